What follows belongs to an exercise in optimizing a design on an open flow for small area; a production flow would make more cautious choices. The RTL was checked by simulation tests, not by an equivalence proof against the original design. Runs are listed by start time; runs that overlapped did not see each other's results, and the first one shown may already differ from the original design. The series may have gaps, and a smaller design here may also do less where the tests do not look. Power figures rest on the tool's default switching activity, not on a simulated workload.

## config.mk

```make
export PLATFORM = sky130hd
export DESIGN_NAME = draw_pixelgen_px
export DESIGN_NICKNAME = draw_pixelgen_px
export VERILOG_FILES = /design/flow/design.v
export SDC_FILE = /design/flow/constraint.sdc
export NUM_CORES = 4
export LEC_CHECK = 0
export CAP_MARGIN = 20
export CELL_PAD_IN_SITES_DETAIL_PLACEMENT = 1
export CELL_PAD_IN_SITES_GLOBAL_PLACEMENT = 2
export CORE_MARGIN = 2
export CORE_UTILIZATION = 35
export SLEW_MARGIN = 20
```

## constraint.sdc

```tcl
create_clock -name core_clock -period 9.0 [get_ports {CLK}]
set_input_delay 1.8000 -clock core_clock [delete_from_list [all_inputs] [get_ports {CLK}]]
set_output_delay 1.8000 -clock core_clock [all_outputs]
set_load 0.01 [all_outputs]
```

## design.v

```verilog
module draw_pixelgen_px #(
  parameter  int unsigned LANES = 2,
  parameter  int unsigned CW    = 8,
  localparam int unsigned PW    = 4 * CW,
  localparam int unsigned DW    = LANES * PW
) (
  input  logic          CLK,
  input  logic          RST_X,
  input  logic          INIT,
  input  logic          START,
  input  logic [15:0]   REG_COUNT,
  input  logic          REG_PATMODE,
  input  logic [PW-1:0] REG_FCOLOR,
  input  logic          REG_ST_ON,
  input  logic [3:0]    REG_SCOLOR_MASK,
  input  logic [PW-1:0] REG_SCOLOR_L,
  input  logic [PW-1:0] REG_SCOLOR_H,
  input  logic          REG_BLEND_ON,
  input  logic [2:0]    REG_SEL_A,
  input  logic [2:0]    REG_SEL_B,
  input  logic [2:0]    REG_SEL_C,
  input  logic [2:0]    REG_SEL_D,
  input  logic [2:0]    REG_SEL_E,
  input  logic [CW-1:0] REG_SRCCA,
  input  logic [PW-1:0] REG_COEF0,
  input  logic [PW-1:0] REG_COEF1,
  input  logic [DW-1:0] SRC_DATA,
  input  logic [DW-1:0] DST_DATA,
  input  logic          SRC_EMPTY,
  input  logic          DST_EMPTY,
  input  logic          WR_AFULL,
  output logic          SRC_RD,
  output logic          DST_RD,
  output logic          WR_WR,
  output logic [DW-1:0] PIXEL_DATA,
  output logic          BUSY,
  output logic          DONE,
  output logic [1:0]    ERROR
);
  localparam int unsigned SW = 2 * CW + 1;
  localparam logic [CW-1:0] CMAX = '1;
  typedef enum logic [1:0] {
    ST_IDLE  = 2'd0,
    ST_RUN   = 2'd1,
    ST_DRAIN = 2'd2
  } state_t;
  state_t      state;
  logic [15:0] rem;
  logic        v1;
  logic        v2;
  logic        issue_c;
  logic [LANES-1:0]                trans_c, trans_q;
  logic [LANES-1:0][PW-1:0]        src_px_c, src_q;
  logic [LANES-1:0][PW-1:0]        dst_px_c, dst_q;
  logic [LANES-1:0][3:0][CW-1:0]   opa_c, opb_c, opc_c, opd_c, ope_c;
  logic [LANES-1:0][3:0][CW-1:0]   opa_q, opb_q, opc_q, opd_q, ope_q;
  logic [DW-1:0]                   src_w_c;
  logic [DW-1:0]                   pix_c;
  function automatic logic [CW-1:0] sel_op(
    input logic [2:0]    sel,
    input logic [CW-1:0] s_ch, d_ch, s_a, d_a, ca, c0, c1
  );
    logic [CW-1:0] r;
    case (sel)
      3'd0:    r = s_ch;
      3'd1:    r = d_ch;
      3'd2:    r = ca;
      3'd3:    r = s_a;
      3'd4:    r = d_a;
      3'd5:    r = c0;
      3'd6:    r = c1;
      default: r = '0;
    endcase
    sel_op = r;
  endfunction
  assign issue_c = (state == ST_RUN) && !INIT && !WR_AFULL && !DST_EMPTY &&
                   (REG_PATMODE || !SRC_EMPTY);
  assign DST_RD  = issue_c;
  assign SRC_RD  = issue_c && !REG_PATMODE;
  always_ff @(posedge CLK or negedge RST_X) begin
    if (!RST_X) begin
      state <= ST_IDLE;
      rem   <= '0;
      BUSY  <= 1'b0;
      DONE  <= 1'b0;
      ERROR <= '0;
    end else if (INIT) begin
      state <= ST_IDLE;
      rem   <= '0;
      BUSY  <= 1'b0;
      DONE  <= 1'b0;
      ERROR <= '0;
    end else begin
      DONE <= 1'b0;
      if (START && BUSY) ERROR[0] <= 1'b1;
      case (state)
        ST_IDLE: begin
          if (START) begin
            if (REG_COUNT == 16'd0) begin
              DONE     <= 1'b1;
              ERROR[1] <= 1'b1;
            end else begin
              rem   <= REG_COUNT;
              BUSY  <= 1'b1;
              state <= ST_RUN;
            end
          end
        end
        ST_RUN: begin
          if (issue_c) begin
            rem <= rem - 16'd1;
            if (rem == 16'd1) state <= ST_DRAIN;
          end
        end
        ST_DRAIN: begin
          if (!v1 && !v2) begin
            state <= ST_IDLE;
            BUSY  <= 1'b0;
            DONE  <= 1'b1;
          end
        end
        default: state <= ST_IDLE;
      endcase
    end
  end
  always_ff @(posedge CLK or negedge RST_X) begin
    if (!RST_X) begin
      v1    <= 1'b0;
      v2    <= 1'b0;
      WR_WR <= 1'b0;
    end else if (INIT) begin
      v1    <= 1'b0;
      v2    <= 1'b0;
      WR_WR <= 1'b0;
    end else begin
      v1    <= issue_c;
      v2    <= v1;
      WR_WR <= v2;
    end
  end
  always_comb begin
    trans_c  = '0;
    src_px_c = '0;
    dst_px_c = '0;
    opa_c    = '0;
    opb_c    = '0;
    opc_c    = '0;
    opd_c    = '0;
    ope_c    = '0;
    src_w_c  = REG_PATMODE ? {LANES{REG_FCOLOR}} : SRC_DATA;
    for (int i = 0; i < LANES; i++) begin
      logic [PW-1:0] s_px;
      logic [PW-1:0] d_px;
      logic          key;
      s_px = src_w_c[DW-1-i*PW -: PW];
      d_px = DST_DATA[DW-1-i*PW -: PW];
      key  = 1'b1;
      for (int c = 0; c < 4; c++) begin
        if (REG_SCOLOR_MASK[c] &&
            ((s_px[c*CW +: CW] < REG_SCOLOR_L[c*CW +: CW]) ||
             (s_px[c*CW +: CW] > REG_SCOLOR_H[c*CW +: CW])))
          key = 1'b0;
        opa_c[i][c] = sel_op(REG_SEL_A, s_px[c*CW +: CW], d_px[c*CW +: CW], s_px[PW-1 -: CW],
                             d_px[PW-1 -: CW], REG_SRCCA, REG_COEF0[c*CW +: CW], REG_COEF1[c*CW +: CW]);
        opb_c[i][c] = sel_op(REG_SEL_B, s_px[c*CW +: CW], d_px[c*CW +: CW], s_px[PW-1 -: CW],
                             d_px[PW-1 -: CW], REG_SRCCA, REG_COEF0[c*CW +: CW], REG_COEF1[c*CW +: CW]);
        opc_c[i][c] = sel_op(REG_SEL_C, s_px[c*CW +: CW], d_px[c*CW +: CW], s_px[PW-1 -: CW],
                             d_px[PW-1 -: CW], REG_SRCCA, REG_COEF0[c*CW +: CW], REG_COEF1[c*CW +: CW]);
        opd_c[i][c] = sel_op(REG_SEL_D, s_px[c*CW +: CW], d_px[c*CW +: CW], s_px[PW-1 -: CW],
                             d_px[PW-1 -: CW], REG_SRCCA, REG_COEF0[c*CW +: CW], REG_COEF1[c*CW +: CW]);
        ope_c[i][c] = sel_op(REG_SEL_E, s_px[c*CW +: CW], d_px[c*CW +: CW], s_px[PW-1 -: CW],
                             d_px[PW-1 -: CW], REG_SRCCA, REG_COEF0[c*CW +: CW], REG_COEF1[c*CW +: CW]);
      end
      trans_c[i]  = REG_ST_ON && key;
      src_px_c[i] = s_px;
      dst_px_c[i] = d_px;
    end
  end
  always_ff @(posedge CLK or negedge RST_X) begin
    if (!RST_X) begin
      trans_q <= '0;
      src_q   <= '0;
      dst_q   <= '0;
      opa_q   <= '0;
      opb_q   <= '0;
      opc_q   <= '0;
      opd_q   <= '0;
      ope_q   <= '0;
    end else if (v1) begin
      trans_q <= trans_c;
      src_q   <= src_px_c;
      dst_q   <= dst_px_c;
      opa_q   <= opa_c;
      opb_q   <= opb_c;
      opc_q   <= opc_c;
      opd_q   <= opd_c;
      ope_q   <= ope_c;
    end
  end
  always_comb begin
    pix_c = '0;
    for (int i = 0; i < LANES; i++) begin
      logic [PW-1:0] blend_px;
      logic [PW-1:0] out_px;
      logic [SW-1:0] acc;
      blend_px = '0;
      out_px   = '0;
      acc      = '0;
      for (int c = 0; c < 4; c++) begin
        acc = SW'(opa_q[i][c]) * SW'(opb_q[i][c]) + SW'(opc_q[i][c]) * SW'(opd_q[i][c]);
        acc = (acc >> CW) + SW'(ope_q[i][c]);
        blend_px[c*CW +: CW] = (acc > SW'(CMAX)) ? CMAX : CW'(acc);
      end
      if (trans_q[i])        out_px = dst_q[i];
      else if (REG_BLEND_ON) out_px = blend_px;
      else                   out_px = src_q[i];
      pix_c[DW-1-i*PW -: PW] = out_px;
    end
  end
  always_ff @(posedge CLK or negedge RST_X) begin
    if (!RST_X)  PIXEL_DATA <= '0;
    else if (INIT) PIXEL_DATA <= '0;
    else if (v2) PIXEL_DATA <= pix_c;
  end
endmodule
```

## run.sh

```bash
#!/bin/bash
# synth_recipe.tcl (not shown) runs the flow's synth.tcl, then flattens the netlist and writes it again
# the make line also repeats each setting of config.mk as NAME=value (left out here)
make -C /OpenROAD-flow-scripts/flow DESIGN_CONFIG=/design/flow/config.mk WORK_HOME=/design/flow/orfs CLKGATE_MAP_FILE= SYNTH_SCRIPT=/design/flow/synth_recipe.tcl finish
```

==> summary.txt, run 1 <==
- Run status: no timing/DRC/antenna violations
- CP delay by family, top: adder cells
- Most frequent cells in the layout: 1,405 x inv_1, 1,081 x nor2_1, 776 x fa_1, 698 x ha_1, 541 x nand2_1
- Buf+Inv Stages, Crit Path: 3
- Via density: ~5.7
- Total CTS buffers: 75
- Top FF cell, synth: dfrtp_1
- Hold_buf cts: 0
- #FFs+latches synth: approximately 540
- Worst-Skew Late Latency: 0.73 ns
- # nets final: ~10,000
- DRT Pass-1 Iters: 6
- Hold crit path type: reg -> reg
- Routed WL: approximately 330 mm
- Relative slew slack: 10.5%
- 1st-iter DRT viols: 4,989
- IO Pins: slightly above 400
- Post-CTS Resized: 0
- Post-synthesis cell type count: 80
- Pin count of the biggest net entering global routing: 168
- Antenna violations before repair: 48
- GP Congestion: 0.968
- Post-synth top area share: a little under a quarter
- Fin Setup TNS: 0 ns
- Cell depth of the worst setup path: 24
- FMAX: between 100 and 150 MHz
- P&R area growth vs syn: 16.5%
- Critical path class: reg -> reg
- Arrival @ worst endpoint: 8.57 ns
- Cell count after synthesis: 7,636
- DIE WIDTH: 440 um
- Highest cell delay on the worst timing path: 0.67 ns
- Worst Tran Pin Value: 1.33 ns
- # setup viols final: 0
- Async SR Flop Fraction: 100%
- Ys Warns: 1
- Mean post-synth cell area: 8.73 um^2
- Sequential share of the synthesized area: between 20% and 30%
- Vias: just over 60,000
- EDFF count, synth: 0
- Type of origin of the critical path: flip-flop
- Mapped Area: between 60,000 and 70,000 um^2
- H-Tree Depth: 3
- GRT Overall Usage: 33.5%
- Hold path cells: 1
- Top cells by area, synth: fa_1 23%, dfrtp_1 20%, ha_1 13%
- R2R depth: 24
- Required time of the critical path: 9.55 ns
- Worst setup EP type: flip-flop
- Root Driver: clkbuf_16
- Vias in the first global route: 63,696
- Most common cell after layout, fill and taps aside: inv_1
- Post-DR wirelength/cell: between 30 and 40 um
- Grt total ovfl: 0
- Initial core utilization: between 30% and 40%
- Synth Net Count: 9,451
- Remaining antenna violation count: 0
- Share of cells above drive strength 1: around 7%
- Num rows: 160
- Most frequent CP cell: fa_1
- Worst-path cell chain: inv_1 > nor2_1 > fa_1 > inv_1 > fa_1 > inv_1 > fa_1 > fa_1 > fa_1 > fa_1 > ha_1 > o21ai_0 > nor2_1 > o21a_1 > nor2_1 > ha_1 > a21o_1 > a21oi_1 > nor2_1 > o311ai_0 > nor4b_1 > nor4_1 > o221ai_1 > a311oi_1
- Crit-path slowest cell: nor4b_1
- CTS tree: done
- Core area: 190,000 um^2
- Fin. Hold Viols: 0
- Setup bufs post-CTS: 0
- Crit share post-route: 89.1%
- Maximum buffer depth of the clock tree: 3
- DRC: 0
- RSZ-0062 raised after global routing: false
- Total die area: between 150,000 and 200,000 um^2
- Fin. max-slew vios: 0
- Crit path max fanout: 8
- Global-route wire length before repair: between 400 and 500 mm
- IO buf count: a little over 400
- Min Clock Period, post-route: about 8 ns
- Clock sinks: ~540
- Die Y-Extent: 440 um
- Area leader, netlist: fa_1
- HPWL after DPL: 268 mm
- Setup Skew: ~0.028 ns
- Max-Cap Viols: 0
- Clock Pin Slew Worst Setup and Hold Paths: 0.07 ns
-- cell type report --
type | instances | area [um^2]
Fill cell | 22010 | 112000
Timing Repair Buffer | 658 | 6040
Sequential cell | 539 | 13500
Multi-Input combinational cell | 5381 | 47100
Clock buffer | 99 | 2090
Antenna cell | 25 | 62.6
Clock inverter | 37 | 427
Inverter | 1407 | 5280
Tap cell | 2511 | 3140
-- worst reg2reg max path, stage by stage (launching register included) --
cell	delay, ns
dfrtp_1	0.38
inv_1	0.23
nor2_1	0.12
fa_1	0.54
inv_1	0.05
fa_1	0.55
inv_1	0.06
fa_1	0.55
fa_1	0.44
fa_1	0.52
fa_1	0.43
ha_1	0.30
o21ai_0	0.49
nor2_1	0.17
o21a_1	0.23
nor2_1	0.19
ha_1	0.27
a21o_1	0.18
a21oi_1	0.26
nor2_1	0.12
o311ai_0	0.57
nor4b_1	0.67
nor4_1	0.15
o221ai_1	0.22
a311oi_1	0.13
-- path summary, 6_finish.rpt --
check	startpoint	endpoint	slack, ns
max	opc_q[5]	PIXEL_DATA[34]	0.98
min	dst_q[40]	dst_q[40]	0.50
max reg2reg	opc_q[5]	PIXEL_DATA[34]	0.98
min reg2reg	dst_q[40]	dst_q[40]	0.50
max in group asynchronous	RST_X	trans_q[0]	6.04
min in group asynchronous	RST_X	rem[12]	1.06
-- cells in the mapped netlist (82+ instances only) --
cell / instances
fa_1: 776
a221oi_1: 82
a21oi_1: 273
dfrtp_1: 539
a2111oi_0: 249
mux2i_1: 95
nand2_1: 546
clkbuf_1: 272
o21ai_0: 261
a22o_1: 121
nor2_1: 1097
o22ai_1: 327
inv_1: 1405
ha_1: 698
-- cells by family after synthesis --
logic type | count (synthesis) | share of synthesized area (%)
xor gates and xnor gates | 117 | 1.54
buffers and inverters | 1716 | 9.67
adders and majority gates | 1474 | 36.4
DFF | 539 | 20.2
and+or+nand+nor | 1972 | 12.4
AOI/OAI and AO/OA | 1643 | 17.0
muxes | 175 | 2.81
-- state kept, by name (all words and copies together) (netlist names), 2 cells and up --
register    cells
PIXEL_DATA     64
dst_q          64
opa_q          64
opb_q          64
opc_q          64
opd_q          64
ope_q          64
src_q          64
rem            16
ERROR           2
state           2
trans_q         2
-- per-stage QoR --
step	std cells	hold WS [ns]	util (%)	cell area, um^2	worst slack, ns
6_report	10657	0.497	40.9	77700	0.984
5_1_grt	10649	0.518	40.9	77600	0.534
4_1_cts	10632	0.501	40.9	77600	0.998
3_5_place_dp	10496	0.488	39.5	75100	1.02
3_3_place_gp	10493	0.476	39.5	75000	1.30
2_1_floorplan	7636	0.463	-	66700	1.89
-- metal layers --
layer / up-vias / global-route usage (%) / share of wire [%]
met3: 548 / 5.59 / 6.2
met2: 2082 / 57.6 / 49
met5: - / 0 / 0.040
met4: 20 / 16.9 / 5.4
li1: 26464 / - / -
met1: 31250 / 40.3 / 39
Power of run 1 is not shown: default switching activity piles up to over one toggle a cycle in this logic, so the estimate is an artifact.
## Run 2: large edit since run 1, in outline
design.v: 225 -> 2647 lines; modules unchanged: 0
  draw_pixelgen_px: edited, 225 -> 2635 lines, shown in part
  pg_fa: new, 4 lines
  pg_ha: new, 4 lines
  pg_hai: new, 4 lines
==> module draw_pixelgen_px, changes in run 2, first 54 of 2752 lines <==
@@ -39,39 +39,12 @@
 );
-  localparam int unsigned SW = 2 * CW + 1;
-  localparam logic [CW-1:0] CMAX = '1;
-  typedef enum logic [1:0] {
-    ST_IDLE  = 2'd0,
-    ST_RUN   = 2'd1,
-    ST_DRAIN = 2'd2
-  } state_t;
-  state_t      state;
   logic [15:0] rem;
-  logic        v1;
-  logic        v2;
+  logic        v1, v2;
   logic        issue_c;
-  logic [LANES-1:0]                trans_c, trans_q;
-  logic [LANES-1:0][PW-1:0]        src_px_c, src_q;
-  logic [LANES-1:0][PW-1:0]        dst_px_c, dst_q;
-  logic [LANES-1:0][3:0][CW-1:0]   opa_c, opb_c, opc_c, opd_c, ope_c;
-  logic [LANES-1:0][3:0][CW-1:0]   opa_q, opb_q, opc_q, opd_q, ope_q;
-  logic [DW-1:0]                   src_w_c;
-  logic [DW-1:0]                   pix_c;
-  function automatic logic [CW-1:0] sel_op(
-    input logic [2:0]    sel,
-    input logic [CW-1:0] s_ch, d_ch, s_a, d_a, ca, c0, c1
-  );
-    logic [CW-1:0] r;
-    case (sel)
-      3'd0:    r = s_ch;
-      3'd1:    r = d_ch;
-      3'd2:    r = ca;
-      3'd3:    r = s_a;
-      3'd4:    r = d_a;
-      3'd5:    r = c0;
-      3'd6:    r = c1;
-      default: r = '0;
-    endcase
-    sel_op = r;
-  endfunction
-  assign issue_c = (state == ST_RUN) && !INIT && !WR_AFULL && !DST_EMPTY &&
+  logic        rem_zero;
+  logic        cnt_zero;
+  logic        drained;
+  assign rem_zero = (rem == 16'd0);
+  assign cnt_zero = (REG_COUNT == 16'd0);
+  assign drained  = rem_zero && !v1 && !v2;
+  assign issue_c = BUSY && !rem_zero && !INIT && !WR_AFULL && !DST_EMPTY &&
                    (REG_PATMODE || !SRC_EMPTY);
@@ -79,12 +52,8 @@
   assign SRC_RD  = issue_c && !REG_PATMODE;
+  always_ff @(posedge CLK) begin
+    if (!BUSY)        rem <= REG_COUNT;
+    else if (issue_c) rem <= rem - 16'd1;
+  end
==> module pg_fa as of run 2 <==
module pg_fa (input logic a, b, c, output logic s, co);
  assign s  = a ^ b ^ c;
  assign co = (a & b) | (a & c) | (b & c);
endmodule
==> module pg_ha as of run 2 <==
module pg_ha (input logic a, b, output logic s, co);
  assign s  = a ^ b;
  assign co = a & b;
endmodule
==> module pg_hai as of run 2 <==
module pg_hai (input logic a, b, output logic s, co);
  assign s  = ~(a ^ b);
  assign co = a | b;
endmodule
removed: run.sh
==> flow/run.sh (new file) <==
#!/bin/bash
export BUFFER_PORTS_ARGS="-buffer_cell sky130_fd_sc_hd__buf_1"
bash standard.sh > standard.log 2>&1
==> standard.sh (new file) <==
#!/bin/bash
# synth_recipe.tcl (not shown) runs the flow's synth.tcl, then flattens the netlist and writes it again
# the make line also repeats each setting of config.mk as NAME=value (left out here)
make -C /OpenROAD-flow-scripts/flow DESIGN_CONFIG=/design/flow/config.mk WORK_HOME=/design/flow/orfs CLKGATE_MAP_FILE= SYNTH_SCRIPT=/design/flow/synth_recipe.tcl "${@:-finish}"
--- a/config.mk
+++ b/config.mk
@@ -11,3 +11,4 @@
 export CORE_MARGIN = 2
-export CORE_UTILIZATION = 35
+export CORE_UTILIZATION = 60
 export SLEW_MARGIN = 20
+export SYNTH_HIERARCHICAL = 1
==> summary.txt, run 2 <==
- Post-synthesis cell type count: 94 (was 80)
- Adder-cell share of the synthesized area: 49.2% (was 36.4%)
- Area leader, netlist: fa_1 (unchanged)
- Xor/xnor share of the synthesized area: 1.16% (was 1.54%)
- Top FF cell, synth: dfxtp_1 (was dfrtp_1)
- Num rows: 96 (was 160)
- Simple-gate share of the synthesized area: 19.2% (was 12.4%)
- Die Y-Extent: 267 um (was 440 um)
- Synth top cells by count: 1,146 x nor2_1, 824 x fa_1, 318 x nand2_1 (was 1,405 x inv_1, 1,097 x nor2_1, 776 x fa_1)
- Fail Step: 3_1_place_gp_skip_io
- Post-synthesis compound-gate area fraction: 17.4% (was 17.0%)
- #FFs+latches synth: 187 (was 539)
- Most common cell in the synthesized netlist: nor2_1 (was inv_1)
- Initial core utilization: 60.6% (was 35.1%)
- Top cells by area, synth: fa_1 40%, nor2_1 10%, ha_1 9.4% (was fa_1 23%, dfrtp_1 20%, ha_1 13%)
- Mapped Area: 41,500 um^2 (was 66,700 um^2)
- Stop Error: [ERROR GPL-0301] Utilization 105.220 % exceeds 100%.
- Synth Net Count: 6,117 (was 9,451)
- EDFF count, synth: 16 (was 0)
- Ys Warns: 7 (was 1)
- Sequential share of the synthesized area: 9.48% (was 20.2%)
- Multiplexer share of the synthesized area: 0.377% (was 2.81%)
- Mean post-synth cell area: 8.95 um^2 (was 8.73 um^2)
- Combinational family with the most area after synthesis: adder cells (unchanged)
- Run status: did not finish (was no timing/DRC/antenna violations)
- DIE WIDTH: 267 um (was 440 um)
- Cell count after synthesis: 4,639 (was 7,636)
- Post-synth top area share: 39.7% (was 23.3%)
- Async SR Flop Fraction: 3.74% (was 100%)
run 2: modules after synthesis, one instance, submodules excluded:
module	area, um^2	times used	cells
draw_pixelgen_px	24200	1	3751
pg_fa	20.0	824	1
pg_ha	12.5	64	1
run 2: cell families after synthesis:
family	Yosys count
AOI/OAI and AO/OA	991
xor gates and xnor gates	55
adders and majority gates	1137
buffers and inverters	364
DFF	187
muxes	13
and+or+nand+nor	1892
==> inputs of run 3 (changes only) <==
--- a/design.v
+++ b/design.v
@@ -220,7 +220,23 @@
   assign d0 = DST_DATA[63:32];
+  logic [7:0] s0c0, l0c0, h0c0;
+  assign s0c0 = s0[7:0];
+  assign l0c0 = REG_SCOLOR_L[7:0];
+  assign h0c0 = REG_SCOLOR_H[7:0];
+  logic [7:0] s0c1, l0c1, h0c1;
+  assign s0c1 = s0[15:8];
+  assign l0c1 = REG_SCOLOR_L[15:8];
+  assign h0c1 = REG_SCOLOR_H[15:8];
+  logic [7:0] s0c2, l0c2, h0c2;
+  assign s0c2 = s0[23:16];
+  assign l0c2 = REG_SCOLOR_L[23:16];
+  assign h0c2 = REG_SCOLOR_H[23:16];
+  logic [7:0] s0c3, l0c3, h0c3;
+  assign s0c3 = s0[31:24];
+  assign l0c3 = REG_SCOLOR_L[31:24];
+  assign h0c3 = REG_SCOLOR_H[31:24];
   assign t0 = REG_ST_ON &&
-      (!REG_SCOLOR_MASK[0] || ((s0[7:0] >= REG_SCOLOR_L[7:0]) && (s0[7:0] <= REG_SCOLOR_H[7:0]))) &&
-      (!REG_SCOLOR_MASK[1] || ((s0[15:8] >= REG_SCOLOR_L[15:8]) && (s0[15:8] <= REG_SCOLOR_H[15:8]))) &&
-      (!REG_SCOLOR_MASK[2] || ((s0[23:16] >= REG_SCOLOR_L[23:16]) && (s0[23:16] <= REG_SCOLOR_H[23:16]))) &&
-      (!REG_SCOLOR_MASK[3] || ((s0[31:24] >= REG_SCOLOR_L[31:24]) && (s0[31:24] <= REG_SCOLOR_H[31:24])));
+      (!REG_SCOLOR_MASK[0] || (((s0c0[7] & ~l0c0[7]) | ((s0c0[7] | ~l0c0[7]) & ((s0c0[6] & ~l0c0[6]) | ((s0c0[6] | ~l0c0[6]) & ((s0c0[5] & ~l0c0[5]) | ((s0c0[5] | ~l0c0[5]) & ((s0c0[4] & ~l0c0[4]) | ((s0c0[4] | ~l0c0[4]) & ((s0c0[3] & ~l0c0[3]) | ((s0c0[3] | ~l0c0[3]) & ((s0c0[2] & ~l0c0[2]) | ((s0c0[2] | ~l0c0[2]) & ((s0c0[1] & ~l0c0[1]) | ((s0c0[1] | ~l0c0[1]) & (s0c0[0] | ~l0c0[0]))))))))))))))) && ((h0c0[7] & ~s0c0[7]) | ((h0c0[7] | ~s0c0[7]) & ((h0c0[6] & ~s0c0[6]) | ((h0c0[6] | ~s0c0[6]) & ((h0c0[5] & ~s0c0[5]) | ((h0c0[5] | ~s0c0[5]) & ((h0c0[4] & ~s0c0[4]) | ((h0c0[4] | ~s0c0[4]) & ((h0c0[3] & ~s0c0[3]) | ((h0c0[3] | ~s0c0[3]) & ((h0c0[2] & ~s0c0[2]) | ((h0c0[2] | ~s0c0[2]) & ((h0c0[1] & ~s0c0[1]) | ((h0c0[1] | ~s0c0[1]) & (h0c0[0] | ~s0c0[0]))))))))))))))))) &&
+      (!REG_SCOLOR_MASK[1] || (((s0c1[7] & ~l0c1[7]) | ((s0c1[7] | ~l0c1[7]) & ((s0c1[6] & ~l0c1[6]) | ((s0c1[6] | ~l0c1[6]) & ((s0c1[5] & ~l0c1[5]) | ((s0c1[5] | ~l0c1[5]) & ((s0c1[4] & ~l0c1[4]) | ((s0c1[4] | ~l0c1[4]) & ((s0c1[3] & ~l0c1[3]) | ((s0c1[3] | ~l0c1[3]) & ((s0c1[2] & ~l0c1[2]) | ((s0c1[2] | ~l0c1[2]) & ((s0c1[1] & ~l0c1[1]) | ((s0c1[1] | ~l0c1[1]) & (s0c1[0] | ~l0c1[0]))))))))))))))) && ((h0c1[7] & ~s0c1[7]) | ((h0c1[7] | ~s0c1[7]) & ((h0c1[6] & ~s0c1[6]) | ((h0c1[6] | ~s0c1[6]) & ((h0c1[5] & ~s0c1[5]) | ((h0c1[5] | ~s0c1[5]) & ((h0c1[4] & ~s0c1[4]) | ((h0c1[4] | ~s0c1[4]) & ((h0c1[3] & ~s0c1[3]) | ((h0c1[3] | ~s0c1[3]) & ((h0c1[2] & ~s0c1[2]) | ((h0c1[2] | ~s0c1[2]) & ((h0c1[1] & ~s0c1[1]) | ((h0c1[1] | ~s0c1[1]) & (h0c1[0] | ~s0c1[0]))))))))))))))))) &&
+      (!REG_SCOLOR_MASK[2] || (((s0c2[7] & ~l0c2[7]) | ((s0c2[7] | ~l0c2[7]) & ((s0c2[6] & ~l0c2[6]) | ((s0c2[6] | ~l0c2[6]) & ((s0c2[5] & ~l0c2[5]) | ((s0c2[5] | ~l0c2[5]) & ((s0c2[4] & ~l0c2[4]) | ((s0c2[4] | ~l0c2[4]) & ((s0c2[3] & ~l0c2[3]) | ((s0c2[3] | ~l0c2[3]) & ((s0c2[2] & ~l0c2[2]) | ((s0c2[2] | ~l0c2[2]) & ((s0c2[1] & ~l0c2[1]) | ((s0c2[1] | ~l0c2[1]) & (s0c2[0] | ~l0c2[0]))))))))))))))) && ((h0c2[7] & ~s0c2[7]) | ((h0c2[7] | ~s0c2[7]) & ((h0c2[6] & ~s0c2[6]) | ((h0c2[6] | ~s0c2[6]) & ((h0c2[5] & ~s0c2[5]) | ((h0c2[5] | ~s0c2[5]) & ((h0c2[4] & ~s0c2[4]) | ((h0c2[4] | ~s0c2[4]) & ((h0c2[3] & ~s0c2[3]) | ((h0c2[3] | ~s0c2[3]) & ((h0c2[2] & ~s0c2[2]) | ((h0c2[2] | ~s0c2[2]) & ((h0c2[1] & ~s0c2[1]) | ((h0c2[1] | ~s0c2[1]) & (h0c2[0] | ~s0c2[0]))))))))))))))))) &&
+      (!REG_SCOLOR_MASK[3] || (((s0c3[7] & ~l0c3[7]) | ((s0c3[7] | ~l0c3[7]) & ((s0c3[6] & ~l0c3[6]) | ((s0c3[6] | ~l0c3[6]) & ((s0c3[5] & ~l0c3[5]) | ((s0c3[5] | ~l0c3[5]) & ((s0c3[4] & ~l0c3[4]) | ((s0c3[4] | ~l0c3[4]) & ((s0c3[3] & ~l0c3[3]) | ((s0c3[3] | ~l0c3[3]) & ((s0c3[2] & ~l0c3[2]) | ((s0c3[2] | ~l0c3[2]) & ((s0c3[1] & ~l0c3[1]) | ((s0c3[1] | ~l0c3[1]) & (s0c3[0] | ~l0c3[0]))))))))))))))) && ((h0c3[7] & ~s0c3[7]) | ((h0c3[7] | ~s0c3[7]) & ((h0c3[6] & ~s0c3[6]) | ((h0c3[6] | ~s0c3[6]) & ((h0c3[5] & ~s0c3[5]) | ((h0c3[5] | ~s0c3[5]) & ((h0c3[4] & ~s0c3[4]) | ((h0c3[4] | ~s0c3[4]) & ((h0c3[3] & ~s0c3[3]) | ((h0c3[3] | ~s0c3[3]) & ((h0c3[2] & ~s0c3[2]) | ((h0c3[2] | ~s0c3[2]) & ((h0c3[1] & ~s0c3[1]) | ((h0c3[1] | ~s0c3[1]) & (h0c3[0] | ~s0c3[0])))))))))))))))));
   logic [7:0] l0c0A;
@@ -1429,7 +1445,23 @@
   assign d1 = DST_DATA[31:0];
+  logic [7:0] s1c0, l1c0, h1c0;
+  assign s1c0 = s1[7:0];
+  assign l1c0 = REG_SCOLOR_L[7:0];
+  assign h1c0 = REG_SCOLOR_H[7:0];
+  logic [7:0] s1c1, l1c1, h1c1;
+  assign s1c1 = s1[15:8];
+  assign l1c1 = REG_SCOLOR_L[15:8];
+  assign h1c1 = REG_SCOLOR_H[15:8];
+  logic [7:0] s1c2, l1c2, h1c2;
+  assign s1c2 = s1[23:16];
+  assign l1c2 = REG_SCOLOR_L[23:16];
+  assign h1c2 = REG_SCOLOR_H[23:16];
+  logic [7:0] s1c3, l1c3, h1c3;
+  assign s1c3 = s1[31:24];
+  assign l1c3 = REG_SCOLOR_L[31:24];
+  assign h1c3 = REG_SCOLOR_H[31:24];
   assign t1 = REG_ST_ON &&
-      (!REG_SCOLOR_MASK[0] || ((s1[7:0] >= REG_SCOLOR_L[7:0]) && (s1[7:0] <= REG_SCOLOR_H[7:0]))) &&
-      (!REG_SCOLOR_MASK[1] || ((s1[15:8] >= REG_SCOLOR_L[15:8]) && (s1[15:8] <= REG_SCOLOR_H[15:8]))) &&
-      (!REG_SCOLOR_MASK[2] || ((s1[23:16] >= REG_SCOLOR_L[23:16]) && (s1[23:16] <= REG_SCOLOR_H[23:16]))) &&
-      (!REG_SCOLOR_MASK[3] || ((s1[31:24] >= REG_SCOLOR_L[31:24]) && (s1[31:24] <= REG_SCOLOR_H[31:24])));
+      (!REG_SCOLOR_MASK[0] || (((s1c0[7] & ~l1c0[7]) | ((s1c0[7] | ~l1c0[7]) & ((s1c0[6] & ~l1c0[6]) | ((s1c0[6] | ~l1c0[6]) & ((s1c0[5] & ~l1c0[5]) | ((s1c0[5] | ~l1c0[5]) & ((s1c0[4] & ~l1c0[4]) | ((s1c0[4] | ~l1c0[4]) & ((s1c0[3] & ~l1c0[3]) | ((s1c0[3] | ~l1c0[3]) & ((s1c0[2] & ~l1c0[2]) | ((s1c0[2] | ~l1c0[2]) & ((s1c0[1] & ~l1c0[1]) | ((s1c0[1] | ~l1c0[1]) & (s1c0[0] | ~l1c0[0]))))))))))))))) && ((h1c0[7] & ~s1c0[7]) | ((h1c0[7] | ~s1c0[7]) & ((h1c0[6] & ~s1c0[6]) | ((h1c0[6] | ~s1c0[6]) & ((h1c0[5] & ~s1c0[5]) | ((h1c0[5] | ~s1c0[5]) & ((h1c0[4] & ~s1c0[4]) | ((h1c0[4] | ~s1c0[4]) & ((h1c0[3] & ~s1c0[3]) | ((h1c0[3] | ~s1c0[3]) & ((h1c0[2] & ~s1c0[2]) | ((h1c0[2] | ~s1c0[2]) & ((h1c0[1] & ~s1c0[1]) | ((h1c0[1] | ~s1c0[1]) & (h1c0[0] | ~s1c0[0]))))))))))))))))) &&
+      (!REG_SCOLOR_MASK[1] || (((s1c1[7] & ~l1c1[7]) | ((s1c1[7] | ~l1c1[7]) & ((s1c1[6] & ~l1c1[6]) | ((s1c1[6] | ~l1c1[6]) & ((s1c1[5] & ~l1c1[5]) | ((s1c1[5] | ~l1c1[5]) & ((s1c1[4] & ~l1c1[4]) | ((s1c1[4] | ~l1c1[4]) & ((s1c1[3] & ~l1c1[3]) | ((s1c1[3] | ~l1c1[3]) & ((s1c1[2] & ~l1c1[2]) | ((s1c1[2] | ~l1c1[2]) & ((s1c1[1] & ~l1c1[1]) | ((s1c1[1] | ~l1c1[1]) & (s1c1[0] | ~l1c1[0]))))))))))))))) && ((h1c1[7] & ~s1c1[7]) | ((h1c1[7] | ~s1c1[7]) & ((h1c1[6] & ~s1c1[6]) | ((h1c1[6] | ~s1c1[6]) & ((h1c1[5] & ~s1c1[5]) | ((h1c1[5] | ~s1c1[5]) & ((h1c1[4] & ~s1c1[4]) | ((h1c1[4] | ~s1c1[4]) & ((h1c1[3] & ~s1c1[3]) | ((h1c1[3] | ~s1c1[3]) & ((h1c1[2] & ~s1c1[2]) | ((h1c1[2] | ~s1c1[2]) & ((h1c1[1] & ~s1c1[1]) | ((h1c1[1] | ~s1c1[1]) & (h1c1[0] | ~s1c1[0]))))))))))))))))) &&
+      (!REG_SCOLOR_MASK[2] || (((s1c2[7] & ~l1c2[7]) | ((s1c2[7] | ~l1c2[7]) & ((s1c2[6] & ~l1c2[6]) | ((s1c2[6] | ~l1c2[6]) & ((s1c2[5] & ~l1c2[5]) | ((s1c2[5] | ~l1c2[5]) & ((s1c2[4] & ~l1c2[4]) | ((s1c2[4] | ~l1c2[4]) & ((s1c2[3] & ~l1c2[3]) | ((s1c2[3] | ~l1c2[3]) & ((s1c2[2] & ~l1c2[2]) | ((s1c2[2] | ~l1c2[2]) & ((s1c2[1] & ~l1c2[1]) | ((s1c2[1] | ~l1c2[1]) & (s1c2[0] | ~l1c2[0]))))))))))))))) && ((h1c2[7] & ~s1c2[7]) | ((h1c2[7] | ~s1c2[7]) & ((h1c2[6] & ~s1c2[6]) | ((h1c2[6] | ~s1c2[6]) & ((h1c2[5] & ~s1c2[5]) | ((h1c2[5] | ~s1c2[5]) & ((h1c2[4] & ~s1c2[4]) | ((h1c2[4] | ~s1c2[4]) & ((h1c2[3] & ~s1c2[3]) | ((h1c2[3] | ~s1c2[3]) & ((h1c2[2] & ~s1c2[2]) | ((h1c2[2] | ~s1c2[2]) & ((h1c2[1] & ~s1c2[1]) | ((h1c2[1] | ~s1c2[1]) & (h1c2[0] | ~s1c2[0]))))))))))))))))) &&
+      (!REG_SCOLOR_MASK[3] || (((s1c3[7] & ~l1c3[7]) | ((s1c3[7] | ~l1c3[7]) & ((s1c3[6] & ~l1c3[6]) | ((s1c3[6] | ~l1c3[6]) & ((s1c3[5] & ~l1c3[5]) | ((s1c3[5] | ~l1c3[5]) & ((s1c3[4] & ~l1c3[4]) | ((s1c3[4] | ~l1c3[4]) & ((s1c3[3] & ~l1c3[3]) | ((s1c3[3] | ~l1c3[3]) & ((s1c3[2] & ~l1c3[2]) | ((s1c3[2] | ~l1c3[2]) & ((s1c3[1] & ~l1c3[1]) | ((s1c3[1] | ~l1c3[1]) & (s1c3[0] | ~l1c3[0]))))))))))))))) && ((h1c3[7] & ~s1c3[7]) | ((h1c3[7] | ~s1c3[7]) & ((h1c3[6] & ~s1c3[6]) | ((h1c3[6] | ~s1c3[6]) & ((h1c3[5] & ~s1c3[5]) | ((h1c3[5] | ~s1c3[5]) & ((h1c3[4] & ~s1c3[4]) | ((h1c3[4] | ~s1c3[4]) & ((h1c3[3] & ~s1c3[3]) | ((h1c3[3] | ~s1c3[3]) & ((h1c3[2] & ~s1c3[2]) | ((h1c3[2] | ~s1c3[2]) & ((h1c3[1] & ~s1c3[1]) | ((h1c3[1] | ~s1c3[1]) & (h1c3[0] | ~s1c3[0])))))))))))))))));
   logic [7:0] l1c0A;
--- a/config.mk
+++ b/config.mk
@@ -11,3 +11,4 @@
 export CORE_MARGIN = 2
-export CORE_UTILIZATION = 60
+export CORE_UTILIZATION = 45
+export GPL_TIMING_DRIVEN = 0
 export SLEW_MARGIN = 20
==> summary.txt, run 3 <==
- Run status: failed layout checks (was did not finish)
- Failing Checks: negative setup slack
- Top cells by area, synth: fa_1 40%, nor2_1 10%, dfxtp_1 8.0% (was fa_1 40%, nor2_1 10%, ha_1 9.4%)
- Top Registers: PIXEL_DATA: 64 flops, pix_q: 64 flops, rem: 16 flops
- Ys Warns: 7 (unchanged)
- P&R area growth vs syn: 14.6%
- Synth top cells by count: 1,112 x nor2_1, 824 x fa_1, 360 x nand2_1 (was 1,146 x nor2_1, 824 x fa_1, 318 x nand2_1)
- Most common cell after layout, fill and taps aside: nor2_1
- H-Tree Depth: 4
- Post-layout util: 52.2%
- Required time of the critical path: 9.41 ns
- Worst Tran Pin Value: 1.34 ns
- Synth Net Count: 5,947 (was 6,117)
- Pint: between 4 and 5 mW
- Xor/xnor share of the synthesized area: 1.32% (was 1.16%)
- Crit path max fanout: 10
- Clock power frac: under 10%
- Fin. Hold Viols: 0
- DRC: 0
- Hold_buf cts: 0
- Sequential share of the synthesized area: 9.57% (was 9.48%)
- Num rows: 110 (was 96)
- Post-synthesis compound-gate area fraction: 18.1% (was 17.4%)
- Most frequent cells in the layout: 1,111 x nor2_1, 824 x fa_1, 409 x buf_1, 360 x nand2_1, 229 x nand3_1
- Post-synthesis cell type count: 91 (was 94)
- Min Clock Period, post-route: 9.08 ns
- IO buf count: just over 400
- Mean post-synth cell area: 8.95 um^2 (about the same)
- Fill cells: 10,682
- VDD IR-drop max: 0.291 mV
- Total die area: 93,900 um^2
- Post-synth top area share: 40.1% (was 39.7%)
- Comb pwr share: 77.1%
- Share of cells above drive strength 1: approximately a tenth
- Cell count after synthesis: 4,597 (was 4,639)
- Critical path class: in -> reg
- Switching Share: 53.9%
- Async SR Flop Fraction: 3.74% (unchanged)
- Hold crit path type: reg -> reg
- # nets final: between 6,000 and 7,000
- Vias in the first global route: 47,507
- DRT Pass-1 Iters: 17
- Multiplexer share of the synthesized area: 2.32% (was 0.377%)
- Routed WL: 238 mm
- FMAX: 110 MHz
- Simple-gate share of the synthesized area: 19.6% (was 19.2%)
- Global-route wire length before repair: 335 mm
- Fin. max-slew vios: 0
- GRT Overall Usage: 50.0%
- GP Congestion: 1.07
- Die Y-Extent: 306 um (was 267 um)
- DP Area: 44,800 um^2
- Max-Cap Viols: 0
- Pwr/cell area: 206 nW/um^2
- Clock Pin Slew Worst Setup and Hold Paths: 0.10 ns
- Antenna violations before repair: 28
- Maximum buffer depth of the clock tree: 2
- Combinational family with the most area after synthesis: adder cells (unchanged)
- Reg power frac: ~14%
- Clock sinks: between 150 and 200
- Most frequent CP cell: fa_1
- Total CTS buffers: 17
- 1st-iter DRT viols: 6,824
- Worst-path cell chain: clkbuf_1 > a222oi_1 > nand3_1 > a21oi_2 > nor2_1 > fa_1 > fa_1 > fa_1 > fa_1 > fa_1 > ha_1 > a21o_1 > a21o_1 > a21oi_1 > nand2_1 > a2111oi_2 > and3b_1 > o41ai_4 > o31ai_4 > o22a_1
- Highest cell delay on the worst timing path: approximately 1.1 ns
- # setup viols final: 8
- Arrival @ worst endpoint: 9.49 ns
- Remaining antenna violation count: 0
- Root Driver: clkbuf_16
- Post-DR wirelength/cell: between 30 and 40 um
- Worst setup EP type: flip-flop
- Setup WS post-layout: -0.0766 ns
- Mapped Area: 41,100 um^2 (was 41,500 um^2)
- Most common cell in the synthesized netlist: nor2_1 (unchanged)
- Initial core utilization: 45.6% (was 60.6%)
- Vias: 45,157
- Type of origin of the critical path: input port
- Final instance area: ~47,000 um^2
- Placed Cells: 6,242
- Worst-Skew Late Latency: 0.55 ns
- Crit-path slowest cell: a222oi_1
- #FFs+latches synth: 187 (unchanged)
- Adder-cell share of the synthesized area: 46.2% (was 49.2%)
- Via density: 7.08
- Pre-CTS setup slack: -1.95 ns
- Pleak: 21.5 nW
- HPWL after DPL: 197 mm
- Top FF cell, synth: dfxtp_1 (unchanged)
- Pwr Total: 9.70 mW
- Pin count of the biggest net entering global routing: 21
- Setup Skew: about 0.034 ns
- CTS tree: done
- Core area: 90,300 um^2
- IO Pins: 412
- RSZ-0062 raised after global routing: true
- Net switching power: 5.23 mW
- Grt total ovfl: 0
- Non-filler cells, final: 6,378
- DIE WIDTH: 306 um (was 267 um)
- Relative slew slack: a little over a tenth
- Crit share post-route: 101%
- EDFF count, synth: 16 (unchanged)
- Area leader, netlist: fa_1 (unchanged)
==> run 3: cell types whose count changed after synthesis, moves of 29 or more <==
cell     delta
ha_1      -128
inv_1      -82
mux2_2     +30
mux2i_1    +43
nand2_1    +42
nor2_1     -34
nor4_1     +29
o21ai_1    -30
==> run 3: worst paths after layout <==
path	endpoint	start	cells after the start	slack (ns)
max	pix_q[18]	REG_SRCCA[7]	20	-0.08
min	PIXEL_DATA[13]	pix_q[13]	0	0.31
max reg2reg	pix_q[48]	pm	27	-0.01
min reg2reg	PIXEL_DATA[13]	pix_q[13]	0	0.31
max in group asynchronous	v1	RST_X	1	7.57
min in group asynchronous	DONE	RST_X	1	1.14
==> run 3: cells by family (layout without fill, tap and decap cells) <==
group / count (synthesis) / in the layout
xor+xnor: 62 / 62
flops: 187 / 187
buf+inv: 283 / 867
other cells: 0 / 21
mux: 89 / 89
compound gates: 1029 / 1029
fa+ha+maj: 1028 / 1028
simple gates: 1919 / 1919
==> run 3: layer usage <==
layer | share of wire [%] | up-vias | GRT usage [%] | wire length, um
met5 | 0.069 | - | 0.982 | 165
met1 | 36 | 22813 | 60.9 | 85200
met3 | 13 | 1123 | 16.8 | 29900
li1 | - | 17576 | - | -
met4 | 9.2 | 18 | 35.6 | 21900
met2 | 42 | 3627 | 74.4 | 100000
==> run 3: power groups by stage <==
stage | Clock [mW] | Combinational [mW] | Sequential, mW
after global placement | 0 | 6.60 | 1.33
after global routing | 0.908 | 7.99 | 1.36
final | 0.883 | 7.48 | 1.33
after detailed placement | 0 | 7.01 | 1.35
after floorplan | 0 | 4.52 | 1.38
after CTS | 0.882 | 7.13 | 1.33
==> run 3: area by class of cell <==
type / instances / area [um^2] / share of cell area (%)
Timing Repair Buffer: 555 / 2580 / 5.48
Multi-Input combinational cell: 4127 / 37300 / 79.1
Buffer: 209 / 946 / 2.01
Clock buffer: 18 / 429 / 0.910
Sequential cell: 187 / 3940 / 8.36
Inverter: 71 / 267 / 0.565
Tap cell: 1176 / 1470 / 3.12
Antenna cell: 21 / 52.6 / 0.111
Clock inverter: 14 / 178 / 0.377
==> run 3: Yosys stat by module, one instance, submodules excluded <==
| module | cells inside | times used | cell area [um^2] | flops+latches |
|---|---|---|---|---|
| draw_pixelgen_px | 3709 | 1 | 23900 | 187 |
| pg_ha | 1 | 64 | 12.5 | 0 |
| pg_fa | 1 | 824 | 20.0 | 0 |
==> run 3: worst max-delay path, delay by kind of cell <==
kind	cells	cell delay, ns
buffers and inverters	1	0.34
AND/OR/NAND/NOR	4	0.95
adder cells (fa/ha/maj)	6	2.88
AO/OA/AOI/OAI	9	3.49
==> run 3: timing repair <==
| action | CTS | global route |
|---|---|---|
| hold endpoints to repair | 0 | 0 |
| pin swaps | 8 | 24 |
| endpoints found under the setup margin | 64 | 60 |
| setup buffers | 25 | 47 |
| resized for setup | 150 | 87 |
==> run 3: per-stage QoR <==
step / hold slack, ns / TNS, ns
3_3_place_gp: 0.311 / -98.77
5_1_grt: 0.324 / -0.483
6_report: 0.309 / -0.385
3_5_place_dp: 0.313 / -91.96
4_1_cts: 0.314 / 0
2_1_floorplan: 0.310 / 0
==> inputs of run 4 (changes only) <==
==> design.v: back to that of run 2 <==
==> run.sh (new file) <==
#!/bin/bash
# synth_recipe.tcl (not shown) runs the flow's synth.tcl, then flattens the netlist and writes it again
# the make line also repeats each setting of config.mk as NAME=value (left out here)
make -C /OpenROAD-flow-scripts/flow DESIGN_CONFIG=/design/flow/config.mk WORK_HOME=/design/flow/orfs CLKGATE_MAP_FILE= SYNTH_SCRIPT=/design/flow/synth_recipe.tcl finish
--- a/config.mk
+++ b/config.mk
@@ -11,4 +11,3 @@
 export CORE_MARGIN = 2
-export CORE_UTILIZATION = 45
-export GPL_TIMING_DRIVEN = 0
+export CORE_UTILIZATION = 35
 export SLEW_MARGIN = 20
removed: flow/run.sh
removed: standard.sh
==> summary.txt, run 4 <==
- Cell count after synthesis: 4,639 (was 4,597)
- Routed WL: 229 mm (was 238 mm)
- Post-layout util: 43.5% (was 52.2%)
- DRC: 0 (unchanged)
- Setup bufs post-CTS: 0 (was 25)
- Post-DR wirelength/cell: 33.1 um (was 37.3 um)
- Most common cell in the synthesized netlist: nor2_1 (unchanged)
- Highest routed layer: met5 (unchanged)
- Most frequent CP cell: fa_1 (unchanged)
- Fin. max-slew vios: 0 (unchanged)
- Hold slack: 0.329 ns (was 0.309 ns)
- Remaining antenna violation count: 0 (unchanged)
- Initial core utilization: 35.2% (was 45.6%)
- GRT Overall Usage: 37.9% (was 50.0%)
- Critical path class: in -> reg (unchanged)
- Worst Tran Pin Value: 1.35 ns (was 1.34 ns)
- Worst-Skew Late Latency: 0.59 ns (was 0.55 ns)
- Core area: 118,000 um^2 (was 90,300 um^2)
- Synth Net Count: 6,117 (was 5,947)
- Via density: 6.10 (was 7.08)
- DRT Pass-1 Iters: 14 (was 17)
- Top Registers: PIXEL_DATA: 64 flops, pix_q: 64 flops, rem: 16 flops (unchanged)
- CTS tree: done (unchanged)
- Max-Cap Viols: 0 (unchanged)
- 1st-iter DRT viols: 5,709 (was 6,824)
- Run status: no timing/DRC/antenna violations (was failed layout checks)
- Clock sinks: 187 (unchanged)
- Fin. Hold Viols: 0 (unchanged)
- Highest cell delay on the worst timing path: 0.73 ns (was 1.11 ns)
- Pwr Total: 9.56 mW (was 9.70 mW)
- Clock Pin Slew Worst Setup and Hold Paths: 0.09 ns (was 0.10 ns)
- Total die area: 121,000 um^2 (was 93,900 um^2)
- Global-route wire length before repair: 329 mm (was 335 mm)
- Pre-CTS setup slack: -0.141 ns (was -1.95 ns)
- Top cells by area, synth: fa_1 40%, nor2_1 10%, ha_1 9.4% (was fa_1 40%, nor2_1 10%, dfxtp_1 8.0%)
- Vias: 42,209 (was 45,157)
- Mapped Area: 41,500 um^2 (was 41,100 um^2)
- M1 WL: 95.6 mm (was 85.2 mm)
- Grt total ovfl: 0 (unchanged)
- Hold crit path type: reg -> reg (unchanged)
- RSZ-0062 raised after global routing: false (was true)
- IO buf count: 411 (was 403)
- Crit path max fanout: 4 (was 10)
- GP Congestion: 1.01 (was 1.07)
- Setup Skew: 0.0334 ns (was 0.0342 ns)
- EDFF count, synth: 16 (unchanged)
- Most common cell after layout, fill and taps aside: nor2_1 (unchanged)
- Async SR Flop Fraction: 3.74% (unchanged)
- R2R setup slack: 1.15 ns (was -0.01 ns)
- Area leader, netlist: fa_1 (unchanged)
- Num rows: 126 (was 110)
- Pin count of the biggest net entering global routing: 51 (was 21)
- Post-synth top area share: 39.7% (was 40.1%)
- Fin Setup TNS: 0 ns (was -0.385 ns)
- Fill cells: 13,650 (was 10,682)
- Met3 Routed Length: 25.1 mm (was 29.9 mm)
- Post-synthesis cell type count: 94 (was 91)
- Vias in the first global route: 44,688 (was 47,507)
- Mean post-synth cell area: 8.95 um^2 (about the same)
- Arrival @ worst endpoint: 9.11 ns (was 9.49 ns)
- Met2 wire length: 97.6 mm (was 100 mm)
- P&R area growth vs syn: 23.5% (was 14.6%)
- # setup viols final: 0 (was 8)
- Antenna violations before repair: 18 (was 28)
- Sequential share of the synthesized area: 9.48% (was 9.57%)
- #FFs+latches synth: 187 (unchanged)
- Crit share post-route: 96.0% (was 101%)
- HPWL after DPL: 192 mm (was 197 mm)
- Pwr/cell area: 186 nW/um^2 (was 206 nW/um^2)
- Most frequent cells in the layout: 1,146 x nor2_1, 824 x fa_1, 503 x buf_4, 411 x clkdlybuf4s50_1, 317 x nand2_1 (was 1,111 x nor2_1, 824 x fa_1, 409 x buf_1, 360 x nand2_1, 229 x nand3_1)
- Relative slew slack: 10.3% (was 10.6%)
- Die Y-Extent: 348 um (was 306 um)
- Pleak: 24.7 nW (was 21.5 nW)
- Setup WS post-layout: 0.356 ns (was -0.0766 ns)
- Required time of the critical path: 9.47 ns (was 9.41 ns)
- H-Tree Depth: 4 (unchanged)
- Synth top cells by count: 1,146 x nor2_1, 824 x fa_1, 318 x nand2_1 (was 1,112 x nor2_1, 824 x fa_1, 360 x nand2_1)
- Worst setup EP type: flip-flop (unchanged)
- # nets final: 6,844 (was 6,518)
- Top FF cell, synth: dfxtp_1 (unchanged)
- Type of origin of the critical path: input port (unchanged)
- VDD IR-drop max: 0.211 mV (was 0.291 mV)
- Min Clock Period, post-route: 8.64 ns (was 9.08 ns)
- Root Driver: clkbuf_16 (unchanged)
- DIE WIDTH: 348 um (was 306 um)
- IO Pins: 412 (unchanged)
- Share of cells above drive strength 1: 11.5% (was 9.42%)
- FMAX: 116 MHz (was 110 MHz)
- Ys Warns: 7 (unchanged)
- Total CTS buffers: 17 (unchanged)
- Crit-path slowest cell: a22oi_1 (was a222oi_1)
- Maximum buffer depth of the clock tree: 2 (unchanged)
## run 4: changes by cell type after synthesis, sizes merged, moves of 17 or more
cell / before / now
a21o: 29 / 49
a31oi: 47 / 27
ha: 185 / 313
inv: 71 / 154
maj3: 19 / 0
mux2: 41 / 9
mux2i: 48 / 4
nand2: 361 / 318
nand3: 232 / 249
nor2: 1113 / 1149
nor4: 40 / 9
o21ai: 91 / 116
o22a: 15 / 37
## run 4: kinds of logic after synthesis
logic type / share of synthesized area (%)
XOR/XNOR: 1.16
buffers and inverters: 3.32
flip-flops: 9.48
AND/OR/NAND/NOR: 19.2
multiplexers: 0.377
AO/OA/AOI/OAI: 17.4
adder cells (fa/ha/maj): 49.2
## run 4: what timing repair did
item | 4_1_cts | 5_1_grt
gates resized for setup | 0 | 2
endpoints found under the setup margin | 0 | 14
hold buffers | 0 | 0
## run 4: power breakdown
part	switching, mW	internal, mW
logic	4.09	3.23
registers	0.120	1.21
clock network	0.525	0.385
## run 4: cell type report
cell class                 count  area [um^2]  area share (%)
clock inverter                15          208           0.405
multi-input combinational   4088        36200            70.7
clock buffer                  17          425           0.829
antenna                        4         10.0          0.0195
sequential                   187         3960            7.71
timing repair buffer         918         7950            15.5
tap                         1536         1920            3.75
inverter                     154          578            1.13
## run 4: modules after synthesis (local to each module, per instance)
module,flops+latches,area [um^2],cells inside,copies in the design
pg_ha,0,12.5,1,64
draw_pixelgen_px,187,24200,3751,1
pg_fa,0,20.0,1,824
## run 4: per-stage QoR
| step | cells | instance area [um^2] |
|---|---|---|
| final | 6919 | 51300 |
| after global routing | 6916 | 51300 |
| after CTS | 6911 | 51200 |
| after detailed placement | 6879 | 50600 |
| after global placement | 6878 | 50600 |
| after floorplan | 4639 | 41500 |
## run 4: metal layers
metal  track usage [%]  vias up
li1                  -    17718
met1              50.5    21763
met2              56.2     2241
met3              12.9      459
met4              15.0       28
met5             0.440        -
## run 4: path summary, 6_finish.rpt
path                              start              to  cells after the start
setup / recovery           SRC_DATA[62]       pix_q[55]                     25
hold / removal                pix_q[13]  PIXEL_DATA[13]                      0
setup reg to reg                     pm        pix_q[1]                     20
hold reg to reg               pix_q[13]  PIXEL_DATA[13]                      0
max in group asynchronous         RST_X        ERROR[1]                      1
min in group asynchronous         RST_X           WR_WR                      1
## run 4: worst max-delay path, delay by kind of cell
kind,cells,cell delay [ns]
compound gates,9,2.19
fa+ha+maj,7,3.12
buf+inv,4,1.05
simple gates,5,0.93
==> inputs of run 5 (changes only) <==
==> design.v: back to that of run 3 <==
==> flow/run.sh (new file) <==
#!/bin/bash
export BUFFER_PORTS_ARGS="-buffer_cell sky130_fd_sc_hd__buf_1"
bash standard.sh > standard.log 2>&1
==> standard.sh (new file) <==
#!/bin/bash
# synth_recipe.tcl (not shown) runs the flow's synth.tcl, then flattens the netlist and writes it again
# the make line also repeats each setting of config.mk as NAME=value (left out here)
make -C /OpenROAD-flow-scripts/flow DESIGN_CONFIG=/design/flow/config.mk WORK_HOME=/design/flow/orfs CLKGATE_MAP_FILE= SYNTH_SCRIPT=/design/flow/synth_recipe.tcl "${@:-finish}"
--- a/config.mk
+++ b/config.mk
@@ -11,3 +11,5 @@
 export CORE_MARGIN = 2
-export CORE_UTILIZATION = 35
+export CORE_UTILIZATION = 30
+export GPL_TIMING_DRIVEN = 0
+export SETUP_SLACK_MARGIN = 0.3
 export SLEW_MARGIN = 20
removed: run.sh
==> summary.txt, run 5 <==
- Run status: no timing/DRC/antenna violations (unchanged)
- DRT Pass-1 Iters: 14 (unchanged)
- Core area: 136,000 um^2 (was 118,000 um^2)
- Via density: 6.00 (was 6.10)
- Arrival @ worst endpoint: 9.17 ns (was 9.11 ns)
- Highest cell delay on the worst timing path: 1.26 ns (was 0.73 ns)
- Total die area: 140,000 um^2 (was 121,000 um^2)
- Hold Startpoint: pix_q[1] (was pix_q[13])
- DIE WIDTH: 374 um (was 348 um)
- Most common cell in the synthesized netlist: nor2_1 (unchanged)
- #FFs+latches synth: 187 (unchanged)
- Post-synth top area share: 40.1% (was 39.7%)
- Vias: 42,072 (was 42,209)
- Fin. max-slew vios: 0 (unchanged)
- Num rows: 135 (was 126)
- Pin count of the biggest net entering global routing: 25 (was 51)
- Top FF cell, synth: dfxtp_1 (unchanged)
- Most frequent CP cell: fa_1 (unchanged)
- Hold_buf cts: 0 (unchanged)
- Worst Tran Pin Value: 1.43 ns (was 1.35 ns)
- Top cells by area, synth: fa_1 40%, nor2_1 10%, dfxtp_1 8.0% (was fa_1 40%, nor2_1 10%, ha_1 9.4%)
- Area leader, netlist: fa_1 (unchanged)
- Initial core utilization: 30.3% (was 35.2%)
- Max-Cap Viols: 0 (unchanged)
- H-Tree Depth: 4 (unchanged)
- Maximum buffer depth of the clock tree: 2 (unchanged)
- GP Congestion: 1.01 (about the same)
- Top Registers: PIXEL_DATA: 64 flops, pix_q: 64 flops, rem: 16 flops (unchanged)
- Min Clock Period, post-route: 8.74 ns (was 8.64 ns)
- Grt total ovfl: 0 (unchanged)
- Reg-to-Reg Start: pm (unchanged)
- Vias in the first global route: 44,311 (was 44,688)
- Crit share post-route: 97.1% (was 96.0%)
- Ys Warns: 7 (unchanged)
- Post-synthesis cell type count: 91 (was 94)
- DRC: 0 (unchanged)
- Fin Setup TNS: 0 ns (unchanged)
- Die Y-Extent: 374 um (was 348 um)
- Fin. Hold Viols: 0 (unchanged)
- FMAX: 114 MHz (was 116 MHz)
- Clock Pin Slew Worst Setup and Hold Paths: 0.11 ns (was 0.09 ns)
- EDFF count, synth: 16 (unchanged)
- Root Driver: clkbuf_16 (unchanged)
- IO Pins: 412 (unchanged)
- Setup Skew: 0.0426 ns (was 0.0334 ns)
- Hold crit path type: reg -> reg (unchanged)
- Share of cells above drive strength 1: 11.6% (was 11.5%)
- Non-filler cells, final: 7,011 (was 6,919)
- Mean post-synth cell area: 8.95 um^2 (about the same)
- Synth top cells by count: 1,112 x nor2_1, 824 x fa_1, 360 x nand2_1 (was 1,146 x nor2_1, 824 x fa_1, 318 x nand2_1)
- # nets final: 6,550 (was 6,844)
- CP startpoint: REG_SRCCA[5] (was SRC_DATA[62])
- P&R area growth vs syn: 19.1% (was 23.5%)
- Mapped Area: 41,100 um^2 (was 41,500 um^2)
- Required time of the critical path: 9.43 ns (was 9.47 ns)
- Worst-path cell chain: clkbuf_1 > a222oi_1 > nand3_1 > a21oi_2 > nor2_1 > fa_1 > fa_1 > fa_1 > fa_1 > fa_1 > ha_1 > a21o_1 > a21o_1 > a21oi_2 > nand2_1 > a2111oi_4 > and3b_1 > o41ai_4 > o31ai_4 > o22a_2
- Most frequent cells in the layout: 1,108 x nor2_1, 823 x fa_1, 409 x buf_1, 359 x nand2_1, 228 x nand3_1 (was 1,146 x nor2_1, 824 x fa_1, 503 x buf_4, 411 x clkdlybuf4s50_1, 317 x nand2_1)
- Remaining antenna violation count: 0 (unchanged)
- Pwr/cell area: 198 nW/um^2 (was 186 nW/um^2)
- Hold slack: 0.313 ns (was 0.329 ns)
- 1st-iter DRT viols: 4,822 (was 5,709)
- Buf+Inv Stages, Crit Path: 1 (was 4)
- Post-DR wirelength/cell: 35.3 um (was 33.1 um)
- Post-layout util: 36.1% (was 43.5%)
- Worst setup EP type: flip-flop (unchanged)
- Sequential share of the synthesized area: 9.57% (was 9.48%)
- Most common cell after layout, fill and taps aside: nor2_1 (unchanged)
- Clock sinks: 187 (unchanged)
- Type of origin of the critical path: input port (unchanged)
- Cell count after synthesis: 4,597 (was 4,639)
- HPWL after DPL: 212 mm (was 192 mm)
- Crit path max fanout: 10 (was 4)
- Crit-path slowest cell: a222oi_1 (was a22oi_1)
- CTS tree: done (unchanged)
- Synth Net Count: 5,947 (was 6,117)
- RSZ-0062 raised after global routing: false (unchanged)
- IO buf count: 403 (was 411)
- Relative slew slack: 4.89% (was 10.3%)
- Total CTS buffers: 17 (unchanged)
- Global-route wire length before repair: 346 mm (was 329 mm)
- VDD IR-drop max: 0.172 mV (was 0.211 mV)
- Antenna violations before repair: 43 (was 18)
- Worst-Skew Late Latency: 0.59 ns (about the same)
- Placed Cells: 6,842 (was 6,879)
- Pleak: 21.9 nW (was 24.7 nW)
- CP delay by family, top: compound AO/OA/AOI/OAI gates (was adder cells)
- Critical path class: in -> reg (unchanged)
- Routed WL: 247 mm (was 229 mm)
- Async SR Flop Fraction: 3.74% (unchanged)
- GRT Overall Usage: 34.9% (was 37.9%)
- # setup viols final: 0 (unchanged)
==> run 5: changes by cell type in the layout (fill, tap and decap cells not counted), moves of 42 or more <==
cell / previous run / this run
o21ai_1: 59 / 11
buf_1: 0 / 409
buf_4: 503 / 135
ha_1: 313 / 183
a21oi_4: 1 / 69
a21oi_2: 4 / 68
nand2_1: 317 / 359
clkbuf_1: 0 / 170
a21oi_1: 262 / 127
clkdlybuf4s50_1: 411 / 0
inv_1: 153 / 71
==> run 5: through the flow <==
stage / power, mW / setup slack [ns] / cell area, um^2
3_5_place_dp: 8.39 / -2.25 / 45700
4_1_cts: 9.62 / 0.232 / 48000
2_1_floorplan: 5.90 / 0.660 / 41100
6_report: 9.73 / 0.261 / 49000
3_3_place_gp: 8.32 / -2.73 / 44900
5_1_grt: 10.5 / 0.282 / 49000
==> run 5: cell type report <==
cell class,instances,area (um^2)
Inverter,71,267
Sequential cell,187,3940
Multi-Input combinational cell,4128,38000
Tap cell,1781,2230
Fill cell,15958,86800
Clock inverter,15,228
Antenna cell,17,42.5
Clock buffer,17,425
Timing Repair Buffer,583,2850
Buffer,212,1040
==> run 5: cells by family (layout without fill, tap and decap cells) <==
family	Yosys count	count (layout)	share of synthesized area, %
buffers and inverters	283	898	2.87
DFF	187	187	9.57
other	0	17	0
adders and majority gates	1028	1028	46.2
xor gates and xnor gates	62	62	1.32
and+or+nand+nor	1919	1919	19.6
AOI/OAI and AO/OA	1029	1030	18.1
muxes	89	89	2.32
==> run 5: repair_timing <==
action | CTS | global route
gates resized for setup | 253 | 113
gates cloned | 0 | 1
setup buffers | 65 | 47
pin swaps | 26 | 31
endpoints found under the hold margin | 0 | 0
setup endpoints to repair | 64 | 50
==> run 5: modules after synthesis, one instance, submodules excluded <==
module	times used	cells inside	cell area, um^2
draw_pixelgen_px	1	3709	23900
pg_fa	824	1	20.0
pg_ha	64	1	12.5
==> run 5: per-layer routing <==
layer	up-vias	global-route usage, %	wire length, um
met3	379	7.93	19900
li1	17641	-	-
met4	46	11.9	9780
met2	1837	53.9	109000
met1	22169	47.9	108000
met5	-	0	301
==> run 5: worst paths after layout <==
kind	cells past startpoint	end	slack (ns)
min in group asynchronous	1	DONE	1.11
max in group asynchronous	1	ERROR[1]	7.62
worst max-delay path	20	pix_q[16]	0.26
worst min register to register	0	PIXEL_DATA[1]	0.31
worst min-delay path	0	PIXEL_DATA[1]	0.31
worst max register to register	29	pix_q[16]	0.51
==> run 5: power by group <==
part	internal, mW	switching (mW)
registers	1.22	0.118
clock network	0.399	0.547
logic	2.93	4.51
==> inputs of run 6 (changes only) <==
--- a/design.v
+++ b/design.v
@@ -88,5 +88,8 @@
   logic [DW-1:0] pix_q;
+  logic [7:0]    ovf_c, ovf_q;
   always_ff @(posedge CLK) begin
     pix_q      <= pix_c;
-    PIXEL_DATA <= pix_q;
+    ovf_q      <= ovf_c;
+    for (int k = 0; k < 8; k++)
+      PIXEL_DATA[8*k +: 8] <= pix_q[8*k +: 8] | {8{ovf_q[k]}};
   end
@@ -540,3 +543,4 @@
   assign l0c0h = l0c0sum[17:8];
-  assign pix_c[39:32] = t0 ? d0[7:0] : (l0c0h[7:0] | {8{|l0c0h[9:8]}});
+  assign pix_c[39:32] = t0 ? d0[7:0] : l0c0h[7:0];
+  assign ovf_c[4] = !t0 && (|l0c0h[9:8]);
   logic [7:0] l0c1A;
@@ -840,3 +844,4 @@
   assign l0c1h = l0c1sum[17:8];
-  assign pix_c[47:40] = t0 ? d0[15:8] : (l0c1h[7:0] | {8{|l0c1h[9:8]}});
+  assign pix_c[47:40] = t0 ? d0[15:8] : l0c1h[7:0];
+  assign ovf_c[5] = !t0 && (|l0c1h[9:8]);
   logic [7:0] l0c2A;
@@ -1140,3 +1145,4 @@
   assign l0c2h = l0c2sum[17:8];
-  assign pix_c[55:48] = t0 ? d0[23:16] : (l0c2h[7:0] | {8{|l0c2h[9:8]}});
+  assign pix_c[55:48] = t0 ? d0[23:16] : l0c2h[7:0];
+  assign ovf_c[6] = !t0 && (|l0c2h[9:8]);
   logic [7:0] l0c3A;
@@ -1440,3 +1446,4 @@
   assign l0c3h = l0c3sum[17:8];
-  assign pix_c[63:56] = t0 ? d0[31:24] : (l0c3h[7:0] | {8{|l0c3h[9:8]}});
+  assign pix_c[63:56] = t0 ? d0[31:24] : l0c3h[7:0];
+  assign ovf_c[7] = !t0 && (|l0c3h[9:8]);
   logic [31:0] s1, d1;
@@ -1765,3 +1772,4 @@
   assign l1c0h = l1c0sum[17:8];
-  assign pix_c[7:0] = t1 ? d1[7:0] : (l1c0h[7:0] | {8{|l1c0h[9:8]}});
+  assign pix_c[7:0] = t1 ? d1[7:0] : l1c0h[7:0];
+  assign ovf_c[0] = !t1 && (|l1c0h[9:8]);
   logic [7:0] l1c1A;
@@ -2065,3 +2073,4 @@
   assign l1c1h = l1c1sum[17:8];
-  assign pix_c[15:8] = t1 ? d1[15:8] : (l1c1h[7:0] | {8{|l1c1h[9:8]}});
+  assign pix_c[15:8] = t1 ? d1[15:8] : l1c1h[7:0];
+  assign ovf_c[1] = !t1 && (|l1c1h[9:8]);
   logic [7:0] l1c2A;
@@ -2365,3 +2374,4 @@
   assign l1c2h = l1c2sum[17:8];
-  assign pix_c[23:16] = t1 ? d1[23:16] : (l1c2h[7:0] | {8{|l1c2h[9:8]}});
+  assign pix_c[23:16] = t1 ? d1[23:16] : l1c2h[7:0];
+  assign ovf_c[2] = !t1 && (|l1c2h[9:8]);
   logic [7:0] l1c3A;
@@ -2665,3 +2675,4 @@
   assign l1c3h = l1c3sum[17:8];
-  assign pix_c[31:24] = t1 ? d1[31:24] : (l1c3h[7:0] | {8{|l1c3h[9:8]}});
+  assign pix_c[31:24] = t1 ? d1[31:24] : l1c3h[7:0];
+  assign ovf_c[3] = !t1 && (|l1c3h[9:8]);
 endmodule
--- a/config.mk
+++ b/config.mk
@@ -13,3 +13,3 @@
 export GPL_TIMING_DRIVEN = 0
-export SETUP_SLACK_MARGIN = 0.3
+export SETUP_SLACK_MARGIN = 0.15
 export SLEW_MARGIN = 20
==> summary.txt, run 6 <==
- Critical path class: in -> reg (unchanged)
- Worst Hold Path EP: PIXEL_DATA[50] (was PIXEL_DATA[1])
- Max-Cap Viols: 0 (unchanged)
- IO buf count: 404 (was 403)
- Relative slew slack: 10.7% (was 4.89%)
- Vias: 41,295 (was 42,072)
- Reg-to-Reg Start: pm (unchanged)
- P&R area growth vs syn: 16.9% (was 19.1%)
- Maximum buffer depth of the clock tree: 2 (unchanged)
- R2R setup slack: 0.36 ns (was 0.51 ns)
- Most common cell after layout, fill and taps aside: nor2_1 (unchanged)
- Ys Warns: 7 (unchanged)
- Sequential share of the synthesized area: 9.85% (was 9.57%)
- Hold crit path type: reg -> reg (unchanged)
- DIE WIDTH: 376 um (was 374 um)
- GRT Overall Usage: 34.1% (was 34.9%)
- Non-filler cells, final: 6,984 (was 7,011)
- EDFF count, synth: 16 (unchanged)
- DRT Pass-1 Iters: 12 (was 14)
- H-Tree Depth: 4 (unchanged)
- Hold slack: 0.400 ns (was 0.313 ns)
- Top FF cell, synth: dfxtp_1 (unchanged)
- Fill cells: 16,065 (was 15,958)
- Synth top cells by count: 1,140 x nor2_1, 824 x fa_1, 348 x nand2_1 (was 1,112 x nor2_1, 824 x fa_1, 360 x nand2_1)
- Adder-cell share of the synthesized area: 45.7% (was 46.2%)
- Cell count after synthesis: 4,602 (was 4,597)
- Routed WL: 242 mm (was 247 mm)
- Fin. max-slew vios: 0 (unchanged)
- CP delay by family, top: adder cells (was compound AO/OA/AOI/OAI gates)
- Clock sinks: 195 (was 187)
- Total CTS buffers: 17 (unchanged)
- Hold_buf cts: 0 (unchanged)
- Post-DR wirelength/cell: 34.7 um (was 35.3 um)
- Worst-Skew Late Latency: 0.59 ns (about the same)
- Via density: 5.91 (was 6.00)
- Fin Setup TNS: 0 ns (unchanged)
- Top cells by area, synth: fa_1 40%, nor2_1 10%, dfxtp_1 8.3% (was fa_1 40%, nor2_1 10%, dfxtp_1 8.0%)
- Post-synthesis cell type count: 81 (was 91)
- Post-layout util: 35.4% (was 36.1%)
- Most frequent cells in the layout: 1,140 x nor2_1, 824 x fa_1, 412 x buf_1, 348 x nand2_1, 248 x nand3_1 (was 1,108 x nor2_1, 823 x fa_1, 409 x buf_1, 359 x nand2_1, 228 x nand3_1)
- Setup Skew: 0.0281 ns (was 0.0426 ns)
- Run status: no timing/DRC/antenna violations (unchanged)
- Simple-gate share of the synthesized area: 20.3% (was 19.6%)
- Core area: 137,000 um^2 (was 136,000 um^2)
- Grt total ovfl: 0 (unchanged)
- Clock Pin Slew Worst Setup and Hold Paths: 0.11 ns (about the same)
- Initial core utilization: 30.3% (about the same)
- Remaining antenna violation count: 0 (unchanged)
- Total die area: 142,000 um^2 (was 140,000 um^2)
- Setup WS post-layout: 0.256 ns (was 0.261 ns)
- FMAX: 114 MHz (about the same)
- Pwr/cell area: 202 nW/um^2 (was 198 nW/um^2)
- RSZ-0062 raised after global routing: false (unchanged)
- Global-route wire length before repair: 340 mm (was 346 mm)
- Final instance area: 48,600 um^2 (was 49,000 um^2)
- Hold Startpoint: pix_q[50] (was pix_q[1])
- Multiplexer share of the synthesized area: 3.92% (was 2.32%)
- Buf+Inv Stages, Crit Path: 1 (unchanged)
- Pre-CTS setup slack: -2.34 ns (was -2.25 ns)
- IO Pins: 412 (unchanged)
- Pin count of the biggest net entering global routing: 26 (was 25)
- VDD IR-drop max: 0.194 mV (was 0.172 mV)
- Worst setup EP type: flip-flop (unchanged)
- Die Y-Extent: 376 um (was 374 um)
- Synth Net Count: 5,952 (was 5,947)
- DRC: 0 (unchanged)
- Share of cells above drive strength 1: 12.0% (was 11.6%)
- Worst Tran Pin Value: 1.34 ns (was 1.43 ns)
- Pwr Total: 9.82 mW (was 9.73 mW)
- Worst-path cell chain: clkbuf_1 > a222oi_1 > nand3_1 > a21oi_4 > nor2_1 > fa_1 > fa_1 > fa_1 > fa_1 > fa_1 > fa_1 > ha_1 > o2111ai_1 > o41ai_4 > a41o_1 > o211a_1 > nor2_1 > xnor2_1 > mux2_2 (was clkbuf_1 > a222oi_1 > nand3_1 > a21oi_2 > nor2_1 > fa_1 > fa_1 > fa_1 > fa_1 > fa_1 > ha_1 > a21o_1 > a21o_1 > a21oi_2 > nand2_1 > a2111oi_4 > and3b_1 > o41ai_4 > o31ai_4 > o22a_2)
- Combinational family with the most area after synthesis: adder cells (unchanged)
- Required time of the critical path: 9.46 ns (was 9.43 ns)
- Vias in the first global route: 43,955 (was 44,311)
- # nets final: 6,511 (was 6,550)
- GP Congestion: 1.00 (was 1.01)
- Type of origin of the critical path: input port (unchanged)
- Area leader, netlist: fa_1 (unchanged)
- Async SR Flop Fraction: 3.59% (was 3.74%)
- Post-synth top area share: 39.6% (was 40.1%)
- Most common cell in the synthesized netlist: nor2_1 (unchanged)
- Crit path max fanout: 10 (unchanged)
- Antenna violations before repair: 48 (was 43)
- Crit-path slowest cell: a222oi_1 (unchanged)
- Post-synthesis compound-gate area fraction: 16.2% (was 18.1%)
- Top Registers: PIXEL_DATA: 64 flops, pix_q: 64 flops, rem: 16 flops (unchanged)
- Fin. Hold Viols: 0 (unchanged)
- 1st-iter DRT viols: 4,683 (was 4,822)
- Mean post-synth cell area: 9.04 um^2 (was 8.95 um^2)
- HPWL after DPL: 208 mm (was 212 mm)
- Min Clock Period, post-route: 8.74 ns (about the same)
- CTS tree: done (unchanged)
- R2R depth: 26 (was 29)
- # setup viols final: 0 (unchanged)
- Num rows: 136 (was 135)
- Highest cell delay on the worst timing path: 1.11 ns (was 1.26 ns)
- Crit share post-route: 97.2% (was 97.1%)
- Mapped Area: 41,600 um^2 (was 41,100 um^2)
- Xor/xnor share of the synthesized area: 1.24% (was 1.32%)
- Pleak: 22.0 nW (was 21.9 nW)
- Placed Cells: 6,855 (was 6,842)
- Most frequent CP cell: fa_1 (unchanged)
- DP Area: 46,200 um^2 (was 45,700 um^2)
- RR Endpoint: pix_q[15] (was pix_q[16])
- #FFs+latches synth: 195 (was 187)
- Root Driver: clkbuf_16 (unchanged)
- Arrival @ worst endpoint: 9.20 ns (was 9.17 ns)
- Hold path cells: 1 (was 0)
run 6: how the worst max path moves through the flow:
stage	start	end	slack, ns	cells past startpoint
after floorplan	REG_FCOLOR[31]	pix_q[55]	0.91	21
after global placement	pm	ovf_q[1]	-2.67	25
after detailed placement	pm	pix_q[55]	-2.34	27
after CTS	REG_FCOLOR[25]	pix_q[55]	0.14	21
after global routing	oA_d	pix_q[31]	0.15	22
final	REG_SRCCA[4]	pix_q[15]	0.26	19
run 6: timing repair:
action | 4_1_cts | 5_1_grt
pin swaps | 13 | 13
setup buffers | 42 | 35
setup endpoints to repair | 72 | 29
resized for setup | 156 | 81
run 6: cell type report:
| type | count | area (um^2) | area share (%) |
|---|---|---|---|
| diodes | 16 | 40.0 | 0.0823 |
| flip-flops and latches | 195 | 4100 | 8.43 |
| well taps | 1794 | 2240 | 4.61 |
| inverters | 68 | 255 | 0.525 |
| clock buffers | 17 | 425 | 0.875 |
| repair buffers | 545 | 2610 | 5.36 |
| multi-input cells | 4136 | 37800 | 77.7 |
| clock inverters | 15 | 235 | 0.484 |
| plain buffers | 198 | 935 | 1.92 |
run 6: per-module statistics from Yosys, one instance, submodules excluded:
module	flip-flops and latches	cells	copies in the design	area [um^2]
pg_fa	0	1	824	20.0
draw_pixelgen_px	195	3714	1	24300
pg_ha	0	1	64	12.5
run 6: logic make-up (layout without fill, tap and decap cells):
group | Yosys count | in the layout
simple gates | 1994 | 1994
other cells | 0 | 16
compound gates | 923 | 923
flops | 195 | 195
fa+ha+maj | 1029 | 1029
buf+inv | 271 | 843
xor+xnor | 59 | 59
mux | 131 | 131
run 6: layer usage:
metal	wire, um	global-route usage, %
met5	348	0
met4	9880	12.3
met3	19600	8.39
met2	105000	51.7
met1	107000	46.9
run 6: power by group:
group          internal (mW)  leakage [nW]  switching, mW  total [mW]
clock network          0.401         0.320          0.536       0.936
registers               1.26          1.69          0.120        1.38
logic                   3.32          20.0           4.18        7.50
total                   4.98          22.0           4.83        9.82
==> inputs of run 7 (changes only) <==
--- a/config.mk
+++ b/config.mk
@@ -11,3 +11,3 @@
 export CORE_MARGIN = 2
-export CORE_UTILIZATION = 30
+export CORE_UTILIZATION = 35
 export GPL_TIMING_DRIVEN = 0
==> summary.txt, run 7 <==
- Run status: no timing/DRC/antenna violations (unchanged)
- Top FF cell, synth: dfxtp_1 (unchanged)
- Worst Tran Pin Value: 1.40 ns (was 1.34 ns)
- Num rows: 126 (was 136)
- Setup WS post-layout: 0.205 ns (was 0.256 ns)
- Share of cells above drive strength 1: 10.9% (was 12.0%)
- Fin. max-slew vios: 0 (unchanged)
- RSZ-0062 raised after global routing: false (unchanged)
- Post-DR wirelength/cell: 34.3 um (was 34.7 um)
- Vias in the first global route: 43,489 (was 43,955)
- Post-synth top area share: 39.6% (unchanged)
- Global-route wire length before repair: 325 mm (was 340 mm)
- Reg-to-Reg Start: pm (unchanged)
- Via density: 6.15 (was 5.91)
- Maximum buffer depth of the clock tree: 2 (unchanged)
- Worst-Skew Late Latency: 0.58 ns (was 0.59 ns)
- Fill cells: 13,858 (was 16,065)
- Sequential share of the synthesized area: 9.85% (unchanged)
- GRT Overall Usage: 37.7% (was 34.1%)
- GP Congestion: 1.01 (was 1.00)
- Area leader, netlist: fa_1 (unchanged)
- #FFs+latches synth: 195 (unchanged)
- Async SR Flop Fraction: 3.59% (unchanged)
- CTS tree: done (unchanged)
- HPWL after DPL: 196 mm (was 208 mm)
- Mapped Area: 41,600 um^2 (unchanged)
- DIE WIDTH: 349 um (was 376 um)
- IO Pins: 412 (unchanged)
- RR Endpoint: pix_q[23] (was pix_q[15])
- DRT Pass-1 Iters: 13 (was 12)
- Critical path class: in -> reg (unchanged)
- # setup viols final: 0 (unchanged)
- Min Clock Period, post-route: 8.79 ns (was 8.74 ns)
- Ys Warns: 7 (unchanged)
- Root Driver: clkbuf_16 (unchanged)
- Most common cell in the synthesized netlist: nor2_1 (unchanged)
- Placed Cells: 6,586 (was 6,855)
- 1st-iter DRT viols: 5,167 (was 4,683)
- Routed WL: 230 mm (was 242 mm)
- Clock sinks: 195 (unchanged)
- Vias: 41,181 (was 41,295)
- Core area: 118,000 um^2 (was 137,000 um^2)
- Grt total ovfl: 0 (unchanged)
- Post-synthesis cell type count: 81 (unchanged)
- H-Tree Depth: 4 (unchanged)
- Synth Net Count: 5,952 (unchanged)
- Cell count after synthesis: 4,602 (unchanged)
- # nets final: 6,475 (was 6,511)
- R2R depth: 23 (was 26)
- Type of origin of the critical path: input port (unchanged)
- Fin. Hold Viols: 0 (unchanged)
- Max-Cap Viols: 0 (unchanged)
- Hold Startpoint: pix_q[21] (was pix_q[50])
- Synth top cells by count: 1,140 x nor2_1, 824 x fa_1, 348 x nand2_1 (unchanged)
- Non-filler cells, final: 6,691 (was 6,984)
- Total CTS buffers: 17 (unchanged)
- Pleak: 21.7 nW (was 22.0 nW)
- Post-layout util: 40.3% (was 35.4%)
- Die Y-Extent: 349 um (was 376 um)
- IO buf count: 404 (unchanged)
- Worst Hold Path EP: PIXEL_DATA[21] (was PIXEL_DATA[50])
- Crit path max fanout: 10 (unchanged)
- Required time of the critical path: 9.45 ns (was 9.46 ns)
- Hold crit path type: reg -> reg (unchanged)
- R2R setup slack: 0.37 ns (was 0.36 ns)
- Pwr/cell area: 203 nW/um^2 (was 202 nW/um^2)
- Initial core utilization: 35.3% (was 30.3%)
- Total die area: 122,000 um^2 (was 142,000 um^2)
- Hold_buf cts: 0 (unchanged)
- Arrival @ worst endpoint: 9.25 ns (was 9.20 ns)
- Top Registers: PIXEL_DATA: 64 flops, pix_q: 64 flops, rem: 16 flops (unchanged)
- Remaining antenna violation count: 0 (unchanged)
- Top cells by area, synth: fa_1 40%, nor2_1 10%, dfxtp_1 8.3% (unchanged)
- Worst setup EP type: flip-flop (unchanged)
- DRC: 0 (unchanged)
- P&R area growth vs syn: 14.3% (was 16.9%)
- Hold path cells: 1 (unchanged)
- Pwr Total: 9.64 mW (was 9.82 mW)
- Relative slew slack: 6.45% (was 10.7%)
- Crit share post-route: 97.7% (was 97.2%)
- VDD IR-drop max: 0.192 mV (was 0.194 mV)
- Antenna violations before repair: 41 (was 48)
- Clock Pin Slew Worst Setup and Hold Paths: 0.09 ns (was 0.11 ns)
- Most common cell after layout, fill and taps aside: nor2_1 (unchanged)
- Mean post-synth cell area: 9.04 um^2 (unchanged)
- Pin count of the biggest net entering global routing: 22 (was 26)
- Pre-CTS setup slack: -1.95 ns (was -2.34 ns)
- EDFF count, synth: 16 (unchanged)
- FMAX: 114 MHz (about the same)
- Most frequent cells in the layout: 1,138 x nor2_1, 824 x fa_1, 412 x buf_1, 348 x nand2_1, 252 x nand3_1 (was 1,140 x nor2_1, 824 x fa_1, 412 x buf_1, 348 x nand2_1, 248 x nand3_1)
- Setup Skew: 0.0275 ns (was 0.0281 ns)
==> run 7: cell counts after synthesis <==
Identical to the previous run, type by type.
==> run 7: final cells by class <==
cell class,instances,area (um^2),area share [%]
Multi-Input combinational cell,4136,37500,78.8
Sequential cell,195,4100,8.62
Timing Repair Buffer,507,2220,4.66
Tap cell,1536,1920,4.04
Buffer,200,918,1.93
Clock buffer,17,425,0.894
Inverter,68,255,0.537
Clock inverter,15,204,0.429
Antenna cell,17,42.5,0.0894
==> run 7: worst max path at each step <==
stage | cells after the start | from | slack (ns) | to
6_report | 21 | REG_SRCCA[6] | 0.21 | pix_q[15]
5_1_grt | 20 | REG_SRCCA[5] | 0.16 | pix_q[23]
4_1_cts | 25 | pm | 0.11 | pix_q[23]
3_5_place_dp | 27 | pm | -1.95 | pix_q[23]
3_3_place_gp | 27 | pm | -2.18 | pix_q[23]
2_1_floorplan | 21 | REG_FCOLOR[31] | 0.91 | pix_q[55]
==> run 7: critical path: stages <==
cell and delay (ns):
clkbuf_1 0.35, a222oi_1 1.08, nand3_1 0.30, a21oi_2 0.44, nor2_1 0.08, ha_1 0.34
fa_1 0.56, fa_1 0.47, fa_1 0.47, fa_1 0.55, fa_1 0.45, ha_1 0.31
nand2_1 0.07, a32oi_1 0.42, o2111ai_1 0.20, o41ai_2 0.35, a41o_1 0.36, o211a_1 0.21
nor2_1 0.05, xnor2_1 0.12, mux2_2 0.27
==> run 7: report_power, final <==
part | leakage (nW) | internal (mW) | switching (mW)
Combinational | 19.7 | 3.27 | 4.11
Sequential | 1.69 | 1.26 | 0.117
Clock | 0.306 | 0.404 | 0.474
Total | 21.7 | 4.94 | 4.71
==> run 7: timing repair <==
item / in CTS / in global routing
endpoints found under the setup margin: 72 / 38
setup buffers: 16 / 29
resized for setup: 151 / 59
pin swaps: 10 / 8
cloned: 0 / 0
==> run 7: metal layers <==
metal  wire length, um  vias to the layer above  GRT usage (%)
met2            100000                     2148           57.5
met3             24300                      434           12.3
met1             95400                    21280           49.4
li1                  -                    17273              -
met4              9470                       46           14.6
met5               287                        -              0
==> run 7: logic make-up after synthesis <==
family	after synthesis	synth area share, %
simple gates	1994	20.3
compound gates	923	16.2
xor+xnor	59	1.24
fa+ha+maj	1029	45.7
mux	131	3.92
flops	195	9.85
buf+inv	271	2.78
==> run 7: Yosys stat by module (local to each module, per instance) <==
module	flip-flops and latches	cells inside	cell area (um^2)
draw_pixelgen_px	195	3714	24300
pg_fa	0	1	20.0
pg_ha	0	1	12.5
==> run 7: metrics by stage <==
stage	setup TNS [ns]	instance area [um^2]	hold slack, ns
2_1_floorplan	0	41600	0.389
3_3_place_gp	-109.29	45000	0.391
3_5_place_dp	-81.65	45500	0.395
4_1_cts	0	47000	0.402
5_1_grt	0	47600	0.413
6_report	0	47600	0.406
==> inputs of run 8 (changes only) <==
--- a/config.mk
+++ b/config.mk
@@ -11,3 +11,3 @@
 export CORE_MARGIN = 2
-export CORE_UTILIZATION = 35
+export CORE_UTILIZATION = 38
 export GPL_TIMING_DRIVEN = 0
==> summary.txt, run 8 <==
- Run status: no timing/DRC/antenna violations (unchanged)
- Ys Warns: 7 (unchanged)
- DP Area: 45,300 um^2 (was 45,500 um^2)
- Final instance area: 47,500 um^2 (was 47,600 um^2)
- Synth top cells by count: 1,140 x nor2_1, 824 x fa_1, 348 x nand2_1 (unchanged)
- Setup Skew: 0.0388 ns (was 0.0275 ns)
- CP delay by family, top: adder cells (unchanged)
- Post-DR wirelength/cell: 34.5 um (was 34.3 um)
- Pin count of the biggest net entering global routing: 22 (unchanged)
- Type of origin of the critical path: input port (unchanged)
- Max-Cap Viols: 0 (unchanged)
- # setup viols final: 0 (unchanged)
- Grt total ovfl: 0 (unchanged)
- DRT Pass-1 Iters: 17 (was 13)
- 1st-iter DRT viols: 5,393 (was 5,167)
- Highest cell delay on the worst timing path: 1.17 ns (was 1.08 ns)
- Initial core utilization: 38.3% (was 35.3%)
- Vias: 41,785 (was 41,181)
- Die Y-Extent: 335 um (was 349 um)
- Reg power frac: 14.3% (about the same)
- Clock Pin Slew Worst Setup and Hold Paths: 0.12 ns (was 0.09 ns)
- GP Congestion: 1.05 (was 1.01)
- Post-synth top area share: 39.6% (unchanged)
- Most common cell after layout, fill and taps aside: nor2_1 (unchanged)
- CTS tree: done (unchanged)
- Switching Share: 48.7% (was 48.8%)
- Routed WL: 227 mm (was 230 mm)
- Mean post-synth cell area: 9.04 um^2 (unchanged)
- H-Tree Depth: 4 (unchanged)
- Area leader, netlist: fa_1 (unchanged)
- Antenna violations before repair: 50 (was 41)
- Crit path max fanout: 10 (unchanged)
- Comb pwr share: 76.5% (was 76.6%)
- Most frequent CP cell: fa_1 (unchanged)
- DRC: 0 (unchanged)
- Clock power frac: 9.2% (was 9.1%)
- Relative slew slack: 10.5% (was 6.45%)
- #FFs+latches synth: 195 (unchanged)
- Root Driver: clkbuf_16 (unchanged)
- Clock sinks: 195 (unchanged)
- Most frequent cells in the layout: 1,139 x nor2_1, 824 x fa_1, 412 x buf_1, 348 x nand2_1, 252 x nand3_1 (was 1,138 x nor2_1, 824 x fa_1, 412 x buf_1, 348 x nand2_1, 252 x nand3_1)
- Maximum buffer depth of the clock tree: 2 (unchanged)
- Top Registers: PIXEL_DATA: 64 flops, pix_q: 64 flops, rem: 16 flops (unchanged)
- HPWL after DPL: 192 mm (was 196 mm)
- Crit share post-route: 97.8% (was 97.7%)
- Share of cells above drive strength 1: 11.3% (was 10.9%)
- Remaining antenna violation count: 0 (unchanged)
- Pint: 4.95 mW (was 4.94 mW)
- Arrival @ worst endpoint: 9.24 ns (was 9.25 ns)
- Synth Net Count: 5,952 (unchanged)
- Crit-path slowest cell: a222oi_1 (unchanged)
- Worst setup EP type: flip-flop (unchanged)
- Core area: 109,000 um^2 (was 118,000 um^2)
- Total die area: 112,000 um^2 (was 122,000 um^2)
- EDFF count, synth: 16 (unchanged)
- DIE WIDTH: 335 um (was 349 um)
- Post-synthesis cell type count: 81 (unchanged)
- Hold_buf cts: 0 (unchanged)
- Worst-Skew Late Latency: 0.56 ns (was 0.58 ns)
- Pre-CTS setup slack: -1.65 ns (was -1.95 ns)
- # nets final: 6,487 (was 6,475)
- Worst-path cell chain: clkbuf_1 > a222oi_1 > nand3_1 > a21oi_1 > nor2_1 > fa_1 > fa_1 > fa_1 > fa_1 > fa_1 > fa_1 > ha_1 > nand3_1 > nor3b_1 > o211ai_2 > a211oi_1 > o31a_1 > o32ai_1 > mux2_2 (was clkbuf_1 > a222oi_1 > nand3_1 > a21oi_2 > nor2_1 > ha_1 > fa_1 > fa_1 > fa_1 > fa_1 > fa_1 > ha_1 > nand2_1 > a32oi_1 > o2111ai_1 > o41ai_2 > a41o_1 > o211a_1 > nor2_1 > xnor2_1 > mux2_2)
- Top FF cell, synth: dfxtp_1 (unchanged)
- Non-filler cells, final: 6,582 (was 6,691)
- Placed Cells: 6,459 (was 6,586)
- Via density: 6.35 (was 6.15)
- Buf+Inv Stages, Crit Path: 1 (unchanged)
- VDD IR-drop max: 0.183 mV (was 0.192 mV)
- Net switching power: 4.70 mW (was 4.71 mW)
- Fin. max-slew vios: 0 (unchanged)
- Fill cells: 12,797 (was 13,858)
- Async SR Flop Fraction: 3.59% (unchanged)
- IO Pins: 412 (unchanged)
- Num rows: 121 (was 126)
- Vias in the first global route: 43,991 (was 43,489)
- Setup WS post-layout: 0.197 ns (was 0.205 ns)
- Worst Tran Pin Value: 1.34 ns (was 1.40 ns)
- Global-route wire length before repair: 322 mm (was 325 mm)
- Required time of the critical path: 9.44 ns (was 9.45 ns)
- IO buf count: 404 (unchanged)
- Fin. Hold Viols: 0 (unchanged)
- Critical path class: in -> reg (unchanged)
- Hold crit path type: reg -> reg (unchanged)
- Most common cell in the synthesized netlist: nor2_1 (unchanged)
- GRT Overall Usage: 40.3% (was 37.7%)
- Total CTS buffers: 17 (unchanged)
- Pleak: 21.7 nW (about the same)
- Top cells by area, synth: fa_1 40%, nor2_1 10%, dfxtp_1 8.3% (unchanged)
- Sequential share of the synthesized area: 9.85% (unchanged)
- Cell count after synthesis: 4,602 (unchanged)
- RSZ-0062 raised after global routing: true (was false)
- FMAX: 114 MHz (about the same)
- P&R area growth vs syn: 14.2% (was 14.3%)
- Min Clock Period, post-route: 8.80 ns (was 8.79 ns)
- Pwr/cell area: 203 nW/um^2 (about the same)
- Mapped Area: 41,600 um^2 (unchanged)
- Hold slack: 0.402 ns (was 0.406 ns)
## run 8: changes by cell type in the layout (fill, tap and decap cells not counted), moves of 5 or more
cell | previous run | this run
clkbuf_2 | 14 | 26
a221oi_1 | 38 | 43
buf_4 | 63 | 68
a21oi_1 | 136 | 124
a21oi_2 | 77 | 86
## run 8: cell type report
type	instances	area, um^2	share of cell area, %
diodes	18	45.0	0.0948
plain buffers	199	908	1.91
clock buffers	17	425	0.896
clock inverters	15	203	0.427
inverters	68	255	0.537
multi-input cells	4136	37500	79.0
flip-flops and latches	195	4100	8.64
well taps	1414	1770	3.72
repair buffers	520	2260	4.77
## run 8: per-module statistics from Yosys (local to each module, per instance)
module,area (um^2),cells inside,flip-flops and latches,times used
draw_pixelgen_px,24300,3714,195,1
pg_fa,20.0,1,0,824
pg_ha,12.5,1,0,64
## run 8: routing by layer
| layer | vias up | wire, um | track usage (%) |
|---|---|---|---|
| met3 | 483 | 24700 | 13.8 |
| met4 | 64 | 10800 | 16.8 |
| met2 | 2268 | 98700 | 60.8 |
| li1 | 17326 | - | - |
| met1 | 21644 | 92700 | 52.5 |
| met5 | - | 390 | 0 |
## run 8: stage by stage
step	TNS, ns	power, mW	util (%)
finish	0	9.65	43.7
global route	0	10.5	43.7
floorplan	0	6.44	-
detailed placement	-63.65	8.56	41.7
global placement	-80.45	8.38	41.3
CTS	0	9.58	42.9
## run 8: kinds of logic after synthesis
kind of cell	share of synthesized area, %
buffers and inverters	2.78
adder cells (fa/ha/maj)	45.7
AO/OA/AOI/OAI	16.2
XOR/XNOR	1.24
AND/OR/NAND/NOR	20.3
flip-flops	9.85
multiplexers	3.92
## run 8: repair_timing
item | 4_1_cts | 5_1_grt
gates resized for setup | 127 | 88
pin swaps | 10 | 12
setup buffers | 16 | 34
endpoints found under the setup margin | 72 | 36
## run 8: path summary, 6_finish.rpt
| kind | end | slack (ns) | cells after the start | start |
|---|---|---|---|---|
| min in group asynchronous | ERROR[0] | 1.13 | 1 | RST_X |
| max | pix_q[39] | 0.20 | 19 | REG_SRCCA[1] |
| max reg2reg | pix_q[23] | 0.23 | 24 | pm |
| min reg2reg | PIXEL_DATA[60] | 0.40 | 1 | pix_q[60] |
| max in group asynchronous | DONE | 7.60 | 1 | RST_X |
| min | PIXEL_DATA[60] | 0.40 | 1 | pix_q[60] |
## run 8: power groups by stage
stage | Clock (mW) | Combinational, mW | Sequential, mW
finish | 0.891 | 7.38 | 1.38
global route | 0.939 | 8.12 | 1.41
CTS | 0.911 | 7.29 | 1.38
detailed placement | 0 | 7.16 | 1.40
global placement | 0 | 6.99 | 1.39
floorplan | 0 | 5.00 | 1.44

[re-timing with driven ports]
No port has a modelled driver above. Below, the same layouts with a new extraction and two added sets of constraints. Step 1, drivers: a clkbuf_16 drives CLK and a buf_2 each remaining input, both assumed. Step 2 times the ports against the registers' clock, not the clock port: input delays grow and output delays shrink by t, the midpoint of the rising clock arrivals with the driver on. a / b / c = no drivers / after step 1 / after step 2; a / b = the first two.
| run | t, ns | setup slack, ns | worst setup path at the end | pins driven straight from the clock port |
|---|---|---|---|---|
| run 1 | 0.803 | 0.984 / 0.984 / 0.984 | register to register | 1 |
| run 3 | 0.617 | -0.077 / -0.079 / -0.695 | input to register | 1 |
| run 4 | 0.643 | 0.356 / 0.403 / -0.240 | input to register | 1 |
| run 5 | 0.653 | 0.261 / 0.231 / -0.422 | input to register | 1 |
| run 6 | 0.649 | 0.256 / 0.264 / -0.386 | input to register | 1 |
| run 7 | 0.647 | 0.205 / 0.190 / -0.457 | input to register | 1 |
| run 8 | 0.627 | 0.197 / 0.190 / -0.437 | input to register | 1 |
With both steps, setup timing fails in 5 of these runs, where it was met with ideal ports. For run 5, which loses most, drivers alone change the setup slack by -0.030 ns; drivers and shift together by -0.683 ns.
